This design comes from an exercise in tuning for a short achievable clock period and few clock cycles on the open sky130 flow, not from production work. Where RTL was checked, it was by simulation tests only, not by an equivalence proof against the original. The runs stand in the order in which they began. Some may have run side by side, so a run need not build on the results above it, and the first need not be the original design. The series may have gaps, and a smaller design here may also do less where the tests do not look. For runs 3 and 4, only the layout was checked, not whether the RTL still works. Power and IR drop assume default switching activity.

==> design/flow/design.v <==
package orl_pkg;
  localparam logic [2:0] CMD_APPEND = 3'd0;
  localparam logic [2:0] CMD_DELETE = 3'd1;
  localparam logic [2:0] CMD_CLEAR  = 3'd2;
  localparam logic [2:0] CMD_COUNT  = 3'd3;
  localparam logic [2:0] CMD_KTH    = 3'd4;
  localparam logic [2:0] CMD_MIDDLE = 3'd5;
  localparam logic [2:0] CMD_VIEW   = 3'd6;
  localparam logic [2:0] ST_OK        = 3'd0;
  localparam logic [2:0] ST_NOT_FOUND = 3'd1;
  localparam logic [2:0] ST_FULL      = 3'd2;
  localparam logic [2:0] ST_EMPTY     = 3'd3;
  localparam logic [2:0] ST_BAD_POS   = 3'd4;
  typedef struct packed {
    logic [2:0]         cmd;
    logic signed [31:0] key;
    logic [15:0]        height_in;
    logic [4:0]         from_end;
  } item_t;
  typedef struct packed {
    logic signed [31:0] rec_key;
    logic [15:0]        rec_height;
    logic [3:0]         rec_index;
    logic [4:0]         list_count;
    logic [2:0]         status;
    logic               last;
  } result_t;
  typedef enum logic [2:0] {
    RD_ZERO = 3'd0,
    RD_KTH  = 3'd1,
    RD_MID  = 3'd2,
    RD_PTR1 = 3'd3,
    RD_PTR2 = 3'd4
  } rd_sel_t;
  typedef enum logic [1:0] {
    PTR_HOLD = 2'd0,
    PTR_LOAD = 2'd1,
    PTR_INC  = 2'd2
  } ptr_op_t;
  typedef enum logic [2:0] {
    EM_NONE   = 3'd0,
    EM_BLANK  = 3'd1,
    EM_NEW    = 3'd2,
    EM_READ   = 3'd3,
    EM_SAVE   = 3'd4,
    EM_FINISH = 3'd5
  } emit_t;
  typedef struct packed {
    logic       capture;
    logic       write_tail;
    logic       shift_wr;
    logic       cnt_inc;
    logic       cnt_dec;
    logic       cnt_clr;
    rd_sel_t    rd_sel;
    ptr_op_t    ptr_op;
    emit_t      emit;
    logic [2:0] status;
    logic       last;
  } dp_cmd_t;
  typedef struct packed {
    logic count_zero;
    logic full;
    logic match;
    logic ptr_last;
    logic ptr_next_last;
  } dp_stat_t;
endpackage
module orl_ctrl (
  input  logic              clk,
  input  logic              rst,
  input  logic              start,
  input  orl_pkg::item_t    item,
  input  orl_pkg::dp_stat_t st,
  output logic              busy,
  output orl_pkg::dp_cmd_t  dc
);
  typedef enum logic [4:0] {
    S_IDLE  = 5'b00001,
    S_RD    = 5'b00010,
    S_VIEW  = 5'b00100,
    S_SCAN  = 5'b01000,
    S_SHIFT = 5'b10000
  } state_t;
  state_t state;
  state_t state_next;
  assign busy = (state != S_IDLE);
  always_ff @(posedge clk) begin
    if (rst) begin
      state <= S_IDLE;
    end else begin
      state <= state_next;
    end
  end
  always_comb begin
    state_next = state;
    dc         = '0;
    dc.rd_sel  = orl_pkg::RD_ZERO;
    dc.ptr_op  = orl_pkg::PTR_HOLD;
    dc.emit    = orl_pkg::EM_NONE;
    dc.status  = orl_pkg::ST_OK;
    dc.last    = 1'b1;
    unique case (state)
      S_IDLE: begin
        if (start) begin
          dc.emit = orl_pkg::EM_BLANK;
          unique case (item.cmd)
            orl_pkg::CMD_APPEND: begin
              if (st.full) begin
                dc.status = orl_pkg::ST_FULL;
              end else begin
                dc.write_tail = 1'b1;
                dc.cnt_inc    = 1'b1;
                dc.emit       = orl_pkg::EM_NEW;
              end
            end
            orl_pkg::CMD_DELETE: begin
              if (st.count_zero) begin
                dc.status = orl_pkg::ST_EMPTY;
              end else begin
                dc.capture = 1'b1;
                dc.ptr_op  = orl_pkg::PTR_LOAD;
                dc.emit    = orl_pkg::EM_NONE;
                state_next = S_SCAN;
              end
            end
            orl_pkg::CMD_CLEAR: begin
              if (st.count_zero) begin
                dc.status = orl_pkg::ST_EMPTY;
              end else begin
                dc.cnt_clr = 1'b1;
              end
            end
            orl_pkg::CMD_KTH: begin
              if (st.count_zero) begin
                dc.status = orl_pkg::ST_EMPTY;
              end else if (item.from_end == '0) begin
                dc.status = orl_pkg::ST_BAD_POS;
              end else begin
                dc.rd_sel  = orl_pkg::RD_KTH;
                dc.ptr_op  = orl_pkg::PTR_LOAD;
                dc.emit    = orl_pkg::EM_NONE;
                state_next = S_RD;
              end
            end
            orl_pkg::CMD_MIDDLE: begin
              if (st.count_zero) begin
                dc.status = orl_pkg::ST_EMPTY;
              end else begin
                dc.rd_sel  = orl_pkg::RD_MID;
                dc.ptr_op  = orl_pkg::PTR_LOAD;
                dc.emit    = orl_pkg::EM_NONE;
                state_next = S_RD;
              end
            end
            orl_pkg::CMD_VIEW: begin
              if (st.count_zero) begin
                dc.status = orl_pkg::ST_EMPTY;
              end else begin
                dc.ptr_op  = orl_pkg::PTR_LOAD;
                dc.emit    = orl_pkg::EM_NONE;
                state_next = S_VIEW;
              end
            end
            default: begin
              dc.status = orl_pkg::ST_OK;
            end
          endcase
        end
      end
      S_RD: begin
        dc.emit    = orl_pkg::EM_READ;
        state_next = S_IDLE;
      end
      S_VIEW: begin
        dc.emit = orl_pkg::EM_READ;
        dc.last = st.ptr_last;
        if (st.ptr_last) begin
          state_next = S_IDLE;
        end else begin
          dc.rd_sel = orl_pkg::RD_PTR1;
          dc.ptr_op = orl_pkg::PTR_INC;
        end
      end
      S_SCAN: begin
        if (st.match) begin
          if (st.ptr_last) begin
            dc.cnt_dec = 1'b1;
            dc.emit    = orl_pkg::EM_READ;
            state_next = S_IDLE;
          end else begin
            dc.emit    = orl_pkg::EM_SAVE;
            dc.rd_sel  = orl_pkg::RD_PTR1;
            state_next = S_SHIFT;
          end
        end else if (st.ptr_last) begin
          dc.emit    = orl_pkg::EM_BLANK;
          dc.status  = orl_pkg::ST_NOT_FOUND;
          state_next = S_IDLE;
        end else begin
          dc.rd_sel = orl_pkg::RD_PTR1;
          dc.ptr_op = orl_pkg::PTR_INC;
        end
      end
      S_SHIFT: begin
        dc.shift_wr = 1'b1;
        if (st.ptr_next_last) begin
          dc.cnt_dec = 1'b1;
          dc.emit    = orl_pkg::EM_FINISH;
          state_next = S_IDLE;
        end else begin
          dc.rd_sel = orl_pkg::RD_PTR2;
          dc.ptr_op = orl_pkg::PTR_INC;
        end
      end
      default: begin
        state_next = S_IDLE;
      end
    endcase
  end
endmodule
module orl_datapath #(
  parameter int DEPTH = 16
) (
  input  logic             clk,
  input  logic             rst,
  input  orl_pkg::item_t   item,
  input  orl_pkg::dp_cmd_t dc,
  output orl_pkg::dp_stat_t st,
  output logic             result_valid,
  output orl_pkg::result_t result
);
  localparam int IDX_W = (DEPTH > 1) ? $clog2(DEPTH) : 1;
  localparam int CNT_W = $clog2(DEPTH + 1);
  localparam int KW    = (CNT_W > 5) ? CNT_W : 5;
  logic [31:0]      key_mem [DEPTH];
  logic [15:0]      hgt_mem [DEPTH];
  logic [31:0]      rd_key;
  logic [15:0]      rd_hgt;
  logic [31:0]      key_reg;
  logic [CNT_W-1:0] count;
  logic [CNT_W-1:0] count_next;
  logic [IDX_W-1:0] ptr;
  logic [IDX_W-1:0] raddr;
  logic [IDX_W-1:0] waddr;
  logic [31:0]      wkey;
  logic [15:0]      whgt;
  logic             wen;
  logic [KW-1:0]    k_ext;
  logic [KW-1:0]    c_ext;
  logic [CNT_W:0]   ptr_ext;
  logic [CNT_W:0]   cnt_ext;
  logic [31:0]      ptr_wide;
  logic [31:0]      cnt_wide;
  logic [31:0]      cnt_next_wide;
  assign k_ext         = KW'(item.from_end);
  assign c_ext         = KW'(count);
  assign ptr_ext       = (CNT_W + 1)'(ptr);
  assign cnt_ext       = (CNT_W + 1)'(count);
  assign ptr_wide      = 32'(ptr);
  assign cnt_wide      = 32'(count);
  assign cnt_next_wide = 32'(count_next);
  assign st.count_zero    = (count == '0);
  assign st.full          = (count == CNT_W'(DEPTH));
  assign st.match         = (rd_key == key_reg);
  assign st.ptr_last      = ((ptr_ext + 1'b1) >= cnt_ext);
  assign st.ptr_next_last = ((ptr_ext + 2'd2) >= cnt_ext);
  always_comb begin
    unique case (dc.rd_sel)
      orl_pkg::RD_ZERO: raddr = '0;
      orl_pkg::RD_KTH:  raddr = (k_ext >= c_ext) ? '0 : IDX_W'(c_ext - k_ext);
      orl_pkg::RD_MID:  raddr = IDX_W'(count >> 1);
      orl_pkg::RD_PTR1: raddr = ptr + 1'b1;
      orl_pkg::RD_PTR2: raddr = ptr + 2'd2;
      default:          raddr = '0;
    endcase
  end
  always_comb begin
    count_next = count;
    if (dc.cnt_clr) begin
      count_next = '0;
    end else if (dc.cnt_inc) begin
      count_next = count + 1'b1;
    end else if (dc.cnt_dec) begin
      count_next = count - 1'b1;
    end
  end
  assign wen   = dc.write_tail | dc.shift_wr;
  assign waddr = dc.write_tail ? IDX_W'(count) : ptr;
  assign wkey  = dc.write_tail ? item.key : rd_key;
  assign whgt  = dc.write_tail ? item.height_in : rd_hgt;
  always_ff @(posedge clk) begin
    if (wen) begin
      key_mem[waddr] <= wkey;
      hgt_mem[waddr] <= whgt;
    end
    rd_key <= key_mem[raddr];
    rd_hgt <= hgt_mem[raddr];
  end
  always_ff @(posedge clk) begin
    if (rst) begin
      count <= '0;
    end else begin
      count <= count_next;
    end
  end
  always_ff @(posedge clk) begin
    if (dc.capture) begin
      key_reg <= item.key;
    end
    unique case (dc.ptr_op)
      orl_pkg::PTR_LOAD: ptr <= raddr;
      orl_pkg::PTR_INC:  ptr <= ptr + 1'b1;
      default:           ptr <= ptr;
    endcase
  end
  always_ff @(posedge clk) begin
    if (rst) begin
      result_valid <= 1'b0;
    end else begin
      result_valid <= (dc.emit == orl_pkg::EM_BLANK) || (dc.emit == orl_pkg::EM_NEW) ||
                      (dc.emit == orl_pkg::EM_READ) || (dc.emit == orl_pkg::EM_FINISH);
    end
  end
  always_ff @(posedge clk) begin
    case (dc.emit)
      orl_pkg::EM_BLANK: begin
        result.rec_key    <= '0;
        result.rec_height <= '0;
        result.rec_index  <= '0;
        result.list_count <= cnt_next_wide[4:0];
        result.status     <= dc.status;
        result.last       <= dc.last;
      end
      orl_pkg::EM_NEW: begin
        result.rec_key    <= item.key;
        result.rec_height <= item.height_in;
        result.rec_index  <= cnt_wide[3:0];
        result.list_count <= cnt_next_wide[4:0];
        result.status     <= dc.status;
        result.last       <= dc.last;
      end
      orl_pkg::EM_READ: begin
        result.rec_key    <= rd_key;
        result.rec_height <= rd_hgt;
        result.rec_index  <= ptr_wide[3:0];
        result.list_count <= cnt_next_wide[4:0];
        result.status     <= dc.status;
        result.last       <= dc.last;
      end
      orl_pkg::EM_SAVE: begin
        result.rec_key    <= rd_key;
        result.rec_height <= rd_hgt;
        result.rec_index  <= ptr_wide[3:0];
      end
      orl_pkg::EM_FINISH: begin
        result.list_count <= cnt_next_wide[4:0];
        result.status     <= dc.status;
        result.last       <= dc.last;
      end
      default: begin
        result <= result;
      end
    endcase
  end
endmodule
module ordered_record_list #(
  parameter int DEPTH = 16
) (
  input  logic        clk,
  input  logic        rst,
  input  logic        start,
  input  logic [55:0] item,
  output logic        busy,
  output logic        result_valid,
  output logic [60:0] result
);
  orl_pkg::dp_cmd_t  dc;
  orl_pkg::dp_stat_t st;
  orl_pkg::item_t    item_s;
  orl_pkg::result_t  result_s;
  assign item_s = item;
  assign result = result_s;
  orl_ctrl u_ctrl (
    .clk   (clk),
    .rst   (rst),
    .start (start),
    .item  (item_s),
    .st    (st),
    .busy  (busy),
    .dc    (dc)
  );
  orl_datapath #(
    .DEPTH (DEPTH)
  ) u_datapath (
    .clk          (clk),
    .rst          (rst),
    .item         (item_s),
    .dc           (dc),
    .st           (st),
    .result_valid (result_valid),
    .result       (result_s)
  );
endmodule
==> design/flow/run.sh <==
#!/bin/bash
# synth_recipe.tcl (not shown) runs the flow's synth.tcl, then flattens the netlist and writes it again
# the make line also repeats each setting of config.mk as NAME=value (left out here)
make -C /OpenROAD-flow-scripts/flow DESIGN_CONFIG=/design/flow/config.mk WORK_HOME=/design/flow/orfs CLKGATE_MAP_FILE= SYNTH_SCRIPT=/design/flow/synth_recipe.tcl finish
==> design/flow/config.mk <==
export PLATFORM = sky130hd
export DESIGN_NAME = ordered_record_list
export DESIGN_NICKNAME = ordered_record_list
export VERILOG_FILES = /design/flow/design.v
export SDC_FILE = /design/flow/constraint.sdc
export NUM_CORES = 4
export LEC_CHECK = 0
export CAP_MARGIN = 20
export CORE_MARGIN = 2
export CORE_UTILIZATION = 40
export SLEW_MARGIN = 20
==> design/flow/constraint.sdc <==
create_clock -name core_clock -period 5.0 [get_ports {clk}]
set_input_delay 1.0000 -clock core_clock [delete_from_list [all_inputs] [get_ports {clk}]]
set_output_delay 1.0000 -clock core_clock [all_outputs]
set_load 0.01 [all_outputs]
==> impl_metrics.env, run 1 <==
export IMPL_crit_required_ps=5540
export IMPL_path_max_fanout=64
export IMPL_largest_reg_flops=512
export IMPL_synth_compound_area_share_pct=12.1
export IMPL_regMostFlops="u_datapath.key_mem"
export IMPL_drc=0
export IMPL_io_buffers=121
export IMPL_worstHoldPathType="register to register"
export IMPL_p_int_w=0.0128
export IMPL_n_antenna_cell=0
export IMPL_cts_sinks=924
export IMPL_wire_per_inst_um=27.1
export IMPL_combPwrFrac_pct=6.3
export IMPL_synth_fa_ha_area_share_pct=1.05
export IMPL_first_iter_violations=2664
export IMPL_antenna_left=0
export IMPL_syn_area_um2=36300
export IMPL_setup_viol=0
export IMPL_synthSimpleGateAreaFrac_pct=8.69
export IMPL_postCtsSetupBuffers=0
export IMPL_yosysSeqAreaShare_pct=74.7
export IMPL_clockRootBuffer="clkbuf_16"
export IMPL_synth_edf_count=865
export IMPL_hold_path_depth=2
export IMPL_p_leak_nw=14.0
export IMPL_largestRegisters="u_datapath.key_mem: 512 flops, u_datapath.hgt_mem: 256 flops, u_datapath.result: 61 flops"
export IMPL_r2r_start="u_datapath.ptr[1]"
export IMPL_critPathLaunch="u_datapath.ptr[1]"
export IMPL_drtPass1Iterations=5
export IMPL_ff2ff_path_depth=12
export IMPL_syn_nets=2501
export IMPL_cp_endpoint="u_datapath.rd_key[21]"
export IMPL_place_congestion=0.891
export IMPL_core_area_um2=90000
export IMPL_netlist_instances=2412
export IMPL_slew_violations=0
export IMPL_synthMuxAreaShare_pct=0.148
export IMPL_dpl_hpwl_um=60800
export IMPL_nets=2669
export IMPL_switchingPower_w=0.00362
export IMPL_area_delta_synth_final_pct=18.4
export IMPL_reg2reg_slack_ps=580
export IMPL_die_area_um2=93300
export IMPL_min_period_over_period_pct=88.4
export IMPL_rsz0062_at_grt="false"
export IMPL_vdd_drop_max_uv=248
export IMPL_grt_pass1_vias=22800
export IMPL_fp_dieW_um=305
export IMPL_initial_core_util_pct=40.4
export IMPL_cts_tree="built"
export IMPL_fp_dieH_um=305
export IMPL_finalInstanceArea_um2=43000
export IMPL_outcome="no timing/DRC/antenna violations"
export IMPL_clock_path_buffers=3
export IMPL_numCtsBuffers=90
export IMPL_routed_wl_um=104000
export IMPL_powerDensity_nw_per_um2=382
export IMPL_grt_max_degree=79
export IMPL_hold_viol=0
export IMPL_io_pins=122
export IMPL_p_sw_share_pct=22.0
export IMPL_grt_use_total_pct=21.9
export IMPL_start_kind="register"
export IMPL_min_period_ps=4420
export IMPL_yosysUniqueCellTypes=73
export IMPL_end_kind="register"
export IMPL_relSlewSlack_pct=34.4
export IMPL_grt_pass1_wl_um=152000
export IMPL_synth_flop_cell="edfxtp_1"
export IMPL_cap_violations=0
export IMPL_tightestPinTransition_ps=981
export IMPL_avgViaCountPerCell=6.00
export IMPL_clock_power_share_pct=40.2
export IMPL_overflow=0
export IMPL_min_from="u_datapath.hgt_mem[12][2]"
export IMPL_fmax_mhz=226
export IMPL_final_cell_mix="edfxtp_1 (865), nand2_1 (321), nand3_1 (152), a32oi_1 (152), a31oi_1 (148)"
export IMPL_skew_ps=33.6
export IMPL_placed_cell_area_um2=40200
export IMPL_pwr_share_seq_pct=53.5
export IMPL_synth_xor_area_share_pct=1.01
export IMPL_reg2reg_to="u_datapath.rd_key[21]"
export IMPL_dp_cells=3664
export IMPL_clk_pin_slew_ps=60
export IMPL_antenna_found_initial=0
export IMPL_ys_seq_elements=924
export IMPL_yosysWarnings=2
export IMPL_cts_max_level=3
export IMPL_instances_no_fill=3831
export IMPL_ctsHoldBuffers=0
export IMPL_rows=110
export IMPL_mostFrequentLayoutCell="edfxtp_1"
export IMPL_synth_comb_area_leader="compound AO/OA/AOI/OAI gates"
export IMPL_critPathArrivalTime_ps=4960
export IMPL_post_cts_resized=0
export IMPL_vias=23000
export IMPL_setup_worst_path_class="register to register"
export IMPL_drive_gt1_share_pct=11.9
export IMPL_post_route_util_pct=47.8
export IMPL_postSynthAreaPerCell_um2=15.1
export IMPL_synthArstFlopShare_pct=0
export IMPL_insertion_delay_ps=660
[final cells by class]
cell class,count,area (um^2)
clock buffer,124,2480
clock inverter,43,393
fill,7643,47000
inverter,18,67.6
multi-input combinational,1297,8620
sequential,924,27200
tap,1176,1470
timing repair buffer,249,2840
[worst max-delay path: stages, from the launching register on]
cell,delay (ps)
edfxtp_1,560
ha_1,400
ha_1,290
a21oi_1,110
o21ai_0,170
a211oi_1,800
o22ai_1,330
a211oi_4,430
buf_12,370
buf_4,300
a22o_1,180
o31ai_1,90
o2111ai_1,200
[metrics by stage]
stage          power (W)  hold WS (ps)  setup TNS, ps  setup WS (ps)
6_report          0.0164           564              0            579
5_1_grt           0.0169           604              0            390
2_1_floorplan    0.00940           519        -159990           -790
3_5_place_dp     0.00998           542              0           44.6
4_1_cts           0.0165           568              0            551
3_3_place_gp     0.00996           550              0           53.7
[how the worst min path moves through the flow]
stage	endpoint	slack (ps)
after floorplan	u_datapath.result[13]	520
after global placement	u_datapath.result[22]	550
after detailed placement	u_datapath.result[22]	540
after CTS	u_datapath.rd_key[31]	570
after global routing	u_datapath.rd_hgt[11]	600
final	u_datapath.rd_hgt[2]	560
[cells by family (layout without fill, tap and decap cells)]
logic type / after synthesis / count (layout)
flops: 924 / 924
simple gates: 666 / 666
compound gates: 554 / 554
buf+inv: 191 / 434
xor+xnor: 42 / 42
fa+ha+maj: 30 / 30
mux: 5 / 5
[Yosys cell counts (3+ instances only)]
library cell / n / area share [%]
a2111o_1: 27 / 0.84
a211o_1: 28 / 0.67
a211oi_1: 10 / 0.21
a21boi_0: 4 / 0.083
a21o_1: 5 / 0.10
a21oi_1: 19 / 0.26
a22o_1: 91 / 2.2
a22oi_1: 3 / 0.062
a31oi_1: 148 / 2.5
a32o_1: 5 / 0.14
a32oi_1: 152 / 3.7
and2_1: 7 / 0.12
and3_1: 59 / 1.0
buf_1: 20 / 0.21
buf_2: 51 / 0.70
buf_6: 5 / 0.15
clkbuf_1: 96 / 0.99
dfxtp_1: 59 / 3.3
edfxtp_1: 865 / 71
ha_1: 29 / 1.0
inv_1: 18 / 0.19
mux2_2: 3 / 0.093
nand2_1: 322 / 3.3
nand3_1: 153 / 2.1
nand3b_1: 3 / 0.062
nand4_1: 4 / 0.069
nor2_1: 36 / 0.37
nor2b_1: 4 / 0.069
nor3_1: 17 / 0.23
nor3b_1: 4 / 0.083
nor4_1: 14 / 0.24
o2111ai_1: 5 / 0.12
o21a_1: 5 / 0.10
o21ai_0: 10 / 0.14
o21ai_1: 3 / 0.041
o31ai_1: 16 / 0.33
or2_2: 4 / 0.069
or3_1: 6 / 0.10
or4_1: 18 / 0.37
xnor2_1: 7 / 0.17
xor2_1: 35 / 0.84
[power groups by stage]
stage / Combinational, W / Sequential (W) / Clock (W)
after global routing: 0.00111 / 0.00879 / 0.00698
final: 0.00104 / 0.00878 / 0.00661
after CTS: 0.00104 / 0.00878 / 0.00669
after floorplan: 0.000431 / 0.00897 / 0
after global placement: 0.00102 / 0.00894 / 0
after detailed placement: 0.00104 / 0.00895 / 0
[routing by layer]
layer / vias up / part of all wire (%) / wire length (um) / global-route usage [%]
li1: 10000 / - / - / -
met1: 11600 / 41 / 42900 / 30.1
met2: 1186 / 48 / 49600 / 35.5
met3: 150 / 8.3 / 8670 / 3.65
met4: 0 / 2.7 / 2830 / 6.76
met5: - / 0 / 0 / 0
Testbench counts, summed over its fixed seeds: cycles 20,927.
==> run 2: changes to the inputs <==
==> design/flow/design.v (replaced) <==
package orl_pkg;
  localparam logic [2:0] CMD_APPEND = 3'd0;
  localparam logic [2:0] CMD_DELETE = 3'd1;
  localparam logic [2:0] CMD_CLEAR  = 3'd2;
  localparam logic [2:0] CMD_COUNT  = 3'd3;
  localparam logic [2:0] CMD_KTH    = 3'd4;
  localparam logic [2:0] CMD_MIDDLE = 3'd5;
  localparam logic [2:0] CMD_VIEW   = 3'd6;
  localparam logic [2:0] ST_OK        = 3'd0;
  localparam logic [2:0] ST_NOT_FOUND = 3'd1;
  localparam logic [2:0] ST_FULL      = 3'd2;
  localparam logic [2:0] ST_EMPTY     = 3'd3;
  localparam logic [2:0] ST_BAD_POS   = 3'd4;
  typedef struct packed {
    logic [15:0] rsel;        
    logic [3:0]  idx;         
    logic [4:0]  cnt;         
    logic [2:0]  status;      
    logic        last;        
    logic        app_ok;      
    logic        clr_ok;      
    logic        is_del;      
    logic        view_multi;  
  } pre_t;
  function automatic pre_t pre(input logic [2:0] cmd, input logic [4:0] from,
                               input logic [4:0] c);
    pre_t       p;
    logic       ne;
    logic [4:0] i;
    p        = '0;
    p.cnt    = c;
    p.status = ST_OK;
    p.last   = 1'b1;
    ne       = (c != 5'd0);
    i        = 5'd0;
    unique case (cmd)
      CMD_APPEND: begin
        if (c[4]) begin
          p.status = ST_FULL;
        end else begin
          p.app_ok = 1'b1;
          p.idx    = c[3:0];
          p.cnt    = c + 5'd1;
        end
      end
      CMD_DELETE: begin
        p.is_del = 1'b1;
        p.status = ne ? ST_NOT_FOUND : ST_EMPTY;
      end
      CMD_CLEAR: begin
        p.clr_ok = ne;
        p.cnt    = 5'd0;
        p.status = ne ? ST_OK : ST_EMPTY;
      end
      CMD_KTH: begin
        if (!ne) begin
          p.status = ST_EMPTY;
        end else if (from == 5'd0) begin
          p.status = ST_BAD_POS;
        end else begin
          i      = (from >= c) ? 5'd0 : c - from;
          p.rsel = 16'd1 << i[3:0];
          p.idx  = i[3:0];
        end
      end
      CMD_MIDDLE: begin
        if (!ne) begin
          p.status = ST_EMPTY;
        end else begin
          i      = c >> 1;
          p.rsel = 16'd1 << i[3:0];
          p.idx  = i[3:0];
        end
      end
      CMD_VIEW: begin
        if (!ne) begin
          p.status = ST_EMPTY;
        end else begin
          p.rsel       = 16'd1;
          p.last       = (c == 5'd1);
          p.view_multi = (c != 5'd1);
        end
      end
      default: begin
      end
    endcase
    pre = p;
  endfunction
endpackage
module ordered_record_list #(
  parameter int DEPTH = 16
) (
  input  logic        clk,
  input  logic        rst,
  input  logic        start,
  input  logic [55:0] item,
  output logic        busy,
  output logic        result_valid,
  output logic [60:0] result
);
  logic [2:0]  in_cmd;
  logic [31:0] in_key;
  logic [15:0] in_hgt;
  logic [4:0]  in_from;
  assign in_cmd  = item[55:53];
  assign in_key  = item[52:21];
  assign in_hgt  = item[20:5];
  assign in_from = item[4:0];
  logic [31:0] key [16];
  logic [15:0] hgt [16];
  logic [15:0] vld;          
  logic [4:0]  count;
  logic        pv;
  logic [31:0] pkey;
  logic [15:0] phgt;
  logic [15:0] pm;           
  orl_pkg::pre_t        pp;
  logic        st;           
  logic [15:0] vptr;
  logic [3:0]  vidx;
  logic [3:0]  rem;          
  logic [15:0] x_m;          
  logic [15:0] x_sel;        
  logic        x_del;
  logic        x_app;
  logic        x_clr;
  logic [3:0]  x_idx;
  logic [4:0]  x_cnt;
  logic [2:0]  x_status;
  logic        x_last;
  logic        x_valid;
  logic [15:0] s;            
  logic [15:0] f;            
  logic        hit;
  logic [15:0] wr;           
  logic [15:0] sel;
  logic [31:0] rd_key;
  logic [15:0] rd_hgt;
  logic [3:0]  f_idx;
  always_comb begin
    s[0] = x_m[0];
    for (int i = 1; i < 16; i++) s[i] = s[i-1] | x_m[i];
    f[0] = x_m[0];
    for (int i = 1; i < 16; i++) f[i] = x_m[i] & ~s[i-1];
    hit = s[15];
    wr[0] = x_app & ~vld[0];
    for (int i = 1; i < 16; i++) wr[i] = x_app & vld[i-1] & ~vld[i];
    sel = x_sel | f;
    rd_key = '0;
    rd_hgt = '0;
    for (int i = 0; i < 16; i++) begin
      rd_key = rd_key | ({32{sel[i]}} & key[i]);
      rd_hgt = rd_hgt | ({16{sel[i]}} & hgt[i]);
    end
    f_idx = '0;
    for (int i = 0; i < 16; i++) f_idx = f_idx | ({4{f[i]}} & 4'(i));
  end
  logic        acc;
  logic [15:0] mr;
  logic        eq_a;
  logic [15:0] m_new;
  logic [4:0]  c_a;
  logic [4:0]  c_b;
  orl_pkg::pre_t        pre_a;
  orl_pkg::pre_t        pre_b;
  orl_pkg::pre_t        pre_new;
  assign acc = start & ~busy;
  always_comb begin
    for (int i = 0; i < 16; i++) mr[i] = vld[i] & (key[i] == in_key);
    eq_a = (pkey == in_key);
    for (int i = 0; i < 16; i++) begin
      if (x_clr) m_new[i] = 1'b0;
      else if (s[i]) m_new[i] = (i < 15) ? mr[(i + 1) % 16] : 1'b0;
      else m_new[i] = mr[i] | (wr[i] & eq_a);
    end
    c_a = x_clr ? 5'd0 : x_app ? count + 5'd1 : count;
    c_b = count - 5'd1;
    pre_a = orl_pkg::pre(in_cmd, in_from, c_a);
    pre_b = orl_pkg::pre(in_cmd, in_from, c_b);
    pre_new = hit ? pre_b : pre_a;
  end
  logic        pv_n;
  logic [15:0] pm_n;
  orl_pkg::pre_t        pp_n;
  logic        st_n;
  logic [15:0] vptr_n;
  logic [3:0]  vidx_n;
  logic [3:0]  rem_n;
  logic        go_n;
  always_comb begin
    pv_n = acc | (pv & st);
    pm_n = acc ? m_new : pm;
    pp_n = acc ? pre_new : pp;
    if (st) begin
      st_n   = (rem != 4'd1);
      vptr_n = {vptr[14:0], 1'b0};
      vidx_n = vidx + 4'd1;
      rem_n  = rem - 4'd1;
    end else begin
      st_n   = pv & pp.view_multi;
      vptr_n = 16'd2;
      vidx_n = 4'd1;
      rem_n  = 4'(pp.cnt - 5'd1);
    end
    go_n = pv_n & ~st_n;
  end
  always_ff @(posedge clk) begin
    if (rst) begin
      pv       <= 1'b0;
      st       <= 1'b0;
      busy     <= 1'b0;
      x_valid  <= 1'b0;
      x_m      <= '0;
      x_sel    <= '0;
      x_del    <= 1'b0;
      x_app    <= 1'b0;
      x_clr    <= 1'b0;
      vld      <= '0;
      count    <= '0;
    end else begin
      pv       <= pv_n;
      st       <= st_n;
      busy     <= pv_n & st_n;
      x_valid  <= pv_n | st_n;
      x_m      <= go_n & pp_n.is_del ? pm_n : '0;
      x_sel    <= st_n ? vptr_n : (go_n ? pp_n.rsel : '0);
      x_del    <= go_n & pp_n.is_del;
      x_app    <= go_n & pp_n.app_ok;
      x_clr    <= go_n & pp_n.clr_ok;
      if (x_clr) begin
        vld   <= '0;
        count <= '0;
      end else if (hit) begin
        vld   <= {1'b0, vld[15:1]};
        count <= count - 5'd1;
      end else if (x_app) begin
        vld   <= vld | wr;
        count <= count + 5'd1;
      end
    end
  end
  always_ff @(posedge clk) begin
    if (acc) begin
      pkey <= in_key;
      phgt <= in_hgt;
    end
    pm       <= pm_n;
    pp       <= pp_n;
    vptr     <= vptr_n;
    vidx     <= vidx_n;
    rem      <= rem_n;
    x_idx    <= st_n ? vidx_n : pp_n.idx;
    x_cnt    <= st_n ? count : pp_n.cnt;
    x_status <= st_n ? orl_pkg::ST_OK : pp_n.status;
    x_last   <= st_n ? (rem_n == 4'd1) : pp_n.last;
  end
  always_ff @(posedge clk) begin
    for (int i = 0; i < 16; i++) begin
      if (s[i]) begin
        key[i] <= (i < 15) ? key[(i + 1) % 16] : key[i];
        hgt[i] <= (i < 15) ? hgt[(i + 1) % 16] : hgt[i];
      end else if (wr[i]) begin
        key[i] <= pkey;
        hgt[i] <= phgt;
      end
    end
  end
  always_ff @(posedge clk) begin
    if (rst) begin
      result_valid <= 1'b0;
    end else begin
      result_valid <= x_valid;
    end
  end
  always_ff @(posedge clk) begin
    result[60:29] <= rd_key | (x_app ? pkey : 32'd0);
    result[28:13] <= rd_hgt | (x_app ? phgt : 16'd0);
    result[12:9]  <= x_del ? f_idx : x_idx;
    result[8:4]   <= (x_del & hit) ? count - 5'd1 : x_cnt;
    result[3:1]   <= (x_del & hit) ? orl_pkg::ST_OK : x_status;
    result[0]     <= x_last;
  end
endmodule
==> run 2 against run 1 <==
Global-route usage up 12 points. Clock-buffer cell count up 29. Cell count up 76%. Hold slack worse by 230 ps. Critical path depth up 1. Synthesized area up 46%. First-iteration DRC count rose to 2.9 times the previous value. Critical endpoint is now x_sel[12]. Largest power group unchanged. Highest routed layer is now met5.
==> impl_metrics.env, run 2 <==
export IMPL_pwr_share_seq_pct=48.1
export IMPL_io_buffers=121
export IMPL_drc=0
export IMPL_routed_wl_um=235000
export IMPL_fp_dieW_um=368
export IMPL_synthArstFlopShare_pct=0
export IMPL_largestRegisters="key: 512 flops, hgt: 256 flops, result: 61 flops"
export IMPL_post_cts_resized=0
export IMPL_nets=4982
export IMPL_p_sw_share_pct=24.7
export IMPL_setup_worst_path_class="register to register"
export IMPL_netlist_instances=4870
export IMPL_yosysWarnings=3
export IMPL_yosysSeqAreaShare_pct=53.9
export IMPL_syn_nets=4960
export IMPL_clock_path_buffers=3
export IMPL_cts_max_level=3
export IMPL_synth_most_common_cell="nand2_1"
export IMPL_instances_no_fill=6751
export IMPL_insertion_delay_ps=760
export IMPL_end_kind="register"
export IMPL_postCtsSetupBuffers=0
export IMPL_mostFrequentLayoutCell="nand2_1"
export IMPL_path_max_fanout=16
export IMPL_wl_met2_um=101000
export IMPL_multiInputGateArea_um2=23000
export IMPL_synthTopCellsByArea="edfxtp_1 (46%), mux2_2 (8.9%), nand2_1 (8.3%)"
export IMPL_power_total_w=0.0194
export IMPL_vias=43400
export IMPL_fillCellCount=12200
export IMPL_overflow=0
export IMPL_largest_reg_flops=512
export IMPL_outcome="no timing/DRC/antenna violations"
export IMPL_synth_common_cells="nand2_1 (1,169), edfxtp_1 (817), xnor2_1 (462), mux2_2 (421), clkbuf_1 (349)"
export IMPL_io_pins=122
export IMPL_setup_viol=0
export IMPL_regArea_um2=28600
export IMPL_switchingPower_w=0.00480
export IMPL_hold_viol=0
export IMPL_post_route_util_pct=46.1
export IMPL_numCtsBuffers=112
export IMPL_critPathArrivalTime_ps=4960
export IMPL_path_delay_family="simple AND/OR/NAND/NOR gates"
export IMPL_area_delta_synth_final_pct=14.3
export IMPL_cts_sinks=1022
export IMPL_synth_area_leader_cell="edfxtp_1"
export IMPL_p_leak_nw=21.0
export IMPL_min_period_over_period_pct=86.2
export IMPL_powerDensity_nw_per_um2=320
export IMPL_grt_pass1_wl_um=325000
export IMPL_wire_per_inst_um=34.9
export IMPL_vdd_drop_max_uv=280
export IMPL_slew_violations=0
export IMPL_core_area_um2=132000
export IMPL_syn_area_um2=53100
export IMPL_place_congestion=1.13
export IMPL_crit_chain="ha_1 > nand4_1 > xnor2_1 > buf_4 > nor2_1 > inv_1 > ha_1 > o21a_1 > a21o_1 > or4_1 > nor4_1 > o31ai_1 > o221ai_1"
export IMPL_rsz0062_at_grt="false"
export IMPL_wl_met1_um=86300
export IMPL_slowest_delay_ps=720
export IMPL_yosysUniqueCellTypes=81
export IMPL_relSlewSlack_pct=18.5
export IMPL_regMostFlops="key"
export IMPL_netlist_area_leader_share_pct=46.2
export IMPL_tightestPinTransition_ps=1210
export IMPL_grt_pass1_vias=40900
export IMPL_cts_tree="built"
export IMPL_skew_ps=29.7
export IMPL_clockRootBuffer="clkbuf_16"
export IMPL_first_iter_violations=7783
export IMPL_crit_required_ps=5650
export IMPL_fp_dieH_um=368
export IMPL_initial_core_util_pct=40.3
export IMPL_clock_power_share_pct=44.2
export IMPL_crit_buf_inv=2
export IMPL_dr_max_layer_used="met5"
export IMPL_slowest_stage="or4_1"
export IMPL_wl_met3_um=28500
export IMPL_antenna_found_initial=17
export IMPL_cap_violations=0
export IMPL_start_kind="register"
export IMPL_clk_pin_slew_ps=60
export IMPL_dp_cells=6533
export IMPL_grt_use_total_pct=33.8
export IMPL_grt_max_degree=76
export IMPL_synth_edf_count=817
export IMPL_rows=133
export IMPL_setup_tns_ps=0
export IMPL_dpl_hpwl_um=159000
export IMPL_p_int_w=0.0146
export IMPL_postSynthAreaPerCell_um2=10.9
export IMPL_die_area_um2=136000
export IMPL_antenna_left=0
export IMPL_worstHoldPathType="register to register"
export IMPL_final_cell_mix="nand2_1 (1,166), edfxtp_1 (817), xnor2_1 (462)"
export IMPL_drtPass1Iterations=10
export IMPL_combPwrFrac_pct=7.6
export IMPL_synth_flop_cell="edfxtp_1"
export IMPL_fmax_mhz=232
export IMPL_drive_gt1_share_pct=17.5
export IMPL_ctsHoldBuffers=0
export IMPL_ys_seq_elements=1022
export IMPL_min_period_ps=4310
export IMPL_avgViaCountPerCell=6.43
export IMPL_cp_common_cell="ha_1"
==> run 2: cell count changes after synthesis, moves of 65 or more <==
cell	delta
xor2_1	+65
a31oi_1	-135
a32oi_1	-148
a222oi_1	+121
clkbuf_1	+253
nand4_1	+163
a22oi_1	+76
mux2_2	+418
nand3_1	-66
xnor2_1	+455
dfxtp_1	+146
nand2_1	+847
o21ai_0	+74
==> run 2: kinds of logic (layout without fill, tap and decap cells) <==
family	Yosys count	in the layout	synth area share [%]
AOI/OAI and AO/OA	603	603	8.84
xor gates and xnor gates	563	563	9.31
adders and majority gates	32	32	0.780
buffers and inverters	456	577	3.33
DFF	1022	1022	53.9
muxes	426	426	9.02
other	0	5	0
and+or+nand+nor	1768	1768	14.8
==> run 2: layout make-up <==
class                           instances  share of cell area, %
Clock inverter                         60                  0.915
Tap cell                             1755                   3.62
Timing Repair Buffer                  318                   4.80
Inverter                               46                  0.289
Multi-Input combinational cell       3392                   37.9
Antenna cell                            5                 0.0206
Sequential cell                      1022                   47.2
Clock buffer                          153                   5.25
==> run 2: through the flow <==
step	cell area, um^2	setup WS [ps]	hold WS (ps)
floorplan	53100	364	310
global placement	56900	804	322
detailed placement	56900	813	328
CTS	60700	787	343
global route	60700	422	348
finish	60700	688	339
==> run 2: final timing paths <==
| check | from | end | slack, ps | depth (start not counted) |
|---|---|---|---|---|
| worst max-delay path | count[1] | x_sel[12] | 690 | 13 |
| worst min-delay path | x_last | result[0] | 340 | 0 |
| worst max register to register | count[1] | x_sel[12] | 690 | 13 |
| worst min register to register | x_last | result[0] | 340 | 0 |
==> run 2: power groups by stage <==
stage | clock network [W] | logic, W | registers (W)
floorplan | 0 | 0.000847 | 0.00949
global placement | 0 | 0.00141 | 0.00954
detailed placement | 0 | 0.00142 | 0.00954
CTS | 0.00867 | 0.00143 | 0.00935
global route | 0.00896 | 0.00154 | 0.00936
finish | 0.00860 | 0.00149 | 0.00936
==> run 2: metal layers <==
layer  GRT usage, %  up-vias
li1               -    17800
met1           43.2    21400
met2           50.4     3453
met3           8.58      749
met4           22.6       10
met5              0        -
Testbench counts for the RTL of run 2, summed over its fixed seeds: cycles 7,294.
==> run 3: changes to the inputs <==
==> design/flow/design.v (replaced) <==
package orl_pkg;
  localparam logic [2:0] CMD_APPEND = 3'd0;
  localparam logic [2:0] CMD_DELETE = 3'd1;
  localparam logic [2:0] CMD_CLEAR  = 3'd2;
  localparam logic [2:0] CMD_COUNT  = 3'd3;
  localparam logic [2:0] CMD_KTH    = 3'd4;
  localparam logic [2:0] CMD_MIDDLE = 3'd5;
  localparam logic [2:0] CMD_VIEW   = 3'd6;
  localparam logic [2:0] ST_OK        = 3'd0;
  localparam logic [2:0] ST_NOT_FOUND = 3'd1;
  localparam logic [2:0] ST_FULL      = 3'd2;
  localparam logic [2:0] ST_EMPTY     = 3'd3;
  localparam logic [2:0] ST_BAD_POS   = 3'd4;
  typedef struct packed {
    logic [15:0] sel;         
    logic [3:0]  idx;         
    logic [4:0]  cnt;         
    logic [4:0]  cnt_hit;     
    logic [2:0]  status;      
    logic        last;        
    logic        app;         
    logic        clr;         
    logic        vm;          
  } hyp_t;
  function automatic hyp_t hyp(input logic [2:0] cmd, input logic [4:0] from,
                               input logic [4:0] c);
    hyp_t       p;
    logic       ne;
    logic [4:0] i;
    p         = '0;
    p.cnt     = c;
    p.cnt_hit = c - 5'd1;
    p.status  = ST_OK;
    p.last    = 1'b1;
    ne        = (c != 5'd0);
    i         = 5'd0;
    unique case (cmd)
      CMD_APPEND: begin
        if (c[4]) begin
          p.status = ST_FULL;
        end else begin
          p.app  = 1'b1;
          p.idx  = c[3:0];
          p.cnt  = c + 5'd1;
        end
      end
      CMD_DELETE: begin
        p.status = ne ? ST_NOT_FOUND : ST_EMPTY;
      end
      CMD_CLEAR: begin
        p.clr    = ne;
        p.cnt    = 5'd0;
        p.status = ne ? ST_OK : ST_EMPTY;
      end
      CMD_KTH: begin
        if (!ne) begin
          p.status = ST_EMPTY;
        end else if (from == 5'd0) begin
          p.status = ST_BAD_POS;
        end else begin
          i     = (from >= c) ? 5'd0 : c - from;
          p.sel = 16'd1 << i[3:0];
          p.idx = i[3:0];
        end
      end
      CMD_MIDDLE: begin
        if (!ne) begin
          p.status = ST_EMPTY;
        end else begin
          i     = c >> 1;
          p.sel = 16'd1 << i[3:0];
          p.idx = i[3:0];
        end
      end
      CMD_VIEW: begin
        if (!ne) begin
          p.status = ST_EMPTY;
        end else begin
          p.sel  = 16'd1;
          p.last = (c == 5'd1);
          p.vm   = (c != 5'd1);
        end
      end
      default: begin
      end
    endcase
    hyp = p;
  endfunction
  typedef struct packed {
    logic [31:0] key;
    logic [15:0] hgt;
    logic [15:0] sel;         
    logic [15:0] shift;       
    logic [15:0] wr;          
    logic [3:0]  idx;
    logic [4:0]  cnt;
    logic [2:0]  status;
    logic        last;
    logic        app;         
    logic        del;         
    logic        clr;         
    logic        vm;          
  } ex_t;
endpackage
module ordered_record_list #(
  parameter int DEPTH = 16
) (
  input  logic        clk,
  input  logic        rst,
  input  logic        start,
  input  logic [55:0] item,
  output logic        busy,
  output logic        result_valid,
  output logic [60:0] result
);
  logic [2:0]  in_cmd;
  logic [31:0] in_key;
  logic [15:0] in_hgt;
  logic [4:0]  in_from;
  assign in_cmd  = item[55:53];
  assign in_key  = item[52:21];
  assign in_hgt  = item[20:5];
  assign in_from = item[4:0];
  logic [31:0] key [16];
  logic [15:0] hgt [16];
  logic [15:0] vld;          
  logic [4:0]  cnt;          
  logic [4:0]  cnt_m2;       
  logic [4:0]  cnt_m1;       
  logic [4:0]  cnt_p1;       
  logic [4:0]  cnt_p2;       
  logic          pv;
  logic [31:0]   p_key;
  logic [15:0]   p_hgt;
  logic          p_del;      
  logic [15:0]   p_m;        
  logic          p_eqb;      
  orl_pkg::hyp_t p_h0;       
  orl_pkg::hyp_t p_h1;       
  orl_pkg::hyp_t p_h2;       
  orl_pkg::hyp_t p_h3;       
  logic        st;           
  logic [15:0] vptr;
  logic [3:0]  vidx;
  logic [3:0]  rem;          
  logic [4:0]  scnt;
  orl_pkg::ex_t x;
  logic         x_valid;
  logic [15:0]  xc_nshift;
  logic [15:0]  xc_nwr;
  logic         xc_nclr;
  logic         xc_napp;
  logic         xc_ndel;
  logic [31:0] rd_key;
  logic [15:0] rd_hgt;
  always_comb begin
    rd_key = '0;
    rd_hgt = '0;
    for (int i = 0; i < 16; i++) begin
      rd_key = rd_key | ({32{x.sel[i]}} & key[i]);
      rd_hgt = rd_hgt | ({16{x.sel[i]}} & hgt[i]);
    end
  end
  always_ff @(posedge clk) begin
    for (int i = 0; i < 16; i++) begin
      if (x.shift[i]) begin
        key[i] <= (i < 15) ? key[(i + 1) % 16] : key[i];
        hgt[i] <= (i < 15) ? hgt[(i + 1) % 16] : hgt[i];
      end else if (x.wr[i]) begin
        key[i] <= x.key;
        hgt[i] <= x.hgt;
      end
    end
  end
  always_ff @(posedge clk) begin
    if (rst) begin
      result_valid <= 1'b0;
    end else begin
      result_valid <= x_valid;
    end
  end
  always_ff @(posedge clk) begin
    result[60:29] <= rd_key | (x.app ? x.key : 32'd0);
    result[28:13] <= rd_hgt | (x.app ? x.hgt : 16'd0);
    result[12:9]  <= x.idx;
    result[8:4]   <= x.cnt;
    result[3:1]   <= x.status;
    result[0]     <= x.last;
  end
  logic          acc;
  logic [15:0]   mr;
  logic          eq_x;
  logic          eq_p;
  logic [15:0]   m1;
  logic [4:0]    cq;         
  logic [4:0]    cqm;
  logic [4:0]    cqp;
  orl_pkg::hyp_t h_new0;
  orl_pkg::hyp_t h_new1;
  orl_pkg::hyp_t h_new2;
  orl_pkg::hyp_t h_new3;
  assign acc = start & ~busy;
  always_comb begin
    for (int i = 0; i < 16; i++) mr[i] = vld[i] & (key[i] == in_key);
    eq_x = (x.key == in_key);
    eq_p = (p_key == in_key);
    for (int i = 0; i < 16; i++) begin
      if (!xc_nclr) m1[i] = 1'b0;
      else if (!xc_nshift[i]) m1[i] = (i < 15) ? mr[(i + 1) % 16] : 1'b0;
      else m1[i] = mr[i] | (!xc_nwr[i] & eq_x);
    end
    if (!xc_nclr) begin
      cq  = 5'd0;
      cqm = 5'd31;
      cqp = 5'd1;
    end else if (!xc_ndel) begin
      cq  = cnt_m1;
      cqm = cnt_m2;
      cqp = cnt;
    end else if (!xc_napp) begin
      cq  = cnt_p1;
      cqm = cnt;
      cqp = cnt_p2;
    end else begin
      cq  = cnt;
      cqm = cnt_m1;
      cqp = cnt_p1;
    end
    h_new0 = orl_pkg::hyp(in_cmd, in_from, cqm);
    h_new1 = orl_pkg::hyp(in_cmd, in_from, cq);
    h_new2 = orl_pkg::hyp(in_cmd, in_from, cqp);
    h_new3 = orl_pkg::hyp(in_cmd, in_from, 5'd0);
  end
  logic [15:0]   m2;
  logic [15:0]   pf2;        
  logic [15:0]   f2;         
  logic          hit2;
  logic [3:0]    f2_idx;
  logic [15:0]   vld1;       
  orl_pkg::hyp_t hs;
  orl_pkg::ex_t  mv;
  always_comb begin
    for (int i = 0; i < 16; i++) begin
      if (!xc_nclr) m2[i] = 1'b0;
      else if (!xc_nshift[i]) m2[i] = (i < 15) ? p_m[(i + 1) % 16] : 1'b0;
      else m2[i] = p_m[i] | (!xc_nwr[i] & p_eqb);
    end
    pf2[0] = m2[0];
    for (int i = 1; i < 16; i++) pf2[i] = pf2[i-1] | m2[i];
    f2[0] = m2[0];
    for (int i = 1; i < 16; i++) f2[i] = m2[i] & ~pf2[i-1];
    hit2 = pf2[15];
    f2_idx[3] = pf2[15] & ~pf2[7];
    f2_idx[2] = (pf2[7] & ~pf2[3]) | (pf2[15] & ~pf2[11]);
    f2_idx[1] = (pf2[3] & ~pf2[1]) | (pf2[7] & ~pf2[5]) |
                (pf2[11] & ~pf2[9]) | (pf2[15] & ~pf2[13]);
    f2_idx[0] = 1'b0;
    for (int i = 0; i < 8; i++) f2_idx[0] = f2_idx[0] | (pf2[2*i+1] & ~pf2[2*i]);
    if (!xc_nclr) hs = p_h3;
    else if (!xc_ndel) hs = p_h0;
    else if (!xc_napp) hs = p_h2;
    else hs = p_h1;
    mv.key    = p_key;
    mv.hgt    = p_hgt;
    if (!xc_nclr) vld1 = '0;
    else if (!xc_ndel) vld1 = {1'b0, vld[15:1]};
    else vld1 = vld | ~xc_nwr;
    mv.wr[0] = hs.app & ~vld1[0];
    for (int i = 1; i < 16; i++) mv.wr[i] = hs.app & vld1[i-1] & ~vld1[i];
    mv.last   = hs.last;
    mv.app    = hs.app;
    mv.clr    = hs.clr;
    mv.vm     = hs.vm;
    if (p_del) begin
      mv.sel    = f2;
      mv.shift  = pf2;
      mv.idx    = f2_idx;
      mv.cnt    = hit2 ? hs.cnt_hit : hs.cnt;
      mv.status = hit2 ? orl_pkg::ST_OK : hs.status;
      mv.del    = hit2;
    end else begin
      mv.sel    = hs.sel;
      mv.shift  = '0;
      mv.idx    = hs.idx;
      mv.cnt    = hs.cnt;
      mv.status = hs.status;
      mv.del    = 1'b0;
    end
  end
  logic         pv_n;
  logic         st_n;
  logic [15:0]  vptr_n;
  logic [3:0]   vidx_n;
  logic [3:0]   rem_n;
  logic [4:0]   scnt_n;
  orl_pkg::ex_t x_n;
  logic [4:0]   cnt_n;
  always_comb begin
    if (st) begin
      st_n   = (rem != 4'd1);
      vptr_n = {vptr[14:0], 1'b0};
      vidx_n = vidx + 4'd1;
      rem_n  = rem - 4'd1;
      scnt_n = scnt;
    end else begin
      st_n   = x.vm;
      vptr_n = 16'd2;
      vidx_n = 4'd1;
      rem_n  = 4'(x.cnt - 5'd1);
      scnt_n = x.cnt;
    end
    x_n = '0;
    if (st_n) begin
      x_n.sel    = vptr_n;
      x_n.idx    = vidx_n;
      x_n.cnt    = scnt_n;
      x_n.status = orl_pkg::ST_OK;
      x_n.last   = (rem_n == 4'd1);
    end else if (pv) begin
      x_n = mv;
    end
    pv_n  = acc | (pv & st_n);
    if (x.clr) cnt_n = 5'd0;
    else if (x.del) cnt_n = cnt_m1;
    else if (x.app) cnt_n = cnt_p1;
    else cnt_n = cnt;
  end
  always_ff @(posedge clk) begin
    if (rst) begin
      pv        <= 1'b0;
      st        <= 1'b0;
      busy      <= 1'b0;
      x_valid   <= 1'b0;
      x.shift   <= '0;
      x.wr      <= '0;
      x.app     <= 1'b0;
      x.del     <= 1'b0;
      x.clr     <= 1'b0;
      x.vm      <= 1'b0;
      xc_nshift <= '1;
      xc_nwr    <= '1;
      xc_nclr   <= 1'b1;
      xc_napp   <= 1'b1;
      xc_ndel   <= 1'b1;
      vld       <= '0;
      cnt       <= 5'd0;
      cnt_m2    <= 5'd30;
      cnt_m1    <= 5'd31;
      cnt_p1    <= 5'd1;
      cnt_p2    <= 5'd2;
    end else begin
      pv        <= pv_n;
      st        <= st_n;
      busy      <= pv_n & (st_n ? (rem_n != 4'd1) : x_n.vm);
      x_valid   <= st_n | pv;
      x.shift   <= x_n.shift;
      x.wr      <= x_n.wr;
      x.app     <= x_n.app;
      x.del     <= x_n.del;
      x.clr     <= x_n.clr;
      x.vm      <= x_n.vm;
      xc_nshift <= ~x_n.shift;
      xc_nwr    <= ~x_n.wr;
      xc_nclr   <= ~x_n.clr;
      xc_napp   <= ~x_n.app;
      xc_ndel   <= ~x_n.del;
      if (x.clr) begin
        vld <= '0;
      end else if (x.del) begin
        vld <= {1'b0, vld[15:1]};
      end else begin
        vld <= vld | x.wr;
      end
      cnt       <= cnt_n;
      cnt_m2    <= cnt_n - 5'd2;
      cnt_m1    <= cnt_n - 5'd1;
      cnt_p1    <= cnt_n + 5'd1;
      cnt_p2    <= cnt_n + 5'd2;
    end
  end
  always_ff @(posedge clk) begin
    if (acc) begin
      p_key <= in_key;
      p_hgt <= in_hgt;
      p_del <= (in_cmd == orl_pkg::CMD_DELETE);
      p_m   <= m1;
      p_eqb <= eq_p;
      p_h0  <= h_new0;
      p_h1  <= h_new1;
      p_h2  <= h_new2;
      p_h3  <= h_new3;
    end
    x.key    <= x_n.key;
    x.hgt    <= x_n.hgt;
    x.sel    <= x_n.sel;
    x.idx    <= x_n.idx;
    x.cnt    <= x_n.cnt;
    x.status <= x_n.status;
    x.last   <= x_n.last;
    vptr     <= vptr_n;
    vidx     <= vidx_n;
    rem      <= rem_n;
    scnt     <= scnt_n;
  end
endmodule
--- a/design/flow/config.mk
+++ b/design/flow/config.mk
@@ -6,6 +6,10 @@
 export NUM_CORES = 4
 export LEC_CHECK = 0
+export ABC_CLOCK_PERIOD_IN_PS = 2000
 export CAP_MARGIN = 20
 export CORE_MARGIN = 2
 export CORE_UTILIZATION = 40
+export CTS_CLUSTER_DIAMETER = 80
+export CTS_CLUSTER_SIZE = 22
+export SETUP_SLACK_MARGIN = 2.6
 export SLEW_MARGIN = 20
==> run 3 against run 2 <==
Still clean. Register-to-register slack better by 1400 ps. Synthesized area is 15% higher. Clock-buffer cell count is 47 lower. Critical path depth is 2 lower. Sequential cell count rose by 200. Setup slack improved by 1400 ps. Hold slack got worse by 5.5 ps. Total power up 18%. Combinational power rose by 140%. Cell count rose by 6.5%. Sequential power up 26%. Critical path type unchanged. Largest cell class unchanged.
==> impl_metrics.env, run 3 <==
export IMPL_post_route_util_pct=47.9
export IMPL_largest_reg_flops=512
export IMPL_path_max_fanout=9
export IMPL_power_total_w=0.0229
export IMPL_grt_pass1_vias=44500
export IMPL_switchingPower_w=0.00681
export IMPL_fp_dieH_um=395
export IMPL_mostFrequentLayoutCell="edfxtp_1"
export IMPL_skew_ps=63.1
export IMPL_reg2reg_slack_ps=2060
export IMPL_numCtsBuffers=81
export IMPL_synthTopCellsByArea="edfxtp_1 (46%), mux2_2 (13%), dfxtp_1 (9.0%)"
export IMPL_io_pins=122
export IMPL_syn_nets=4992
export IMPL_ff2ff_path_depth=11
export IMPL_vdd_drop_max_uv=271
export IMPL_fp_dieW_um=395
export IMPL_place_congestion=1.18
export IMPL_ys_seq_elements=1222
export IMPL_powerDensity_nw_per_um2=314
export IMPL_largestRegisters="key: 512 flops, hgt: 256 flops, x: 112 flops"
export IMPL_grt_max_degree=116
export IMPL_instances_no_fill=7191
export IMPL_nets=5187
export IMPL_outcome="no timing/DRC/antenna violations"
export IMPL_setup_worst_path_class="register to register"
export IMPL_ctsHoldBuffers=0
export IMPL_yosysSeqAreaShare_pct=55.4
export IMPL_vias=47900
export IMPL_cp_common_cell="buf_4"
export IMPL_holdPathEnd="result[2]"
export IMPL_setup_tns_ps=0
export IMPL_syn_area_um2=61300
export IMPL_dp_cells=6813
export IMPL_drc=0
export IMPL_pwr_share_seq_pct=51.6
export IMPL_min_period_ps=2940
export IMPL_area_delta_synth_final_pct=18.9
export IMPL_die_area_um2=156000
export IMPL_insertion_delay_ps=760
export IMPL_slew_violations=0
export IMPL_setup_viol=0
export IMPL_wire_per_inst_um=40.1
export IMPL_slowest_stage="or4_1"
export IMPL_p_int_w=0.0161
export IMPL_rows=143
export IMPL_postSynthAreaPerCell_um2=12.5
export IMPL_synth_most_common_cell="edfxtp_1"
export IMPL_finalInstanceArea_um2=72900
export IMPL_synthArstFlopShare_pct=0
export IMPL_yosysWarnings=3
export IMPL_crit_buf_inv=4
export IMPL_hold_viol=0
export IMPL_end_kind="register"
export IMPL_clk_pin_slew_ps=90
export IMPL_yosysUniqueCellTypes=87
export IMPL_netlist_area_leader_share_pct=46.3
export IMPL_cts_sinks=1222
export IMPL_overflow=0
export IMPL_antenna_left=0
export IMPL_reg2reg_to="p_h2[25]"
export IMPL_min_period_over_period_pct=58.8
export IMPL_critPathArrivalTime_ps=3540
export IMPL_slowest_delay_ps=520
export IMPL_synth_area_leader_cell="edfxtp_1"
export IMPL_grt_use_total_pct=35.3
export IMPL_dpl_hpwl_um=192000
export IMPL_min_from="x[6]"
export IMPL_tightestPinTransition_ps=1280
export IMPL_clock_power_share_pct=32.5
export IMPL_routed_wl_um=289000
export IMPL_p_leak_nw=26.4
export IMPL_synth_common_cells="edfxtp_1 (946), mux2_2 (725), xor2_1 (537), a22oi_1 (329), dfxtp_1 (276)"
export IMPL_placed_cell_area_um2=65500
export IMPL_drive_gt1_share_pct=34.6
export IMPL_start_kind="register"
export IMPL_regMostFlops="key"
export IMPL_r2r_start="xc_ndel"
export IMPL_combPwrFrac_pct=15.8
export IMPL_synth_flop_cell="edfxtp_1"
export IMPL_clockRootBuffer="clkbuf_16"
export IMPL_hold_path_depth=0
export IMPL_avgViaCountPerCell=6.66
export IMPL_rsz0062_at_grt="true"
export IMPL_io_buffers=121
export IMPL_cts_tree="built"
export IMPL_p_sw_share_pct=29.7
export IMPL_synth_edf_count=946
export IMPL_path_delay_family="simple AND/OR/NAND/NOR gates"
export IMPL_relSlewSlack_pct=14.7
export IMPL_initial_core_util_pct=40.3
export IMPL_netlist_instances=4888
export IMPL_cap_violations=0
export IMPL_final_cell_mix="edfxtp_1 (946), mux2_2 (724), xor2_1 (503)"
export IMPL_antenna_found_initial=21
export IMPL_crit_chain="buf_4 > a21oi_2 > buf_6 > nand2_8 > buf_4 > fa_2 > xor2_4 > nor2_4 > inv_1 > or4_1 > a21oi_1"
export IMPL_fmax_mhz=340
export IMPL_cts_max_level=3
export IMPL_clock_path_buffers=3
export IMPL_drtPass1Iterations=8
export IMPL_first_iter_violations=8377
export IMPL_core_area_um2=152000
export IMPL_crit_required_ps=5600
export IMPL_worstHoldPathType="register to register"
export IMPL_grt_pass1_wl_um=383000
run 3: worst max-delay path by stage:
stage | start | endpoint | slack, ps | depth (start not counted)
3_3_place_gp | item[21] | p_m[11] | 430 | 8
4_1_cts | xc_napp | p_h1[32] | 2160 | 11
2_1_floorplan | start | p_del | 890 | 1
3_5_place_dp | item[21] | p_m[12] | 430 | 8
6_report | xc_ndel | p_h2[25] | 2060 | 11
5_1_grt | xc_napp | p_h1[24] | 2030 | 11
run 3: power groups by stage:
stage	Combinational (W)	Clock [W]	Sequential, W
CTS	0.00327	0.00747	0.0118
global placement	0.00296	0	0.0120
finish	0.00363	0.00745	0.0118
floorplan	0.00178	0	0.0118
global route	0.00372	0.00782	0.0118
detailed placement	0.00297	0	0.0120
run 3: cells by family (layout without fill, tap and decap cells):
family | Yosys count | count (layout) | synth area share (%)
other | 0 | 12 | 0
AO/OA/AOI/OAI | 734 | 734 | 8.85
AND/OR/NAND/NOR | 1026 | 1032 | 8.88
flip-flops | 1222 | 1222 | 55.4
adder cells (fa/ha/maj) | 45 | 45 | 0.955
buffers and inverters | 482 | 737 | 3.18
multiplexers | 779 | 779 | 14.2
XOR/XNOR | 600 | 600 | 8.57
run 3: metrics by stage:
step	setup slack, ps	hold slack (ps)
global placement	430	316
floorplan	888	310
finish	2060	333
CTS	2160	334
detailed placement	433	313
global route	2030	332
run 3: per-layer routing:
layer	global-route usage, %	share of wire [%]	vias to the layer above
met4	17.2	6.4	16
li1	-	-	18800
met3	9.34	13	904
met1	48.0	38	24200
met2	52.1	43	3925
met5	0	0.044	-
run 3: worst register-to-register path, cell delays in order (launching register included):
cell	delay (ps)
dfxtp_4	420
buf_4	190
a21oi_2	150
buf_6	140
nand2_8	70
buf_4	200
fa_2	450
xor2_4	210
nor2_4	170
inv_1	100
or4_1	520
a21oi_1	160
run 3: what timing repair did:
action	4_1_cts	5_1_grt
gates resized for setup	563	219
pin swaps	103	110
setup buffers	115	86
cloned	6	10
setup endpoints to repair	379	174
run 3: area by class of cell:
cell class	instances	area [um^2]
Clock inverter	43	534
Antenna cell	12	30.0
Inverter	89	398
Fill cell	13500	79200
Timing Repair Buffer	499	4650
Tap cell	2030	2540
Sequential cell	1222	34100
Multi-Input combinational cell	3190	28400
Clock buffer	106	2180
==> run 4: changes to the inputs <==
==> design/flow/design.v (replaced) <==
package orl_pkg;
  localparam logic [2:0] CMD_APPEND = 3'd0;
  localparam logic [2:0] CMD_DELETE = 3'd1;
  localparam logic [2:0] CMD_CLEAR  = 3'd2;
  localparam logic [2:0] CMD_COUNT  = 3'd3;
  localparam logic [2:0] CMD_KTH    = 3'd4;
  localparam logic [2:0] CMD_MIDDLE = 3'd5;
  localparam logic [2:0] CMD_VIEW   = 3'd6;
  localparam logic [2:0] ST_OK        = 3'd0;
  localparam logic [2:0] ST_NOT_FOUND = 3'd1;
  localparam logic [2:0] ST_FULL      = 3'd2;
  localparam logic [2:0] ST_EMPTY     = 3'd3;
  localparam logic [2:0] ST_BAD_POS   = 3'd4;
  function automatic logic [3:0] enc16(input logic [15:0] oh);
    logic [3:0] e;
    e = '0;
    for (int k = 0; k < 16; k++) e = e | ({4{oh[k]}} & 4'(k));
    enc16 = e;
  endfunction
  function automatic logic [15:0] kth_sel(input logic [4:0] from, input logic [16:0] c);
    logic [15:0] ks;
    ks = '0;
    for (int k = 1; k < 17; k++) begin
      if (from >= 5'(k)) ks[0] = ks[0] | c[k];
    end
    for (int j = 1; j < 16; j++) begin
      for (int k = j + 1; k < 17; k++) begin
        if (from == 5'(k - j)) ks[j] = ks[j] | c[k];
      end
    end
    kth_sel = ks;
  endfunction
  typedef struct packed {
    logic [31:0] key;
    logic [15:0] hgt;
    logic [15:0] sel;         
    logic [15:0] shift;       
    logic [15:0] wr;          
    logic [2:0]  cmd;         
    logic        fz;          
    logic        last;
    logic        app;         
    logic        del;         
    logic        clr;         
    logic        vm;          
  } ex_t;
endpackage
module ordered_record_list #(
  parameter int DEPTH = 16
) (
  input  logic        clk,
  input  logic        rst,
  input  logic        start,
  input  logic [55:0] item,
  output logic        busy,
  output logic        result_valid,
  output logic [60:0] result
);
  logic [2:0]  in_cmd;
  logic [31:0] in_key;
  logic [15:0] in_hgt;
  logic [4:0]  in_from;
  assign in_cmd  = item[55:53];
  assign in_key  = item[52:21];
  assign in_hgt  = item[20:5];
  assign in_from = item[4:0];
  logic [31:0] key [16];
  logic [15:0] hgt [16];
  logic [15:0] vld;          
  logic [16:0] coh;          
  logic [4:0]  cb;           
  logic          pv;
  logic [31:0]   p_key;
  logic [15:0]   p_hgt;
  logic [2:0]    p_cmd;
  logic          p_fz;       
  logic          p_del;
  logic          p_eqb;      
  logic          p_app;
  logic          p_clr;
  logic          p_kth;
  logic          p_mid;
  logic          p_view;
  logic [15:0]   p_m;        
  logic [15:0]   p_ks0;      
  logic [15:0]   p_ks1;      
  logic [15:0]   p_ks2;      
  logic        st;           
  logic [15:0] vptr;
  logic [3:0]  rem;          
  orl_pkg::ex_t x;
  logic         x_valid;
  logic [15:0]  xc_nshift;
  logic [15:0]  xc_nwr;
  logic         xc_nclr;
  logic         xc_napp;
  logic         xc_ndel;
  logic [31:0] rd_key;
  logic [15:0] rd_hgt;
  logic [4:0]  cb_n;
  logic [2:0]  status;
  logic        empty;
  always_comb begin
    rd_key = '0;
    rd_hgt = '0;
    for (int i = 0; i < 16; i++) begin
      rd_key = rd_key | ({32{x.sel[i]}} & key[i]);
      rd_hgt = rd_hgt | ({16{x.sel[i]}} & hgt[i]);
    end
    if (x.clr) cb_n = 5'd0;
    else if (x.del) cb_n = cb - 5'd1;
    else if (x.app) cb_n = cb + 5'd1;
    else cb_n = cb;
    empty  = coh[0];
    status = orl_pkg::ST_OK;
    unique case (x.cmd)
      orl_pkg::CMD_APPEND: if (coh[16]) status = orl_pkg::ST_FULL;
      orl_pkg::CMD_DELETE: begin
        if (empty) status = orl_pkg::ST_EMPTY;
        else if (!x.del) status = orl_pkg::ST_NOT_FOUND;
      end
      orl_pkg::CMD_KTH: begin
        if (empty) status = orl_pkg::ST_EMPTY;
        else if (x.fz) status = orl_pkg::ST_BAD_POS;
      end
      orl_pkg::CMD_CLEAR, orl_pkg::CMD_MIDDLE, orl_pkg::CMD_VIEW: begin
        if (empty) status = orl_pkg::ST_EMPTY;
      end
      default: begin
      end
    endcase
  end
  always_ff @(posedge clk) begin
    for (int i = 0; i < 16; i++) begin
      if (x.shift[i]) begin
        key[i] <= (i < 15) ? key[(i + 1) % 16] : key[i];
        hgt[i] <= (i < 15) ? hgt[(i + 1) % 16] : hgt[i];
      end else if (x.wr[i]) begin
        key[i] <= x.key;
        hgt[i] <= x.hgt;
      end
    end
  end
  always_ff @(posedge clk) begin
    if (rst) begin
      result_valid <= 1'b0;
    end else begin
      result_valid <= x_valid;
    end
  end
  always_ff @(posedge clk) begin
    result[60:29] <= rd_key | (x.app ? x.key : 32'd0);
    result[28:13] <= rd_hgt | (x.app ? x.hgt : 16'd0);
    result[12:9]  <= orl_pkg::enc16(x.sel | x.wr);
    result[8:4]   <= cb_n;
    result[3:1]   <= status;
    result[0]     <= x.last;
  end
  logic          acc;
  logic [16:0]   ohq;        
  logic [15:0]   mr;
  logic          eq_x;
  logic          eq_p;
  logic [15:0]   m0;
  logic          nbusy;      
  assign acc = start & nbusy;
  always_comb begin
    if (!xc_nclr) ohq = 17'd1;
    else if (!xc_ndel) ohq = {1'b0, coh[16:1]};
    else if (!xc_napp) ohq = {coh[15:0], 1'b0};
    else ohq = coh;
    for (int i = 0; i < 16; i++) mr[i] = vld[i] & (key[i] == in_key);
    eq_x = (x.key == in_key);
    eq_p = (p_key == in_key);
    for (int i = 0; i < 16; i++) begin
      if (!xc_nclr) m0[i] = 1'b0;
      else if (!xc_nshift[i]) m0[i] = (i < 15) ? mr[(i + 1) % 16] : 1'b0;
      else m0[i] = mr[i] | (!xc_nwr[i] & eq_x);
    end
  end
  logic [15:0]   m2;
  logic [15:0]   pf2;        
  logic [15:0]   f2;         
  logic [15:0]   ks;
  logic [15:0]   ms;
  orl_pkg::ex_t  mv;
  always_comb begin
    for (int i = 0; i < 16; i++) begin
      if (!p_del || !xc_nclr) m2[i] = 1'b0;
      else if (!xc_nshift[i]) m2[i] = (i < 15) ? p_m[(i + 1) % 16] : 1'b0;
      else m2[i] = p_m[i] | (!xc_nwr[i] & p_eqb);
    end
    pf2[0] = m2[0];
    for (int i = 1; i < 16; i++) pf2[i] = pf2[i-1] | m2[i];
    f2[0] = m2[0];
    for (int i = 1; i < 16; i++) f2[i] = m2[i] & ~pf2[i-1];
    if (!xc_nclr) ks = '0;
    else if (!xc_ndel) ks = p_ks0;
    else if (!xc_napp) ks = p_ks2;
    else ks = p_ks1;
    ms[0] = ohq[1];
    for (int j = 1; j < 8; j++) ms[j] = ohq[2*j] | ohq[2*j+1];
    ms[8] = ohq[16];
    for (int j = 9; j < 16; j++) ms[j] = 1'b0;
    mv.key   = p_key;
    mv.hgt   = p_hgt;
    mv.sel   = f2 | (p_kth ? ks : 16'd0) | (p_mid ? ms : 16'd0) |
               {15'd0, p_view & ~ohq[0]};
    mv.shift = pf2;
    mv.wr    = p_app ? ohq[15:0] : 16'd0;
    mv.cmd   = p_cmd;
    mv.fz    = p_fz;
    mv.vm    = p_view & ~ohq[0] & ~ohq[1];
    mv.last  = ~mv.vm;
    mv.app   = p_app & ~ohq[16];
    mv.del   = pf2[15];
    mv.clr   = p_clr & ~ohq[0];
  end
  logic         pv_n;
  logic         st_n;
  logic [15:0]  vptr_n;
  logic [3:0]   rem_n;
  orl_pkg::ex_t x_n;
  always_comb begin
    if (st) begin
      st_n   = (rem != 4'd1);
      vptr_n = {vptr[14:0], 1'b0};
      rem_n  = rem - 4'd1;
    end else begin
      st_n   = x.vm;
      vptr_n = 16'd2;
      rem_n  = 4'(cb - 5'd1);
    end
    x_n = '0;
    if (st_n) begin
      x_n.sel  = vptr_n;
      x_n.cmd  = orl_pkg::CMD_COUNT;
      x_n.last = (rem_n == 4'd1);
    end else if (pv) begin
      x_n = mv;
    end
    pv_n = acc | (pv & st_n);
  end
  always_ff @(posedge clk) begin
    if (rst) begin
      pv        <= 1'b0;
      st        <= 1'b0;
      busy      <= 1'b0;
      nbusy     <= 1'b1;
      x_valid   <= 1'b0;
      x.shift   <= '0;
      x.wr      <= '0;
      x.app     <= 1'b0;
      x.del     <= 1'b0;
      x.clr     <= 1'b0;
      x.vm      <= 1'b0;
      xc_nshift <= '1;
      xc_nwr    <= '1;
      xc_nclr   <= 1'b1;
      xc_napp   <= 1'b1;
      xc_ndel   <= 1'b1;
      vld       <= '0;
      coh       <= 17'd1;
      cb        <= 5'd0;
    end else begin
      pv        <= pv_n;
      st        <= st_n;
      busy      <= pv_n & (st_n ? (rem_n != 4'd1) : x_n.vm);
      nbusy     <= ~(pv_n & (st_n ? (rem_n != 4'd1) : x_n.vm));
      x_valid   <= st_n | pv;
      x.shift   <= x_n.shift;
      x.wr      <= x_n.wr;
      x.app     <= x_n.app;
      x.del     <= x_n.del;
      x.clr     <= x_n.clr;
      x.vm      <= x_n.vm;
      xc_nshift <= ~x_n.shift;
      xc_nwr    <= ~x_n.wr;
      xc_nclr   <= ~x_n.clr;
      xc_napp   <= ~x_n.app;
      xc_ndel   <= ~x_n.del;
      cb        <= cb_n;
      if (x.clr) begin
        vld <= '0;
        coh <= 17'd1;
      end else if (x.del) begin
        vld <= {1'b0, vld[15:1]};
        coh <= {1'b0, coh[16:1]};
      end else if (x.app) begin
        vld <= vld | x.wr;
        coh <= {coh[15:0], 1'b0};
      end
    end
  end
  always_ff @(posedge clk) begin
    if (acc) begin
      p_key  <= in_key;
      p_hgt  <= in_hgt;
      p_cmd  <= in_cmd;
      p_fz   <= (in_from == 5'd0);
      p_del  <= (in_cmd == orl_pkg::CMD_DELETE);
      p_eqb  <= eq_p;
      p_app  <= (in_cmd == orl_pkg::CMD_APPEND);
      p_clr  <= (in_cmd == orl_pkg::CMD_CLEAR);
      p_kth  <= (in_cmd == orl_pkg::CMD_KTH);
      p_mid  <= (in_cmd == orl_pkg::CMD_MIDDLE);
      p_view <= (in_cmd == orl_pkg::CMD_VIEW);
      p_m    <= m0;
      p_ks0  <= orl_pkg::kth_sel(in_from, {1'b0, ohq[16:1]});
      p_ks1  <= orl_pkg::kth_sel(in_from, ohq);
      p_ks2  <= orl_pkg::kth_sel(in_from, {ohq[15:0], 1'b0});
    end
    x.key  <= x_n.key;
    x.hgt  <= x_n.hgt;
    x.sel  <= x_n.sel;
    x.cmd  <= x_n.cmd;
    x.fz   <= x_n.fz;
    x.last <= x_n.last;
    vptr   <= vptr_n;
    rem    <= rem_n;
  end
endmodule
==> design/flow/flow/run.sh (new file) <==
#!/bin/bash
# The standard layout (standard.sh: the standard flow's synthesis and ORFS flow), with the
# port buffers that ORFS inserts at placement made plain buffers
# (sky130_fd_sc_hd__buf_4) instead of the delay buffers it picks by itself.
# Each tool's full output is in its own ORFS log under orfs/logs/; the make
# output is in make_finish.log here.
set -euo pipefail
export BUFFER_PORTS_ARGS="-buffer_cell sky130_fd_sc_hd__buf_4"
bash standard.sh finish > make_finish.log 2>&1
==> design/flow/standard.sh (new file) <==
#!/bin/bash
# synth_recipe.tcl (not shown) runs the flow's synth.tcl, then flattens the netlist and writes it again
# the make line also repeats each setting of config.mk as NAME=value (left out here)
make -C /OpenROAD-flow-scripts/flow DESIGN_CONFIG=/design/flow/config.mk WORK_HOME=/design/flow/orfs CLKGATE_MAP_FILE= SYNTH_SCRIPT=/design/flow/synth_recipe.tcl "${@:-finish}"
removed: design/flow/run.sh
==> run 4 against run 3 <==
Clock-buffer cell count fell by 4. Sequential cell count decreased by 85. Total power down 10%. Fmax increased by 3.1%. Die area is 7.0% lower. Sequential share of layout area grew 3.2 points. Register-to-register slack gained 360 ps. Core utilization down 3.0 points. Synthesized cell count shrank 7.2%. Cell count decreased by 10%. Clock power down about 10%. Via count is 9.0% lower. Critical path type is now input pin to register. Largest cell class unchanged.
==> impl_metrics.env, run 4 <==
export IMPL_slowest_stage="nor4_1"
export IMPL_cap_violations=0
export IMPL_place_congestion=1.12
export IMPL_dpl_hpwl_um=175000
export IMPL_crit_buf_inv=1
export IMPL_synth_xor_area_share_pct=8.89
export IMPL_wire_per_inst_um=41.4
export IMPL_rsz0062_at_grt="true"
export IMPL_reg2reg_slack_ps=2420
export IMPL_skew_ps=58.4
export IMPL_yosysUniqueCellTypes=80
export IMPL_drc=0
export IMPL_fp_dieH_um=381
export IMPL_path_delay_family="simple AND/OR/NAND/NOR gates"
export IMPL_drive_gt1_share_pct=29.4
export IMPL_syn_nets=4600
export IMPL_first_iter_violations=7630
export IMPL_cts_tree="built"
export IMPL_setup_worst_path_class="input pin to register"
export IMPL_min_period_ps=2850
export IMPL_cts_max_level=3
export IMPL_grt_pass1_wl_um=357000
export IMPL_nets=4544
export IMPL_hold_slack_ps=328
export IMPL_use_met3_pct=9.85
export IMPL_insertion_delay_ps=740
export IMPL_synthMuxAreaShare_pct=15.2
export IMPL_worstHoldPathType="register to register"
export IMPL_ctsHoldBuffers=0
export IMPL_fmax_mhz=351
export IMPL_setup_viol=0
export IMPL_setup_tns_ps=0
export IMPL_placed_cell_area_um2=59600
export IMPL_top_usage_layer="met2"
export IMPL_grt_max_degree=54
export IMPL_tightestPinTransition_ps=1270
export IMPL_critical_path_depth=7
export IMPL_fp_dieW_um=381
export IMPL_area_delta_synth_final_pct=11.4
export IMPL_clk_pin_slew_ps=100
export IMPL_synthArstFlopShare_pct=0
export IMPL_grt_pass1_vias=40600
export IMPL_numCtsBuffers=73
export IMPL_path_max_fanout=19
export IMPL_ys_seq_elements=1137
export IMPL_antenna_found_initial=31
export IMPL_hold_viol=0
export IMPL_outcome="no timing/DRC/antenna violations"
export IMPL_io_pins=122
export IMPL_relSlewSlack_pct=15.0
export IMPL_synth_edf_count=876
export IMPL_synth_flop_cell="edfxtp_1"
export IMPL_synthTopCellsByArea="edfxtp_1 (46%), mux2_2 (14%), dfxtp_1 (9.2%)"
export IMPL_p_leak_nw=22.7
export IMPL_largest_reg_flops=512
export IMPL_crit_required_ps=5560
export IMPL_core_area_um2=141000
export IMPL_ff2ff_path_depth=6
export IMPL_die_area_um2=145000
export IMPL_synth_most_common_cell="edfxtp_1"
export IMPL_rows=138
export IMPL_powerDensity_nw_per_um2=325
export IMPL_synthSimpleGateAreaFrac_pct=8.01
export IMPL_netlist_instances=4537
export IMPL_final_cell_mix="edfxtp_1 (876), mux2_2 (722), xor2_1 (491)"
export IMPL_cp_endpoint="p_m[0]"
export IMPL_grt_use_total_pct=35.6
export IMPL_synth_area_leader_cell="edfxtp_1"
export IMPL_vdd_drop_max_uv=244
export IMPL_yosysWarnings=3
export IMPL_crit_chain="buf_4 > xor2_1 > nor4_1 > nand2_1 > nor4b_4 > o21ai_0 > a21oi_1"
export IMPL_mostFrequentLayoutCell="edfxtp_1"
export IMPL_syn_area_um2=57000
export IMPL_synth_fa_ha_area_share_pct=0.0878
export IMPL_synth_common_cells="edfxtp_1 (876), mux2_2 (722), xor2_1 (501), a22oi_1 (351), dfxtp_1 (261)"
export IMPL_regMostFlops="key"
export IMPL_clock_path_buffers=3
export IMPL_reg2reg_to="p_m[0]"
export IMPL_start_kind="input pin"
export IMPL_routed_wl_um=267000
export IMPL_clockRootBuffer="clkbuf_16"
export IMPL_yosysSeqAreaShare_pct=55.3
export IMPL_end_kind="register"
export IMPL_postSynthAreaPerCell_um2=12.6
export IMPL_vias=43600
export IMPL_overflow=0
export IMPL_synth_comb_area_leader="multiplexers"
export IMPL_min_period_over_period_pct=57.0
export IMPL_netlist_area_leader_share_pct=46.2
export IMPL_critPathLaunch="item[44]"
export IMPL_finalInstanceArea_um2=63500
export IMPL_cts_sinks=1137
export IMPL_drtPass1Iterations=9
export IMPL_initial_core_util_pct=40.3
export IMPL_met2_usage_pct=52.5
export IMPL_slowest_delay_ps=570
export IMPL_avgViaCountPerCell=6.77
export IMPL_slew_violations=0
export IMPL_synth_compound_area_share_pct=9.27
export IMPL_antenna_left=0
export IMPL_critPathArrivalTime_ps=3410
export IMPL_grt_util_met1_pct=46.3
export IMPL_io_buffers=121
export IMPL_largestRegisters="key: 512 flops, hgt: 256 flops, x: 104 flops"
export IMPL_r2r_start="key[0][23]"
[run 4: what timing repair did]
item,in CTS,in global routing
setup buffers,17,23
setup endpoints to repair,186,75
hold endpoints to repair,0,0
gates cloned,5,1
resized for setup,115,94
pin swaps,16,18
[run 4: final cells by class]
cell class                 count  area (um^2)
multi-input combinational   2963        24700
inverter                      47          184
timing repair buffer         258         2070
tap                         1890         2360
sequential                  1137        31700
antenna                       13         32.5
clock inverter                30          368
clock buffer                 102         2010
fill                       12900        77900
timing repair inverter         1         5.00
[run 4: worst min-delay path by stage]
stage,endpoint,startpoint,cells after the start
after floorplan,result[0],x[4],0
after global placement,result[0],x[4],0
after detailed placement,result[0],x[4],0
after CTS,result[0],x[4],0
after global routing,result[0],x[4],0
final,result[0],x[4],0
[run 4: kinds of logic (layout without fill, tap and decap cells)]
kind of cell / count (synthesis) / count (layout)
mux: 774 / 774
fa+ha+maj: 4 / 4
buf+inv: 441 / 438
compound gates: 731 / 732
xor+xnor: 578 / 578
flops: 1137 / 1137
simple gates: 872 / 875
other cells: 0 / 13
[run 4: through the flow]
step                      setup slack [ps]  instances  power, W  util (%)
after detailed placement              1010       6250    0.0139      42.2
after floorplan                       2390       4537    0.0125         -
after global routing                  2370       6429    0.0210      44.9
final                                 2150       6441    0.0206      44.9
after CTS                             2490       6404    0.0205      44.4
after global placement                1030       6250    0.0139      42.2
[run 4: power by group]
| part | total (W) | leakage (nW) | switching, W | internal [W] |
|---|---|---|---|---|
| Sequential | 0.0112 | 10.4 | 0.000571 | 0.0106 |
| Clock | 0.00670 | 1.15 | 0.00368 | 0.00302 |
| Combinational | 0.00274 | 11.1 | 0.00177 | 0.000970 |
| Total | 0.0206 | 22.7 | 0.00602 | 0.0146 |
[run 4: worst reg2reg max path, cell delays in order (launching register included)]
cell and delay [ps]:
edfxtp_1 450, xor2_1 280, nor4_1 570, nand2_1 300, nor4b_4 480, o21ai_0 170
a21oi_1 180
[run 4: layer usage]
| metal | part of all wire, % | wire (um) |
|---|---|---|
| met1 | 37 | 98500 |
| met2 | 42 | 113000 |
| met3 | 13 | 33900 |
| met4 | 7.9 | 21100 |
| met5 | 0.057 | 151 |
==> run 5: changes to the inputs <==
--- a/design/flow/design.v
+++ b/design/flow/design.v
@@ -61,8 +61,10 @@
   logic [15:0] in_hgt;
   logic [4:0]  in_from;
-  assign in_cmd  = item[55:53];
-  assign in_key  = item[52:21];
-  assign in_hgt  = item[20:5];
-  assign in_from = item[4:0];
+  logic        s0v;
+  logic [55:0] s0_item;
+  assign in_cmd  = s0_item[55:53];
+  assign in_key  = s0_item[52:21];
+  assign in_hgt  = s0_item[20:5];
+  assign in_from = s0_item[4:0];
   logic [31:0] key [16];
   logic [15:0] hgt [16];
@@ -96,4 +98,5 @@
   logic         xc_napp;
   logic         xc_ndel;
+  logic [15:0]  x_en;        
   logic [31:0] rd_key;
   logic [15:0] rd_hgt;
@@ -133,10 +136,12 @@
   always_ff @(posedge clk) begin
     for (int i = 0; i < 16; i++) begin
-      if (x.shift[i]) begin
-        key[i] <= (i < 15) ? key[(i + 1) % 16] : key[i];
-        hgt[i] <= (i < 15) ? hgt[(i + 1) % 16] : hgt[i];
-      end else if (x.wr[i]) begin
-        key[i] <= x.key;
-        hgt[i] <= x.hgt;
+      if (x_en[i]) begin
+        if (x.shift[i]) begin
+          key[i] <= (i < 15) ? key[(i + 1) % 16] : key[i];
+          hgt[i] <= (i < 15) ? hgt[(i + 1) % 16] : hgt[i];
+        end else begin
+          key[i] <= x.key;
+          hgt[i] <= x.hgt;
+        end
       end
     end
@@ -157,5 +162,6 @@
     result[0]     <= x.last;
   end
-  logic          acc;
+  logic          acc;        
+  logic          ld;         
   logic [16:0]   ohq;        
   logic [15:0]   mr;
@@ -218,4 +224,6 @@
   end
   logic         pv_n;
+  logic         s0v_n;
+  logic         hold_n;      
   logic         st_n;
   logic [15:0]  vptr_n;
@@ -240,9 +248,13 @@
       x_n = mv;
     end
-    pv_n = acc | (pv & st_n);
+    ld     = s0v & ~(pv & st_n);
+    pv_n   = ld | (pv & st_n);
+    s0v_n  = acc | (s0v & ~ld);
+    hold_n = st_n ? (rem_n != 4'd1) : x_n.vm;
   end
   always_ff @(posedge clk) begin
     if (rst) begin
       pv        <= 1'b0;
+      s0v       <= 1'b0;
       st        <= 1'b0;
       busy      <= 1'b0;
@@ -260,4 +272,5 @@
       xc_napp   <= 1'b1;
       xc_ndel   <= 1'b1;
+      x_en      <= '0;
       vld       <= '0;
       coh       <= 17'd1;
@@ -265,7 +278,8 @@
     end else begin
       pv        <= pv_n;
+      s0v       <= s0v_n;
       st        <= st_n;
-      busy      <= pv_n & (st_n ? (rem_n != 4'd1) : x_n.vm);
-      nbusy     <= ~(pv_n & (st_n ? (rem_n != 4'd1) : x_n.vm));
+      busy      <= s0v_n & pv_n & hold_n;
+      nbusy     <= ~(s0v_n & pv_n & hold_n);
       x_valid   <= st_n | pv;
       x.shift   <= x_n.shift;
@@ -280,4 +294,5 @@
       xc_napp   <= ~x_n.app;
       xc_ndel   <= ~x_n.del;
+      x_en      <= x_n.shift | x_n.wr;
       cb        <= cb_n;
       if (x.clr) begin
@@ -295,4 +310,7 @@
   always_ff @(posedge clk) begin
     if (acc) begin
+      s0_item <= item;
+    end
+    if (ld) begin
       p_key  <= in_key;
       p_hgt  <= in_hgt;
--- a/design/flow/config.mk
+++ b/design/flow/config.mk
@@ -6,5 +6,5 @@
 export NUM_CORES = 4
 export LEC_CHECK = 0
-export ABC_CLOCK_PERIOD_IN_PS = 2000
+export ABC_CLOCK_PERIOD_IN_PS = 1200
 export CAP_MARGIN = 20
 export CORE_MARGIN = 2
@@ -12,4 +12,4 @@
 export CTS_CLUSTER_DIAMETER = 80
 export CTS_CLUSTER_SIZE = 22
-export SETUP_SLACK_MARGIN = 2.6
+export SETUP_SLACK_MARGIN = 2.9
 export SLEW_MARGIN = 20
==> run 5 against run 4 <==
Still clean. Total power increased by 4.5%. Core utilization increased by 4.2 points. Clock power increased by 15%. Via count increased by 7.6%. Register-to-register slack about the same. Clock skew decreased by 6.6 ps. Die area increased by 3.4%. Final area increased by 13%. Combinational power decreased by 15%. Clock-buffer cell count increased by 4. Critical path type is now register to register. Highest routed layer unchanged.
==> impl_metrics.env, run 5 <==
export IMPL_finalInstanceArea_um2=71600
export IMPL_ctsHoldBuffers=0
export IMPL_nets=4952
export IMPL_largestRegisters="key: 512 flops, hgt: 256 flops, x: 104 flops"
export IMPL_outcome="no timing/DRC/antenna violations"
export IMPL_overflow=0
export IMPL_io_buffers=121
export IMPL_netlist_area_leader_share_pct=47.5
export IMPL_antenna_found_initial=21
export IMPL_fmax_mhz=386
export IMPL_fp_dieH_um=388
export IMPL_routed_wl_um=286000
export IMPL_grt_max_degree=65
export IMPL_synth_flop_cell="edfxtp_1"
export IMPL_wire_per_inst_um=41.5
export IMPL_mostFrequentLayoutCell="edfxtp_1"
export IMPL_io_pins=122
export IMPL_drive_gt1_share_pct=39.4
export IMPL_grt_pass1_wl_um=378000
export IMPL_power_total_w=0.0215
export IMPL_rsz0062_at_grt="true"
export IMPL_grt_use_total_pct=36.5
export IMPL_first_iter_violations=8901
export IMPL_netlist_instances=4636
export IMPL_min_period_ps=2590
export IMPL_dpl_hpwl_um=174000
export IMPL_avgViaCountPerCell=6.81
export IMPL_synthArstFlopShare_pct=0
export IMPL_path_max_fanout=8
export IMPL_worstHoldPathType="register to register"
export IMPL_crit_buf_inv=1
export IMPL_clock_path_buffers=3
export IMPL_antenna_left=0
export IMPL_area_delta_synth_final_pct=21.5
export IMPL_clk_pin_slew_ps=100
export IMPL_drtPass1Iterations=9
export IMPL_p_leak_nw=26.1
export IMPL_slew_violations=0
export IMPL_syn_nets=4699
export IMPL_setup_tns_ps=0
export IMPL_hold_viol=0
export IMPL_numCtsBuffers=83
export IMPL_hold_path_depth=0
export IMPL_min_period_over_period_pct=51.8
export IMPL_multiInputGateArea_um2=26800
export IMPL_cap_violations=0
export IMPL_critPathArrivalTime_ps=3190
export IMPL_synth_common_cells="edfxtp_1 (932), mux2_2 (721), xor2_1 (502), a22oi_1 (328), clkbuf_1 (281)"
export IMPL_powerDensity_nw_per_um2=301
export IMPL_yosysUniqueCellTypes=81
export IMPL_synthTopCellsByArea="edfxtp_1 (47%), mux2_2 (14%), dfxtp_1 (9.4%)"
export IMPL_fillCellCount=12700
export IMPL_setup_viol=0
export IMPL_end_kind="register"
export IMPL_tightestPinTransition_ps=1190
export IMPL_syn_area_um2=58900
export IMPL_largest_reg_flops=512
export IMPL_final_cell_mix="edfxtp_1 (932), mux2_2 (721), xor2_1 (447)"
export IMPL_slowest_stage="nor4_4"
export IMPL_path_delay_family="simple AND/OR/NAND/NOR gates"
export IMPL_crit_required_ps=5610
export IMPL_synth_edf_count=932
export IMPL_ys_seq_elements=1210
export IMPL_insertion_delay_ps=760
export IMPL_yosysWarnings=3
export IMPL_place_congestion=1.16
export IMPL_crit_chain="buf_12 > xor2_4 > nor4_4 > nand4_1 > nor3_2 > o21ai_1 > a21oi_1"
export IMPL_vdd_drop_max_uv=256
export IMPL_regMostFlops="key"
export IMPL_synth_area_leader_cell="edfxtp_1"
export IMPL_cts_max_level=3
export IMPL_die_area_um2=150000
export IMPL_ff2ff_path_depth=7
export IMPL_post_route_util_pct=49.1
export IMPL_placed_cell_area_um2=61700
export IMPL_regArea_um2=33900
export IMPL_cts_sinks=1210
export IMPL_start_kind="register"
export IMPL_slowest_delay_ps=530
export IMPL_drc=0
export IMPL_cts_tree="built"
export IMPL_hold_slack_ps=349
export IMPL_setup_worst_path_class="register to register"
export IMPL_initial_core_util_pct=40.4
export IMPL_postSynthAreaPerCell_um2=12.7
export IMPL_core_area_um2=146000
export IMPL_skew_ps=51.8
export IMPL_clockRootBuffer="clkbuf_16"
export IMPL_relSlewSlack_pct=20.8
export IMPL_synth_most_common_cell="edfxtp_1"
export IMPL_fp_dieW_um=388
export IMPL_grt_pass1_vias=43300
export IMPL_yosysSeqAreaShare_pct=56.9
export IMPL_vias=46900
export IMPL_critical_path_depth=7
export IMPL_rows=140
-- run 5: path summary, 6_finish.rpt --
path                    start   endpoint  slack, ps
setup / recovery  s0_item[52]     p_m[3]       2410
setup reg to reg  s0_item[52]     p_m[3]       2410
hold / removal           x[4]  result[0]        350
hold reg to reg          x[4]  result[0]        350
-- run 5: repair_timing --
action,4_1_cts,5_1_grt
pin swaps,136,132
resized for setup,586,229
setup endpoints to repair,646,274
setup buffers,242,92
gates cloned,4,4
-- run 5: routing by layer --
metal  wire length (um)  share of wire (%)  GRT usage, %
met5                 37              0.013             0
met4              26700                9.3          26.6
met3              40500                 14          11.2
met2             117000                 41          51.6
met1             102000                 36          47.1
-- run 5: worst reg2reg max path: cells and delay by family, from the launching register on --
family / cells / cell delay, ps
flip-flops: 1 / 430
buffers and inverters: 1 / 180
AO/OA/AOI/OAI: 2 / 260
XOR/XNOR: 1 / 250
AND/OR/NAND/NOR: 3 / 1330
-- run 5: metrics by stage --
| step | instances | worst slack (ps) |
|---|---|---|
| floorplan | 4636 | 1880 |
| global route | 6874 | 2490 |
| global placement | 6379 | 1540 |
| finish | 6883 | 2410 |
| detailed placement | 6379 | 1500 |
| CTS | 6778 | 2580 |
-- run 5: logic make-up (layout without fill, tap and decap cells) --
group | count (synthesis) | in the layout | share of synthesized area (%)
buffers and inverters | 448 | 768 | 3.03
AOI/OAI and AO/OA | 728 | 729 | 8.81
DFF | 1210 | 1210 | 56.9
other | 0 | 9 | 0
and+or+nand+nor | 899 | 899 | 7.91
xor gates and xnor gates | 575 | 575 | 8.55
muxes | 772 | 772 | 14.7
adders and majority gates | 4 | 4 | 0.0849
-- run 5: final cells by class --
class	count	area share, %
antenna	9	0.0314
clock buffer	106	3.09
clock inverter	47	0.896
inverter	50	0.276
multi-input combinational	2979	37.4
sequential	1210	47.3
tap	1917	3.35
timing repair buffer	564	7.69
timing repair inverter	1	0.0105
-- run 5: power by group --
part	leakage, nW	switching, W	internal, W
logic	13.7	0.00144	0.000907
clock network	1.39	0.00414	0.00357
registers	11.0	0.000419	0.0111
Testbench counts for the RTL of run 5, summed over its fixed seeds: cycles 7,310.
==> run 6: changes to the inputs <==
--- a/design/flow/design.v
+++ b/design/flow/design.v
@@ -18,14 +18,11 @@
     enc16 = e;
   endfunction
-  function automatic logic [15:0] kth_sel(input logic [4:0] from, input logic [16:0] c);
+  function automatic logic [15:0] kth_sel(input logic [16:0] fo, input logic [16:0] fge,
+                                          input logic [16:0] c);
     logic [15:0] ks;
     ks = '0;
-    for (int k = 1; k < 17; k++) begin
-      if (from >= 5'(k)) ks[0] = ks[0] | c[k];
-    end
+    for (int k = 1; k < 17; k++) ks[0] = ks[0] | (c[k] & fge[k]);
     for (int j = 1; j < 16; j++) begin
-      for (int k = j + 1; k < 17; k++) begin
-        if (from == 5'(k - j)) ks[j] = ks[j] | c[k];
-      end
+      for (int k = j + 1; k < 17; k++) ks[j] = ks[j] | (c[k] & fo[k - j]);
     end
     kth_sel = ks;
@@ -60,11 +57,11 @@
   logic [31:0] in_key;
   logic [15:0] in_hgt;
-  logic [4:0]  in_from;
   logic        s0v;
   logic [55:0] s0_item;
+  logic [16:0] s0_fo;        
+  logic [16:0] s0_fge;       
   assign in_cmd  = s0_item[55:53];
   assign in_key  = s0_item[52:21];
   assign in_hgt  = s0_item[20:5];
-  assign in_from = s0_item[4:0];
   logic [31:0] key [16];
   logic [15:0] hgt [16];
@@ -99,4 +96,6 @@
   logic         xc_ndel;
   logic [15:0]  x_en;        
+  logic [15:0]  xs_nsel;
+  logic [15:0]  xs_rsel;
   logic [31:0] rd_key;
   logic [15:0] rd_hgt;
@@ -108,6 +107,7 @@
     rd_hgt = '0;
     for (int i = 0; i < 16; i++) begin
-      rd_key = rd_key | ({32{x.sel[i]}} & key[i]);
-      rd_hgt = rd_hgt | ({16{x.sel[i]}} & hgt[i]);
+      rd_key[15:0]  = rd_key[15:0] | ({16{x.sel[i]}} & key[i][15:0]);
+      rd_key[31:16] = rd_key[31:16] | ({16{~xs_nsel[i]}} & key[i][31:16]);
+      rd_hgt = rd_hgt | ({16{xs_rsel[i]}} & hgt[i]);
     end
     if (x.clr) cb_n = 5'd0;
@@ -170,4 +170,12 @@
   logic [15:0]   m0;
   logic          nbusy;      
+  logic [15:0]   ks_m2;
+  logic [15:0]   ks_m1;
+  logic [15:0]   ks_00;
+  logic [15:0]   ks_p1;
+  logic [15:0]   ks_p2;
+  logic [15:0]   ks_n0;
+  logic [15:0]   ks_n1;
+  logic [15:0]   ks_n2;
   assign acc = start & nbusy;
   always_comb begin
@@ -179,4 +187,26 @@
     eq_x = (x.key == in_key);
     eq_p = (p_key == in_key);
+    ks_m2 = orl_pkg::kth_sel(s0_fo, s0_fge, {2'b0, coh[16:2]});
+    ks_m1 = orl_pkg::kth_sel(s0_fo, s0_fge, {1'b0, coh[16:1]});
+    ks_00 = orl_pkg::kth_sel(s0_fo, s0_fge, coh);
+    ks_p1 = orl_pkg::kth_sel(s0_fo, s0_fge, {coh[15:0], 1'b0});
+    ks_p2 = orl_pkg::kth_sel(s0_fo, s0_fge, {coh[14:0], 2'b0});
+    if (!xc_nclr) begin
+      ks_n0 = '0;
+      ks_n1 = '0;
+      ks_n2 = {15'd0, ~s0_fo[0]};
+    end else if (!xc_ndel) begin
+      ks_n0 = ks_m2;
+      ks_n1 = ks_m1;
+      ks_n2 = ks_00;
+    end else if (!xc_napp) begin
+      ks_n0 = ks_00;
+      ks_n1 = ks_p1;
+      ks_n2 = ks_p2;
+    end else begin
+      ks_n0 = ks_m1;
+      ks_n1 = ks_00;
+      ks_n2 = ks_p1;
+    end
     for (int i = 0; i < 16; i++) begin
       if (!xc_nclr) m0[i] = 1'b0;
@@ -273,4 +303,5 @@
       xc_ndel   <= 1'b1;
       x_en      <= '0;
+      xs_rsel   <= '0;
       vld       <= '0;
       coh       <= 17'd1;
@@ -295,4 +326,5 @@
       xc_ndel   <= ~x_n.del;
       x_en      <= x_n.shift | x_n.wr;
+      xs_rsel   <= x_n.sel;
       cb        <= cb_n;
       if (x.clr) begin
@@ -311,4 +343,8 @@
     if (acc) begin
       s0_item <= item;
+      for (int k = 0; k < 17; k++) begin
+        s0_fo[k]  <= (item[4:0] == 5'(k));
+        s0_fge[k] <= (item[4:0] >= 5'(k));
+      end
     end
     if (ld) begin
@@ -316,5 +352,5 @@
       p_hgt  <= in_hgt;
       p_cmd  <= in_cmd;
-      p_fz   <= (in_from == 5'd0);
+      p_fz   <= s0_fo[0];
       p_del  <= (in_cmd == orl_pkg::CMD_DELETE);
       p_eqb  <= eq_p;
@@ -325,11 +361,12 @@
       p_view <= (in_cmd == orl_pkg::CMD_VIEW);
       p_m    <= m0;
-      p_ks0  <= orl_pkg::kth_sel(in_from, {1'b0, ohq[16:1]});
-      p_ks1  <= orl_pkg::kth_sel(in_from, ohq);
-      p_ks2  <= orl_pkg::kth_sel(in_from, {ohq[15:0], 1'b0});
+      p_ks0  <= ks_n0;
+      p_ks1  <= ks_n1;
+      p_ks2  <= ks_n2;
     end
     x.key  <= x_n.key;
     x.hgt  <= x_n.hgt;
     x.sel  <= x_n.sel;
+    xs_nsel <= ~x_n.sel;
     x.cmd  <= x_n.cmd;
     x.fz   <= x_n.fz;
==> run 6 against run 5 <==
Still clean. Clock skew decreased by 15 ps. Synthesized cell count rose by 5.2%. First-iteration DRC count fell by 0.39%. Critical path type unchanged.
==> impl_metrics.env, run 6 <==
export IMPL_place_congestion=1.15
export IMPL_dp_cells=6742
export IMPL_regArea_um2=35700
export IMPL_start_kind="register"
export IMPL_die_area_um2=159000
export IMPL_synth_flop_cell="edfxtp_1"
export IMPL_crit_required_ps=5610
export IMPL_first_iter_violations=8866
export IMPL_antenna_found_initial=12
export IMPL_end_kind="register"
export IMPL_cts_max_level=3
export IMPL_synth_most_common_cell="edfxtp_1"
export IMPL_netlist_area_leader_share_pct=47.0
export IMPL_numCtsBuffers=90
export IMPL_powerDensity_nw_per_um2=308
export IMPL_regMostFlops="key"
export IMPL_clockRootBuffer="clkbuf_16"
export IMPL_area_delta_synth_final_pct=19.5
export IMPL_worstHoldPathType="register to register"
export IMPL_multiInputGateArea_um2=27300
export IMPL_setup_viol=0
export IMPL_grt_pass1_vias=43600
export IMPL_grt_use_total_pct=37.0
export IMPL_largest_reg_flops=512
export IMPL_largestRegisters="key: 512 flops, hgt: 256 flops, x: 104 flops"
export IMPL_overflow=0
export IMPL_cap_violations=0
export IMPL_nets=5139
export IMPL_tightestPinTransition_ps=1190
export IMPL_drive_gt1_share_pct=36.8
export IMPL_post_route_util_pct=48.2
export IMPL_antenna_left=0
export IMPL_core_area_um2=154000
export IMPL_setup_worst_path_class="register to register"
export IMPL_yosysSeqAreaShare_pct=57.0
export IMPL_setup_tns_ps=0
export IMPL_ys_seq_elements=1284
export IMPL_syn_area_um2=62200
export IMPL_dpl_hpwl_um=195000
export IMPL_mostFrequentLayoutCell="edfxtp_1"
export IMPL_synthArstFlopShare_pct=0
export IMPL_synthTopCellsByArea="edfxtp_1 (47%), mux2_2 (13%), dfxtp_1 (10%)"
export IMPL_clock_path_buffers=3
export IMPL_path_max_fanout=8
export IMPL_critPathArrivalTime_ps=3070
export IMPL_fillCellCount=13600
export IMPL_min_period_ps=2460
export IMPL_yosysWarnings=3
export IMPL_synth_area_leader_cell="edfxtp_1"
export IMPL_grt_max_degree=74
export IMPL_drc=0
export IMPL_skew_ps=36.8
export IMPL_slew_violations=0
export IMPL_routed_wl_um=303000
export IMPL_cts_tree="built"
export IMPL_p_leak_nw=27.5
export IMPL_dp_slack_ps=1380
export IMPL_vdd_drop_max_uv=310
export IMPL_yosysUniqueCellTypes=84
export IMPL_synth_common_cells="edfxtp_1 (974), mux2_2 (722), xor2_1 (534), dfxtp_1 (310), a22oi_1 (289)"
export IMPL_hold_viol=0
export IMPL_fmax_mhz=406
export IMPL_outcome="no timing/DRC/antenna violations"
export IMPL_vias=48300
export IMPL_fin_ws_ps=2540
export IMPL_final_cell_mix="edfxtp_1 (974), mux2_2 (722), xor2_1 (477)"
export IMPL_fp_dieW_um=398
export IMPL_syn_nets=4940
export IMPL_postSynthAreaPerCell_um2=12.8
export IMPL_io_buffers=121
export IMPL_instances_no_fill=7205
export IMPL_initial_core_util_pct=40.4
export IMPL_reg2reg_slack_ps=2540
export IMPL_rows=144
export IMPL_wire_per_inst_um=42.0
export IMPL_io_pins=122
export IMPL_drtPass1Iterations=8
export IMPL_cts_sinks=1284
export IMPL_rsz0062_at_grt="true"
export IMPL_fp_dieH_um=398
export IMPL_avgViaCountPerCell=6.71
export IMPL_synth_edf_count=974
export IMPL_min_period_over_period_pct=49.3
export IMPL_grt_pass1_wl_um=398000
export IMPL_clk_pin_slew_ps=100
export IMPL_insertion_delay_ps=760
export IMPL_relSlewSlack_pct=20.6
export IMPL_netlist_instances=4877
-- run 6: worst max-delay path, cell delays in order (launching register included) --
cell and delay [ps]:
edfxtp_1 430, buf_12 160, buf_16 130, xor2_2 160, nor4_4 400, nand4_1 170
buf_6 180, buf_6 160, or3_4 390, a21oi_4 130
-- run 6: path summary, 6_finish.rpt --
path	endpoint	from	cells after the start
max	p_m[15]	s0_item[47]	9
max reg2reg	p_m[15]	s0_item[47]	9
min reg2reg	result[0]	x[4]	0
min	result[0]	x[4]	0
-- run 6: final cells by class --
class | instances | share of cell area [%]
well taps | 2044 | 3.44
diodes | 7 | 0.0236
inverters | 81 | 0.424
repair buffers | 532 | 6.98
clock inverters | 63 | 1.14
flip-flops and latches | 1284 | 48.1
clock buffers | 107 | 3.26
multi-input cells | 3087 | 36.7
-- run 6: where the power goes --
group | switching, W | internal [W] | total, W
logic | 0.00138 | 0.000859 | 0.00224
registers | 0.000437 | 0.0117 | 0.0122
clock network | 0.00447 | 0.00404 | 0.00852
total | 0.00629 | 0.0166 | 0.0229
-- run 6: cells by family (layout without fill, tap and decap cells) --
group / count (synthesis) / in the layout / synth area share, %
AO/OA/AOI/OAI: 809 / 811 / 9.73
XOR/XNOR: 582 / 582 / 8.19
adder cells (fa/ha/maj): 5 / 5 / 0.0965
buffers and inverters: 508 / 783 / 3.42
flip-flops: 1284 / 1284 / 57.0
multiplexers: 774 / 774 / 13.9
other: 0 / 7 / 0
AND/OR/NAND/NOR: 915 / 915 / 7.70
-- run 6: stage by stage --
step	hold WS, ps	total power, W	cell area, um^2
after floorplan	310	0.0131	62300
after global placement	329	0.0141	65100
after detailed placement	314	0.0141	65100
after CTS	331	0.0227	72300
after global routing	335	0.0233	74300
final	329	0.0229	74400
-- run 6: repair_timing --
| action | CTS | global route |
|---|---|---|
| gates cloned | 7 | 3 |
| pin swaps | 88 | 148 |
| endpoints found under the setup margin | 729 | 305 |
| setup buffers | 175 | 101 |
| hold buffers | 0 | 0 |
| resized for setup | 451 | 237 |
-- run 6: per-layer routing --
metal / vias to the layer above / wire length (um) / share of wire [%] / GRT usage [%]
met1: 24400 / 116000 / 38 / 50.6
met2: 4178 / 125000 / 41 / 53.0
met4: 14 / 20100 / 6.6 / 18.7
li1: 18800 / - / - / -
met3: 931 / 41200 / 14 / 10.9
met5: - / 78 / 0.026 / 0
Testbench counts for the RTL of run 6, summed over its fixed seeds: cycles 7,310.
==> run 7: changes to the inputs <==
--- a/design/flow/design.v
+++ b/design/flow/design.v
@@ -61,4 +61,6 @@
   logic [16:0] s0_fo;        
   logic [16:0] s0_fge;       
+  logic [31:0] s0_key_b;
+  logic [31:0] s0_nkey;
   assign in_cmd  = s0_item[55:53];
   assign in_key  = s0_item[52:21];
@@ -184,7 +186,8 @@
     else if (!xc_napp) ohq = {coh[15:0], 1'b0};
     else ohq = coh;
-    for (int i = 0; i < 16; i++) mr[i] = vld[i] & (key[i] == in_key);
-    eq_x = (x.key == in_key);
-    eq_p = (p_key == in_key);
+    for (int i = 0; i < 8; i++) mr[i] = vld[i] & (key[i] == in_key);
+    for (int i = 8; i < 16; i++) mr[i] = vld[i] & (key[i] == s0_key_b);
+    eq_x = (x.key == ~s0_nkey);
+    eq_p = (p_key == ~s0_nkey);
     ks_m2 = orl_pkg::kth_sel(s0_fo, s0_fge, {2'b0, coh[16:2]});
     ks_m1 = orl_pkg::kth_sel(s0_fo, s0_fge, {1'b0, coh[16:1]});
@@ -287,4 +290,5 @@
       pv        <= 1'b0;
       s0v       <= 1'b0;
+      s0_key_b  <= '0;
       st        <= 1'b0;
       busy      <= 1'b0;
@@ -310,4 +314,5 @@
       pv        <= pv_n;
       s0v       <= s0v_n;
+      if (acc) s0_key_b <= item[52:21];
       st        <= st_n;
       busy      <= s0v_n & pv_n & hold_n;
@@ -343,4 +348,5 @@
     if (acc) begin
       s0_item <= item;
+      s0_nkey <= ~item[52:21];
       for (int k = 0; k < 17; k++) begin
         s0_fo[k]  <= (item[4:0] == 5'(k));
@@ -349,5 +355,5 @@
     end
     if (ld) begin
-      p_key  <= in_key;
+      p_key  <= ~s0_nkey;
       p_hgt  <= in_hgt;
       p_cmd  <= in_cmd;
--- a/design/flow/config.mk
+++ b/design/flow/config.mk
@@ -9,5 +9,5 @@
 export CAP_MARGIN = 20
 export CORE_MARGIN = 2
-export CORE_UTILIZATION = 40
+export CORE_UTILIZATION = 50
 export CTS_CLUSTER_DIAMETER = 80
 export CTS_CLUSTER_SIZE = 22
==> run 7 against run 6 <==
Cell count shrank 3.0%. Still clean on timing, DRC and antenna. Core utilization grew 10 points. Register-to-register slack lost 20 ps. Critical endpoint is now p_m[1]. Clock-buffer cell count grew 14.
==> impl_metrics.env, run 7 <==
export IMPL_synth_area_leader_cell="edfxtp_1"
export IMPL_grt_pass1_vias=44800
export IMPL_fmax_mhz=403
export IMPL_yosysUniqueCellTypes=77
export IMPL_syn_area_um2=64300
export IMPL_grt_max_degree=75
export IMPL_yosysSeqAreaShare_pct=57.6
export IMPL_syn_nets=5178
export IMPL_pwr_share_seq_pct=56.1
export IMPL_insertion_delay_ps=770
export IMPL_tightestPinTransition_ps=1060
export IMPL_post_route_util_pct=58.7
export IMPL_antenna_found_initial=28
export IMPL_setup_worst_path_class="register to register"
export IMPL_fp_dieH_um=363
export IMPL_synth_common_cells="edfxtp_1 (1,006), mux2_2 (722), dfxtp_1 (342), clkbuf_1 (334), xor2_1 (310)"
export IMPL_routed_wl_um=296000
export IMPL_wire_per_inst_um=42.3
export IMPL_critPathArrivalTime_ps=3090
export IMPL_largestRegisters="key: 512 flops, hgt: 256 flops, x: 104 flops"
export IMPL_regArea_um2=37400
export IMPL_first_iter_violations=9339
export IMPL_netlist_area_leader_share_pct=47.0
export IMPL_setup_viol=0
export IMPL_largest_reg_flops=512
export IMPL_initial_core_util_pct=50.4
export IMPL_drc=0
export IMPL_synth_most_common_cell="edfxtp_1"
export IMPL_slew_violations=0
export IMPL_dp_slack_ps=1610
export IMPL_dpl_hpwl_um=195000
export IMPL_clk_pin_slew_ps=100
export IMPL_cts_sinks=1348
export IMPL_p_int_w=0.0167
export IMPL_cts_tree="built"
export IMPL_combPwrFrac_pct=9.8
export IMPL_slowest_delay_ps=440
export IMPL_setup_tns_ps=0
export IMPL_clock_path_buffers=3
export IMPL_min_period_over_period_pct=49.7
export IMPL_io_pins=122
export IMPL_crit_chain="buf_6 > buf_4 > xnor2_1 > nand4_1 > nor4_4 > nand3_2 > o211ai_1 > and3_1"
export IMPL_numCtsBuffers=80
export IMPL_p_leak_nw=27.8
export IMPL_start_kind="register"
export IMPL_place_congestion=1.22
export IMPL_worstHoldPathType="register to register"
export IMPL_end_kind="register"
export IMPL_cts_max_level=3
export IMPL_dp_cells=6575
export IMPL_switchingPower_w=0.00600
export IMPL_synth_flop_cell="edfxtp_1"
export IMPL_final_cell_mix="edfxtp_1 (1,006), mux2_2 (722), buf_4 (345)"
export IMPL_drtPass1Iterations=10
export IMPL_avgViaCountPerCell=7.12
export IMPL_nets=5296
export IMPL_skew_ps=55.3
export IMPL_netlist_instances=5115
export IMPL_fin_ws_ps=2520
export IMPL_mostFrequentLayoutCell="edfxtp_1"
export IMPL_fp_dieW_um=363
export IMPL_power_total_w=0.0227
export IMPL_path_delay_family="simple AND/OR/NAND/NOR gates"
export IMPL_vias=49800
export IMPL_crit_buf_inv=2
export IMPL_drive_gt1_share_pct=34.7
export IMPL_rsz0062_at_grt="true"
export IMPL_antenna_left=0
export IMPL_hold_viol=0
export IMPL_powerDensity_nw_per_um2=304
export IMPL_overflow=0
export IMPL_grt_pass1_wl_um=392000
export IMPL_clockRootBuffer="clkbuf_16"
export IMPL_rows=131
export IMPL_regMostFlops="key"
export IMPL_path_max_fanout=7
export IMPL_synthTopCellsByArea="edfxtp_1 (47%), mux2_2 (13%), dfxtp_1 (11%)"
export IMPL_postSynthAreaPerCell_um2=12.6
export IMPL_yosysWarnings=3
export IMPL_p_sw_share_pct=26.4
export IMPL_slowest_stage="edfxtp_1"
export IMPL_instances_no_fill=6989
export IMPL_area_delta_synth_final_pct=16.4
export IMPL_fillCellCount=10500
export IMPL_io_buffers=121
export IMPL_ys_seq_elements=1348
export IMPL_outcome="no timing/DRC/antenna violations"
export IMPL_relSlewSlack_pct=29.1
export IMPL_clock_power_share_pct=34.1
export IMPL_grt_use_total_pct=43.9
export IMPL_synthArstFlopShare_pct=0
export IMPL_vdd_drop_max_uv=307
export IMPL_min_period_ps=2480
export IMPL_die_area_um2=131000
export IMPL_synth_edf_count=1006
export IMPL_core_area_um2=128000
export IMPL_multiInputGateArea_um2=27600
export IMPL_crit_required_ps=5600
export IMPL_cap_violations=0
run 7: logic make-up (layout without fill, tap and decap cells):
kind of cell,Yosys count,count (layout),share of synthesized area [%]
fa+ha+maj,4,4,0.0779
flops,1348,1348,57.6
simple gates,983,984,7.75
buf+inv,590,774,3.68
xor+xnor,581,581,7.92
other cells,0,26,0
mux,773,773,13.4
compound gates,836,837,9.50
run 7: final cells by class:
cell class                 instances  share of cell area, %
tap                             1662                   2.78
sequential                      1348                   50.0
inverter                         151                  0.801
clock inverter                    29                  0.508
timing repair buffer             473                   5.72
clock buffer                     121                   3.13
antenna                           26                 0.0869
multi-input combinational       3179                   36.9
run 7: path summary, 6_finish.rpt:
kind / slack [ps] / start / cells after the start / endpoint
worst max-delay path: 2520 / s0_item[22] / 8 / p_m[1]
worst min-delay path: 340 / x[4] / 0 / result[0]
worst max register to register: 2520 / s0_item[22] / 8 / p_m[1]
worst min register to register: 340 / x[4] / 0 / result[0]
run 7: metal layers:
layer / vias up / global-route usage, % / wire, um
li1: 19300 / - / -
met1: 24900 / 59.5 / 111000
met2: 4506 / 59.9 / 118000
met3: 1027 / 18.3 / 47400
met4: 24 / 22.0 / 19400
met5: - / 2.07 / 511
run 7: power groups by stage:
| stage | logic, W | registers, W | clock network [W] |
|---|---|---|---|
| finish | 0.00224 | 0.0128 | 0.00775 |
| global route | 0.00224 | 0.0128 | 0.00812 |
| CTS | 0.00201 | 0.0127 | 0.00774 |
| detailed placement | 0.00170 | 0.0130 | 0 |
| global placement | 0.00170 | 0.0130 | 0 |
| floorplan | 0.000985 | 0.0127 | 0 |
run 7: stage by stage:
| step | area (um^2) | hold slack (ps) |
|---|---|---|
| 3_3_place_gp | 66600 | 315 |
| 3_5_place_dp | 66600 | 312 |
| 4_1_cts | 73200 | 342 |
| 6_report | 74800 | 343 |
| 2_1_floorplan | 64400 | 310 |
| 5_1_grt | 74800 | 346 |
run 7: timing repair:
action | CTS | global route
resized for setup | 519 | 209
setup endpoints to repair | 679 | 264
pin swaps | 73 | 108
setup buffers | 162 | 72
hold buffers | 0 | 0
gates cloned | 2 | 2
Testbench counts for the RTL of run 7, summed over its fixed seeds: cycles 7,310.
==> run 8: changes to the inputs <==
--- a/design/flow/design.v
+++ b/design/flow/design.v
@@ -83,5 +83,9 @@
   logic          p_mid;
   logic          p_view;
-  logic [15:0]   p_m;        
+  logic [15:0]   p_mr;       
+  logic          p_eqa;      
+  logic [15:0]   p_ashift;   
+  logic [15:0]   p_awr;
+  logic          p_aclr;
   logic [15:0]   p_ks0;      
   logic [15:0]   p_ks1;      
@@ -170,5 +174,4 @@
   logic          eq_x;
   logic          eq_p;
-  logic [15:0]   m0;
   logic          nbusy;      
   logic [15:0]   ks_m2;
@@ -212,10 +215,6 @@
       ks_n2 = ks_p1;
     end
-    for (int i = 0; i < 16; i++) begin
-      if (!xc_nclr) m0[i] = 1'b0;
-      else if (!xc_nshift[i]) m0[i] = (i < 15) ? mr[(i + 1) % 16] : 1'b0;
-      else m0[i] = mr[i] | (!xc_nwr[i] & eq_x);
-    end
   end
+  logic [15:0]   m0;
   logic [15:0]   m2;
   logic [15:0]   pf2;        
@@ -226,7 +225,12 @@
   always_comb begin
     for (int i = 0; i < 16; i++) begin
+      if (p_aclr) m0[i] = 1'b0;
+      else if (p_ashift[i]) m0[i] = (i < 15) ? p_mr[(i + 1) % 16] : 1'b0;
+      else m0[i] = p_mr[i] | (p_awr[i] & p_eqa);
+    end
+    for (int i = 0; i < 16; i++) begin
       if (!p_del || !xc_nclr) m2[i] = 1'b0;
-      else if (!xc_nshift[i]) m2[i] = (i < 15) ? p_m[(i + 1) % 16] : 1'b0;
-      else m2[i] = p_m[i] | (!xc_nwr[i] & p_eqb);
+      else if (!xc_nshift[i]) m2[i] = (i < 15) ? m0[(i + 1) % 16] : 1'b0;
+      else m2[i] = m0[i] | (!xc_nwr[i] & p_eqb);
     end
     pf2[0] = m2[0];
@@ -366,5 +370,9 @@
       p_mid  <= (in_cmd == orl_pkg::CMD_MIDDLE);
       p_view <= (in_cmd == orl_pkg::CMD_VIEW);
-      p_m    <= m0;
+      p_mr     <= mr;
+      p_eqa    <= eq_x;
+      p_ashift <= ~xc_nshift;
+      p_awr    <= ~xc_nwr;
+      p_aclr   <= ~xc_nclr;
       p_ks0  <= ks_n0;
       p_ks1  <= ks_n1;
--- a/design/flow/config.mk
+++ b/design/flow/config.mk
@@ -9,5 +9,5 @@
 export CAP_MARGIN = 20
 export CORE_MARGIN = 2
-export CORE_UTILIZATION = 50
+export CORE_UTILIZATION = 40
 export CTS_CLUSTER_DIAMETER = 80
 export CTS_CLUSTER_SIZE = 22
==> run 8 against run 7 <==
Still clean. First-iteration DRC count fell by 2.3%. Clock skew is 1.5 ps lower. Cell count rose by 8.5%. Synthesized cell count up 1.0%. Hold slack improved by 2.9 ps. Final area is 3.8% higher. Fmax fell by 12%. Clock power grew 12%. Largest cell class unchanged. Highest routed layer unchanged.
==> impl_metrics.env, run 8 <==
export IMPL_fmax_mhz=353
export IMPL_syn_nets=5231
export IMPL_mostFrequentLayoutCell="edfxtp_1"
export IMPL_synth_common_cells="edfxtp_1 (1,040), mux2_2 (722), xnor2_1 (491), clkbuf_1 (383), dfxtp_1 (342)"
export IMPL_skew_ps=53.8
export IMPL_outcome="no timing/DRC/antenna violations"
export IMPL_drtPass1Iterations=10
export IMPL_netlist_area_leader_share_pct=47.8
export IMPL_cts_sinks=1382
export IMPL_grt_use_total_pct=35.4
export IMPL_yosysSeqAreaShare_pct=58.3
export IMPL_numCtsBuffers=90
export IMPL_yosysUniqueCellTypes=70
export IMPL_vdd_drop_max_uv=268
export IMPL_syn_area_um2=65300
export IMPL_place_congestion=1.20
export IMPL_wl_met1_um=110000
export IMPL_hold_viol=0
export IMPL_min_period_over_period_pct=56.7
export IMPL_synth_area_leader_cell="edfxtp_1"
export IMPL_wire_per_inst_um=40.2
export IMPL_die_area_um2=167000
export IMPL_end_kind="register"
export IMPL_powerDensity_nw_per_um2=312
export IMPL_placed_cell_area_um2=68400
export IMPL_synth_flop_cell="edfxtp_1"
export IMPL_final_cell_mix="edfxtp_1 (1,040), mux2_2 (722), xnor2_1 (359)"
export IMPL_setup_worst_path_class="register to register"
export IMPL_fp_dieH_um=408
export IMPL_io_pins=122
export IMPL_clk_pin_slew_ps=90
export IMPL_path_max_fanout=2
export IMPL_core_area_um2=162000
export IMPL_synthTopCellsByArea="edfxtp_1 (48%), mux2_2 (12%), dfxtp_1 (10%)"
export IMPL_ctsHoldBuffers=0
export IMPL_routed_wl_um=305000
export IMPL_drive_gt1_share_pct=35.7
export IMPL_area_delta_synth_final_pct=18.9
export IMPL_fillCellCount=14400
export IMPL_postSynthAreaPerCell_um2=12.6
export IMPL_critPathArrivalTime_ps=3470
export IMPL_antenna_found_initial=30
export IMPL_netlist_instances=5168
export IMPL_first_iter_violations=9122
export IMPL_dp_slack_ps=1710
export IMPL_holdPathEnd="result[0]"
export IMPL_rows=148
export IMPL_vias=50600
export IMPL_wl_met2_um=127000
export IMPL_synth_most_common_cell="edfxtp_1"
export IMPL_ff2ff_path_depth=6
export IMPL_avgViaCountPerCell=6.67
export IMPL_wl_met3_um=43900
export IMPL_min_from="x[4]"
export IMPL_rsz0062_at_grt="true"
export IMPL_setup_tns_ps=0
export IMPL_cap_violations=0
export IMPL_hold_slack_ps=346
export IMPL_grt_pass1_vias=46300
export IMPL_synth_edf_count=1040
export IMPL_cts_max_level=3
export IMPL_yosysWarnings=3
export IMPL_grt_max_degree=77
export IMPL_nets=5382
export IMPL_start_kind="register"
export IMPL_setup_viol=0
export IMPL_reg2reg_slack_ps=2170
export IMPL_clockRootBuffer="clkbuf_16"
export IMPL_min_period_ps=2830
export IMPL_cts_tree="built"
export IMPL_drc=0
export IMPL_clock_path_buffers=3
export IMPL_r2r_start="key[9][23]"
export IMPL_synthArstFlopShare_pct=0
export IMPL_antenna_left=0
export IMPL_regMostFlops="key"
export IMPL_dpl_hpwl_um=194000
export IMPL_p_leak_nw=28.0
export IMPL_relSlewSlack_pct=20.5
export IMPL_hold_path_depth=0
export IMPL_tightestPinTransition_ps=1180
export IMPL_fp_dieW_um=408
export IMPL_reg2reg_to="p_mr[9]"
export IMPL_insertion_delay_ps=810
export IMPL_grt_pass1_wl_um=406000
export IMPL_slew_violations=0
export IMPL_initial_core_util_pct=40.2
export IMPL_largestRegisters="key: 512 flops, hgt: 256 flops, x: 104 flops"
export IMPL_ys_seq_elements=1382
export IMPL_fin_ws_ps=2170
export IMPL_crit_required_ps=5640
export IMPL_dr_max_layer_used="met5"
export IMPL_io_buffers=121
export IMPL_finalInstanceArea_um2=77700
export IMPL_overflow=0
export IMPL_largest_reg_flops=512
export IMPL_worstHoldPathType="register to register"
## run 8: critical path: stages, from the launching register on
cell and delay (ps):
edfxtp_1 500, xnor2_4 320, nand4_1 300, nor4_2 400, nand4_1 450, nor4_2 440
buf_4 240
## run 8: per-layer routing
layer  track usage [%]  vias up
li1                  -    19700
met4              21.9       20
met2              50.6     4406
met5                 0        -
met3              12.3     1145
met1              45.7    25300
## run 8: power breakdown
part	internal, W	switching, W
logic	0.000965	0.00140
registers	0.0126	0.000541
clock network	0.00404	0.00464
total	0.0176	0.00658
## run 8: what timing repair did
action | 4_1_cts | 5_1_grt
endpoints found under the setup margin | 776 | 385
pin swaps | 97 | 123
cloned | 9 | 2
setup buffers | 191 | 70
gates resized for setup | 513 | 217
## run 8: worst max-delay path by stage
stage / cells after the start / slack, ps / to / startpoint
floorplan: 4 / 990 / p_aclr / st
global placement: 6 / 1710 / p_mr[9] / s0_key_b[23]
detailed placement: 6 / 1710 / xs_rsel[4] / st
CTS: 8 / 2360 / xs_rsel[15] / p_eqa
global route: 10 / 2260 / xs_rsel[15] / p_eqa
finish: 6 / 2170 / p_mr[9] / key[9][23]
## run 8: cell families after synthesis
logic type               after synthesis  share of synthesized area (%)
AO/OA/AOI/OAI                        857                           9.62
XOR/XNOR                             581                           7.79
adder cells (fa/ha/maj)                4                         0.0766
buffers and inverters                611                           3.54
flip-flops                          1382                           58.3
multiplexers                         776                           13.3
AND/OR/NAND/NOR                      957                           7.42
## run 8: layout make-up
| type | instances | area [um^2] | area share [%] |
|---|---|---|---|
| tap | 2175 | 2720 | 3.50 |
| multi-input combinational | 3179 | 27800 | 35.8 |
| timing repair buffer | 500 | 4820 | 6.21 |
| antenna | 14 | 35.0 | 0.0451 |
| clock buffer | 117 | 2490 | 3.20 |
| timing repair inverter | 1 | 5.00 | 0.00644 |
| clock inverter | 53 | 732 | 0.942 |
| sequential | 1382 | 38400 | 49.5 |
| inverter | 165 | 649 | 0.836 |
## run 8: per-stage QoR
| stage | utilization, % | total power (W) | cells |
|---|---|---|---|
| global placement | 42.1 | 0.0152 | 7128 |
| finish | 47.8 | 0.0242 | 7586 |
| CTS | 46.7 | 0.0240 | 7499 |
| detailed placement | 42.1 | 0.0152 | 7129 |
| floorplan | - | 0.0141 | 5168 |
| global route | 47.8 | 0.0246 | 7573 |
Testbench counts for the RTL of run 8, summed over its fixed seeds: cycles 7,310.
==> run 9: changes to the inputs <==
--- a/design/flow/config.mk
+++ b/design/flow/config.mk
@@ -9,5 +9,5 @@
 export CAP_MARGIN = 20
 export CORE_MARGIN = 2
-export CORE_UTILIZATION = 40
+export CORE_UTILIZATION = 50
 export CTS_CLUSTER_DIAMETER = 80
 export CTS_CLUSTER_SIZE = 22
==> run 9 against run 8 <==
Die area decreased by 20%. Hold slack got worse by 4.5 ps. Clock skew rose by 8.6 ps. Via count is 1.1% lower. Critical path type unchanged. Largest power group unchanged. Highest routed layer unchanged.
==> impl_metrics.env, run 9 <==
export IMPL_dpl_hpwl_um=192000
export IMPL_synthMuxAreaShare_pct=13.3
export IMPL_wl_met2_um=121000
export IMPL_insertion_delay_ps=790
export IMPL_overflow=0
export IMPL_ys_seq_elements=1382
export IMPL_synth_area_leader_cell="edfxtp_1"
export IMPL_vdd_drop_max_uv=307
export IMPL_regMostFlops="key"
export IMPL_io_buffers=121
export IMPL_tightestPinTransition_ps=1340
export IMPL_wl_met1_um=106000
export IMPL_first_iter_violations=9553
export IMPL_cts_max_level=3
export IMPL_hold_path_depth=0
export IMPL_end_kind="register"
export IMPL_clock_path_buffers=3
export IMPL_final_cell_mix="edfxtp_1 (1,040), mux2_2 (722), xnor2_1 (366)"
export IMPL_critPathArrivalTime_ps=3340
export IMPL_instances_no_fill=7062
export IMPL_wire_per_inst_um=42.1
export IMPL_powerDensity_nw_per_um2=304
export IMPL_rows=132
export IMPL_outcome="no timing/DRC/antenna violations"
export IMPL_antenna_left=0
export IMPL_slew_violations=0
export IMPL_clk_pin_slew_ps=90
export IMPL_syn_area_um2=65300
export IMPL_numCtsBuffers=80
export IMPL_synth_flop_cell="edfxtp_1"
export IMPL_ctsHoldBuffers=0
export IMPL_synth_fa_ha_area_share_pct=0.0766
export IMPL_cts_tree="built"
export IMPL_synth_comb_area_leader="multiplexers"
export IMPL_initial_core_util_pct=50.4
export IMPL_synth_most_common_cell="edfxtp_1"
export IMPL_fmax_mhz=369
export IMPL_yosysWarnings=3
export IMPL_worstHoldPathType="register to register"
export IMPL_synth_common_cells="edfxtp_1 (1,040), mux2_2 (722), xnor2_1 (491), clkbuf_1 (383), dfxtp_1 (342)"
export IMPL_routed_wl_um=297000
export IMPL_crit_required_ps=5630
export IMPL_dp_cells=6687
export IMPL_largestRegisters="key: 512 flops, hgt: 256 flops, x: 104 flops"
export IMPL_drtPass1Iterations=11
export IMPL_synth_xor_area_share_pct=7.79
export IMPL_hold_viol=0
export IMPL_path_max_fanout=7
export IMPL_postSynthAreaPerCell_um2=12.6
export IMPL_fp_dieW_um=365
export IMPL_ff2ff_path_depth=8
export IMPL_dr_max_layer_used="met5"
export IMPL_min_period_over_period_pct=54.2
export IMPL_place_congestion=1.20
export IMPL_wl_met3_um=45000
export IMPL_netlist_instances=5168
export IMPL_setup_tns_ps=0
export IMPL_start_kind="register"
export IMPL_fp_dieH_um=365
export IMPL_yosysSeqAreaShare_pct=58.3
export IMPL_min_period_ps=2710
export IMPL_area_delta_synth_final_pct=15.5
export IMPL_p_leak_nw=27.2
export IMPL_synth_edf_count=1040
export IMPL_relSlewSlack_pct=10.5
export IMPL_nets=5305
export IMPL_rsz0062_at_grt="true"
export IMPL_fillCellCount=10600
export IMPL_antenna_found_initial=27
export IMPL_drc=0
export IMPL_io_pins=122
export IMPL_largest_reg_flops=512
export IMPL_skew_ps=62.4
export IMPL_die_area_um2=134000
export IMPL_grt_pass1_vias=45700
export IMPL_synthArstFlopShare_pct=0
export IMPL_cts_sinks=1382
export IMPL_avgViaCountPerCell=7.08
export IMPL_grt_max_degree=85
export IMPL_grt_use_total_pct=43.8
export IMPL_yosysUniqueCellTypes=70
export IMPL_drive_gt1_share_pct=33.7
export IMPL_syn_nets=5231
export IMPL_setup_viol=0
export IMPL_netlist_area_leader_share_pct=47.8
export IMPL_grt_pass1_wl_um=396000
export IMPL_mostFrequentLayoutCell="edfxtp_1"
export IMPL_synthSimpleGateAreaFrac_pct=7.42
export IMPL_synthTopCellsByArea="edfxtp_1 (48%), mux2_2 (12%), dfxtp_1 (10%)"
export IMPL_vias=50000
export IMPL_core_area_um2=130000
export IMPL_clockRootBuffer="clkbuf_16"
export IMPL_cap_violations=0
export IMPL_setup_worst_path_class="register to register"
export IMPL_synth_compound_area_share_pct=9.62
-- run 9: cell count changes in the layout (fill, tap and decap cells not counted), moves of 7 or more --
cell | before | now
buf_6 | 132 | 106
a22oi_2 | 9 | 16
dfxtp_4 | 53 | 45
xnor2_2 | 97 | 87
xnor2_1 | 359 | 366
a22oi_1 | 301 | 294
inv_1 | 144 | 156
clkbuf_1 | 19 | 35
buf_4 | 324 | 298
inv_2 | 13 | 2
clkbuf_16 | 97 | 83
-- run 9: final timing paths --
check | start | end | slack [ps]
worst min-delay path | x[4] | result[0] | 340
worst min register to register | x[4] | result[0] | 340
worst max register to register | p_eqa | xs_nsel[14] | 2290
worst max-delay path | p_eqa | xs_nsel[14] | 2290
-- run 9: per-stage QoR --
| step | util, % | power (W) | hold slack [ps] | instance area [um^2] | setup slack (ps) |
|---|---|---|---|---|---|
| after CTS | 56.7 | 0.0227 | 344 | 73500 | 2370 |
| after floorplan | - | 0.0141 | 310 | 65500 | 989 |
| after global routing | 58.2 | 0.0233 | 357 | 75400 | 2280 |
| final | 58.2 | 0.0229 | 341 | 75400 | 2290 |
| after detailed placement | 52.3 | 0.0152 | 314 | 67800 | 1820 |
| after global placement | 52.3 | 0.0152 | 317 | 67800 | 1870 |
-- run 9: cells by family (layout without fill, tap and decap cells) --
| logic type | count (synthesis) | after routing |
|---|---|---|
| AO/OA/AOI/OAI | 857 | 857 |
| XOR/XNOR | 581 | 581 |
| adder cells (fa/ha/maj) | 4 | 4 |
| buffers and inverters | 611 | 751 |
| flip-flops | 1382 | 1382 |
| multiplexers | 776 | 776 |
| other | 0 | 11 |
| AND/OR/NAND/NOR | 957 | 958 |
-- run 9: worst max-delay path, cell delays in order, from the launching register on --
cell and delay (ps):
edfxtp_1 440, buf_12 180, buf_6 110, a211oi_2 220, nor3_2 110, o221a_2 310
or4_4 550, or4_4 470, a21o_1 190
-- run 9: where the power goes --
| group | switching, W | internal, W |
|---|---|---|
| clock | 0.00423 | 0.00325 |
| combinational | 0.00136 | 0.000914 |
| sequential | 0.000548 | 0.0126 |
-- run 9: what timing repair did --
item	in CTS	in global routing
gates resized for setup	403	231
pin swaps	36	91
gates cloned	2	2
endpoints found under the setup margin	826	312
setup buffers	124	87
-- run 9: area by class of cell --
class | instances | area, um^2 | area share [%]
Sequential cell | 1382 | 38400 | 50.9
Multi-Input combinational cell | 3176 | 27500 | 36.5
Timing Repair Buffer | 437 | 4140 | 5.48
Clock buffer | 120 | 2210 | 2.93
Tap cell | 1742 | 2180 | 2.89
Inverter | 165 | 643 | 0.852
Clock inverter | 29 | 333 | 0.441
Antenna cell | 11 | 27.5 | 0.0365
-- run 9: metal layers --
metal	global-route usage (%)	vias to the layer above
met3	17.0	1198
met1	56.0	24800
li1	-	19500
met2	61.6	4426
met4	28.6	24
met5	0.763	-
==> run 10: changes to the inputs <==
==> design/flow/design.v: back to that of run 6 <==
--- a/design/flow/config.mk
+++ b/design/flow/config.mk
@@ -6,8 +6,8 @@
 export NUM_CORES = 4
 export LEC_CHECK = 0
-export ABC_CLOCK_PERIOD_IN_PS = 1200
+export ABC_CLOCK_PERIOD_IN_PS = 700
 export CAP_MARGIN = 20
 export CORE_MARGIN = 2
-export CORE_UTILIZATION = 50
+export CORE_UTILIZATION = 40
 export CTS_CLUSTER_DIAMETER = 80
 export CTS_CLUSTER_SIZE = 22
==> run 10 against run 9 <==
Still clean. Combinational power is essentially flat. Sequential cell count decreased by 98. Final area fell by 1.4%. Fmax grew 9.9%. Register-to-register slack improved by 240 ps. Largest cell class unchanged.
==> impl_metrics.env, run 10 <==
export IMPL_path_delay_family="simple AND/OR/NAND/NOR gates"
export IMPL_crit_required_ps=5610
export IMPL_crit_buf_inv=4
export IMPL_fp_dieH_um=398
export IMPL_crit_chain="buf_12 > buf_16 > xor2_2 > nor4_4 > nand4_1 > buf_6 > buf_6 > or3_4 > a21oi_4"
export IMPL_syn_nets=4940
export IMPL_powerDensity_nw_per_um2=308
export IMPL_grt_use_total_pct=37.0
export IMPL_end_kind="register"
export IMPL_hold_viol=0
export IMPL_synth_flop_cell="edfxtp_1"
export IMPL_setup_tns_ps=0
export IMPL_synthMuxAreaShare_pct=13.9
export IMPL_combPwrFrac_pct=9.8
export IMPL_rows=144
export IMPL_drc=0
export IMPL_nets=5139
export IMPL_antenna_found_initial=12
export IMPL_p_leak_nw=27.5
export IMPL_cap_violations=0
export IMPL_netlist_instances=4877
export IMPL_worstHoldPathType="register to register"
export IMPL_fmax_mhz=406
export IMPL_rsz0062_at_grt="true"
export IMPL_reg2reg_to="p_m[15]"
export IMPL_slew_violations=0
export IMPL_antenna_left=0
export IMPL_critPathArrivalTime_ps=3070
export IMPL_drtPass1Iterations=8
export IMPL_synthTopCellsByArea="edfxtp_1 (47%), mux2_2 (13%), dfxtp_1 (10%)"
export IMPL_grt_max_degree=74
export IMPL_top_usage_layer="met2"
export IMPL_start_kind="register"
export IMPL_largestRegisters="key: 512 flops, hgt: 256 flops, x: 104 flops"
export IMPL_avgViaCountPerCell=6.71
export IMPL_insertion_delay_ps=760
export IMPL_tightestPinTransition_ps=1190
export IMPL_netlist_area_leader_share_pct=47.0
export IMPL_syn_area_um2=62200
export IMPL_switchingPower_w=0.00629
export IMPL_cts_sinks=1284
export IMPL_overflow=0
export IMPL_postSynthAreaPerCell_um2=12.8
export IMPL_min_period_ps=2460
export IMPL_synth_edf_count=974
export IMPL_mostFrequentLayoutCell="edfxtp_1"
export IMPL_cts_max_level=3
export IMPL_setup_worst_path_class="register to register"
export IMPL_synth_fa_ha_area_share_pct=0.0965
export IMPL_hold_path_depth=0
export IMPL_synth_area_leader_cell="edfxtp_1"
export IMPL_first_iter_violations=8866
export IMPL_clockRootBuffer="clkbuf_16"
export IMPL_pwr_share_seq_pct=53.0
export IMPL_instances_no_fill=7205
export IMPL_dp_cells=6742
export IMPL_vdd_drop_max_uv=310
export IMPL_synthArstFlopShare_pct=0
export IMPL_io_buffers=121
export IMPL_synth_common_cells="edfxtp_1 (974), mux2_2 (722), xor2_1 (534), dfxtp_1 (310), a22oi_1 (289)"
export IMPL_outcome="no timing/DRC/antenna violations"
export IMPL_synthSimpleGateAreaFrac_pct=7.70
export IMPL_clock_path_buffers=3
export IMPL_numCtsBuffers=90
export IMPL_r2r_start="s0_item[47]"
export IMPL_min_period_over_period_pct=49.3
export IMPL_ys_seq_elements=1284
export IMPL_routed_wl_um=303000
export IMPL_final_cell_mix="edfxtp_1 (974), mux2_2 (722), xor2_1 (477)"
export IMPL_ctsHoldBuffers=0
export IMPL_holdPathEnd="result[0]"
export IMPL_dpl_hpwl_um=195000
export IMPL_p_sw_share_pct=27.5
export IMPL_slowest_stage="edfxtp_1"
export IMPL_reg2reg_slack_ps=2540
export IMPL_largest_reg_flops=512
export IMPL_dp_slack_ps=1380
export IMPL_fp_dieW_um=398
export IMPL_relSlewSlack_pct=20.6
export IMPL_yosysWarnings=3
export IMPL_yosysSeqAreaShare_pct=57.0
export IMPL_vias=48300
export IMPL_die_area_um2=159000
export IMPL_ff2ff_path_depth=9
export IMPL_io_pins=122
export IMPL_grt_pass1_wl_um=398000
export IMPL_slowest_delay_ps=430
export IMPL_p_int_w=0.0166
export IMPL_setup_viol=0
export IMPL_synth_most_common_cell="edfxtp_1"
export IMPL_drive_gt1_share_pct=36.8
export IMPL_met2_usage_pct=53.0
export IMPL_cp_common_cell="buf_6"
export IMPL_regMostFlops="key"
export IMPL_path_max_fanout=8
export IMPL_grt_util_met1_pct=50.6
export IMPL_post_route_util_pct=48.2
export IMPL_fin_ws_ps=2540
export IMPL_core_area_um2=154000
export IMPL_use_met3_pct=10.9
export IMPL_synth_compound_area_share_pct=9.73
export IMPL_synth_xor_area_share_pct=8.19
export IMPL_clk_pin_slew_ps=100
export IMPL_min_from="x[4]"
export IMPL_yosysUniqueCellTypes=84
export IMPL_grt_pass1_vias=43600
export IMPL_skew_ps=36.8
export IMPL_cts_tree="built"
export IMPL_place_congestion=1.15
export IMPL_area_delta_synth_final_pct=19.5
export IMPL_synth_comb_area_leader="multiplexers"
export IMPL_wire_per_inst_um=42.0
export IMPL_clock_power_share_pct=37.2
export IMPL_initial_core_util_pct=40.4
run 10: changes by cell type after synthesis, sizes merged, moves of 25 or more:
cell,delta
xor2,+444
xnor2,-443
clkbuf,-120
buf,+101
nand4,-89
inv,-83
nand2,-82
edfxtp,-66
nor4,+57
nand2b,+36
dfxtp,-32
a21oi,-26
nor3,+25
run 10: logic make-up after synthesis:
family                   count (synthesis)
flip-flops                            1284
buffers and inverters                  508
adder cells (fa/ha/maj)                  5
XOR/XNOR                               582
AO/OA/AOI/OAI                          809
multiplexers                           774
AND/OR/NAND/NOR                        915
run 10: per-layer routing:
layer | vias up | wire length, um
li1 | 18800 | -
met1 | 24400 | 116000
met2 | 4178 | 125000
met3 | 931 | 41200
met4 | 14 | 20100
met5 | - | 78
run 10: cell type report:
cell class / count / area, um^2
fillers: 13600 / 79900
flip-flops and latches: 1284 / 35700
multi-input cells: 3087 / 27300
repair buffers: 532 / 5190
well taps: 2044 / 2560
clock buffers: 107 / 2420
clock inverters: 63 / 845
inverters: 81 / 315
diodes: 7 / 17.5
run 10: power groups by stage:
stage,clock network [W],logic [W],registers [W]
after floorplan,0,0.000934,0.0121
after global placement,0,0.00163,0.0124
after detailed placement,0,0.00164,0.0124
after CTS,0.00855,0.00204,0.0121
after global routing,0.00893,0.00226,0.0122
final,0.00852,0.00224,0.0122
run 10: what timing repair did:
action                                  CTS  global route
endpoints found under the setup margin  729           305
setup buffers                           175           101
gates cloned                              7             3
pin swaps                                88           148
hold endpoints to repair                  0             0
resized for setup                       451           237
run 10: how the worst max path moves through the flow:
| stage | cells past startpoint | from | to |
|---|---|---|---|
| after floorplan | 4 | rem[0] | p_app |
| after global placement | 6 | s0_item[42] | p_m[14] |
| after detailed placement | 6 | s0_item[42] | p_m[14] |
| after CTS | 7 | s0_item[29] | p_m[14] |
| after global routing | 8 | s0_item[41] | p_m[15] |
| final | 9 | s0_item[47] | p_m[15] |
run 10: per-stage QoR:
| step | area, um^2 | power [W] | hold slack, ps |
|---|---|---|---|
| after floorplan | 62300 | 0.0131 | 310 |
| after global placement | 65100 | 0.0141 | 329 |
| after detailed placement | 65100 | 0.0141 | 314 |
| after CTS | 72300 | 0.0227 | 331 |
| after global routing | 74300 | 0.0233 | 335 |
| final | 74400 | 0.0229 | 329 |
Testbench counts for the RTL of run 10, summed over its fixed seeds: cycles 7,310.

[what the ideal ports hide]
The flow's constraints put no driver on any port. The routed layouts listed below were extracted and timed again, unchanged, in two steps. Step 1 sets driving cells, clkbuf_16 on the clock port and buf_2 on the other inputs (assumed; they add their load-dependent delay and slew). Step 2 times the ports against the registers' clock, not the clock port: input delays grow and output delays shrink by t, the midpoint of the rising clock arrivals with the driver on. a / b / c = ideal / step 1 / step 2; a / b = the first two.
| run | shift t [ns] | setup slack, ns | clock arrival spread, ns | slew at the worst register clock pin (ns) | worst data-port slew with drivers (ns) |
|---|---|---|---|---|---|
| run 1 | 0.708 | 0.579 / 0.579 / -0.043 | 0.037 / 0.038 | 0.07 / 0.07 | 0.05 |
| run 2 | 0.821 | 0.688 / 0.688 / 0.344 | 0.030 / 0.030 | 0.07 / 0.07 | 0.09 |
| run 3 | 0.819 | 2.059 / 2.059 / 1.473 | 0.064 / 0.064 | 0.10 / 0.10 | 0.16 |
| run 4 | 0.791 | 2.149 / 2.203 / 1.412 | 0.064 / 0.064 | 0.10 / 0.10 | 0.20 |
| run 5 | 0.811 | 2.411 / 2.411 / 2.121 | 0.070 / 0.070 | 0.11 / 0.11 | 0.07 |
| run 6 | 0.828 | 2.535 / 2.535 / 2.385 | 0.047 / 0.046 | 0.11 / 0.11 | 0.06 |
| run 7 | 0.824 | 2.516 / 2.516 / 2.235 | 0.056 / 0.056 | 0.11 / 0.11 | 0.04 |
| run 8 | 0.865 | 2.166 / 2.166 / 2.166 | 0.070 / 0.070 | 0.11 / 0.11 | 0.06 |
| run 9 | 0.838 | 2.291 / 2.291 / 2.230 | 0.073 / 0.074 | 0.10 / 0.10 | 0.07 |
| run 10 | 0.828 | 2.535 / 2.535 / 2.385 | 0.047 / 0.046 | 0.11 / 0.11 | 0.06 |
Met with ideal ports but missed after step 2: setup timing in run 1. For run 4, which loses most, drivers alone change the setup slack by +0.054 ns; drivers and shift together by -0.737 ns.
